What follows belongs to an exercise in optimizing a design on an open flow for small area; a production flow would make more cautious choices. The RTL was checked by simulation tests, not by an equivalence proof against the original design. Order is by start time. A run may have started before the one above it ended, and the first run may already hold edits. Some runs may be left out. An edit can pass the tests and still lose a function that they never use. Power and IR drop assume default switching activity.

File: design.v
`default_nettype none
package dma_pkg;
   localparam int NUM_CPUS        = 2;
   localparam int NUM_CH          = 4;
   localparam int ADDR_W          = 22;
   localparam int WORD_W          = 64;
   localparam int HALF_W          = 16;
   localparam int A_W             = 24;
   localparam int HALVES_PER_WORD = 4;
   localparam logic [9:0] OP_WRITE_CA  = 10'o0010;
   localparam logic [9:0] OP_WRITE_CL  = 10'o0011;
   localparam logic [6:0] OP_CHAN_READ = 7'o033;
   localparam int CH_SEL_BASE = 8;
   typedef logic [1:0] ch_idx_t;
   typedef union packed {
      struct packed {
         logic [9:0] op;
         logic [5:0] fld;
      } wr;
      struct packed {
         logic [6:0] op;
         logic [2:0] i;
         logic [5:0] jk;     
      } rd;
   } instr_u;
   typedef struct packed {
      instr_u         instr;
      logic           mon_mode;
      logic           vld;
      logic [A_W-1:0] aj;
      logic [A_W-1:0] ak;
   } cpu_req_t;
   typedef enum logic [1:0] {NONE, WR_CA, WR_CL, RD} cpu_op_e;
   typedef struct packed {
      cpu_op_e           kind;
      logic              is_int;
      ch_idx_t           ch;
      logic              chan_ok;
      logic [ADDR_W-1:0] val;
   } cpu_op_t;
   typedef struct packed {
      logic              req;
      logic              wr;
      logic [ADDR_W-1:0] addr;
      logic [WORD_W-1:0] data;
   } mem_req_t;
   localparam int CPU_REQ_W = 16 + 1 + 1 + 2*A_W;       
   localparam int CPU_OP_W  = 2 + 1 + 2 + 1 + ADDR_W;   
endpackage
`default_nettype wire
`timescale 1ns/1ps
`default_nettype none
module cpu_instr_decode (
   input  wire                    clk,
   input  wire                    rst,
   input  wire dma_pkg::cpu_req_t i_cpu,
   output dma_pkg::cpu_op_t       o_op
);
   dma_pkg::cpu_req_t       cpu_q;
   logic [dma_pkg::A_W-1:0] ch_off;
   always_ff @(posedge clk)
   begin
      cpu_q <= i_cpu;
      if (rst)
         cpu_q.vld <= 1'b0;
   end
   always_comb
   begin
      ch_off    = cpu_q.aj - dma_pkg::A_W'(dma_pkg::CH_SEL_BASE);
      o_op      = '0;
      o_op.kind = dma_pkg::NONE;
      o_op.ch   = ch_off[1:0];
      o_op.chan_ok = (ch_off < dma_pkg::A_W'(dma_pkg::NUM_CH));    
      o_op.val     = cpu_q.ak[dma_pkg::ADDR_W-1:0];
      o_op.is_int  = (cpu_q.instr.rd.jk == 6'd0);
      if (cpu_q.vld && cpu_q.mon_mode)
      begin
         if (cpu_q.instr.wr.op == dma_pkg::OP_WRITE_CA)
            o_op.kind = dma_pkg::WR_CA;
         else if (cpu_q.instr.wr.op == dma_pkg::OP_WRITE_CL)
            o_op.kind = dma_pkg::WR_CL;
         else if (cpu_q.instr.rd.op == dma_pkg::OP_CHAN_READ)
            o_op.kind = dma_pkg::RD;
      end
   end
endmodule
`default_nettype wire
`timescale 1ns/1ps
`default_nettype none
module chan_regs (
   input  wire                     clk,
   input  wire                     rst,
   input  wire [dma_pkg::NUM_CPUS*dma_pkg::CPU_OP_W-1:0] i_op,
   input  wire                     i_cpl,
   input  wire dma_pkg::ch_idx_t   i_cpl_ch,
   output logic [dma_pkg::NUM_CH-1:0] o_active,
   output logic [dma_pkg::NUM_CH-1:0][dma_pkg::ADDR_W-1:0] o_ca,
   output logic [dma_pkg::NUM_CPUS-1:0][dma_pkg::A_W-1:0]    o_cpu_ai
);
   logic [dma_pkg::NUM_CH-1:0][dma_pkg::ADDR_W-1:0] cl;
   logic [dma_pkg::ADDR_W-1:0] ca_inc;
   logic [dma_pkg::NUM_CH-1:0] int_vec;
   logic [dma_pkg::NUM_CH-1:0] int_set;
   logic [dma_pkg::NUM_CH-1:0] int_clr;
   logic              cpl_hit;
   logic              cpl_done;
   logic              any_int;
   dma_pkg::ch_idx_t           int_idx;
   dma_pkg::cpu_op_t           op_sel;
   int                win;
   dma_pkg::cpu_op_t  op_c;
   logic [dma_pkg::NUM_CPUS-1:0]      op_rd;
   logic [dma_pkg::NUM_CPUS-1:0]      op_int;
   logic [dma_pkg::NUM_CPUS-1:0]      op_ok;
   logic [dma_pkg::NUM_CPUS-1:0][1:0] op_ch;
   always_comb
   begin
      win = 0;
      op_c = '0;
      for (int c = dma_pkg::NUM_CPUS - 1; c >= 0; c--)
      begin
         op_c      = i_op[c*dma_pkg::CPU_OP_W +: dma_pkg::CPU_OP_W];
         op_rd[c]  = (op_c.kind == dma_pkg::RD);
         op_int[c] = op_c.is_int;
         op_ok[c]  = op_c.chan_ok;
         op_ch[c]  = op_c.ch;
         if (op_c.kind != dma_pkg::NONE)
            win = c;
      end
      op_sel = i_op[win*dma_pkg::CPU_OP_W +: dma_pkg::CPU_OP_W];
   end
   always_comb
   begin
      any_int = |int_vec;
      int_idx = '0;
      for (int i = dma_pkg::NUM_CH - 1; i >= 0; i--)
         if (int_vec[i])
            int_idx = dma_pkg::ch_idx_t'(i);
   end
   assign ca_inc   = o_ca[i_cpl_ch] + 1'b1;
   assign cpl_hit  = i_cpl && o_active[i_cpl_ch];
   assign cpl_done = cpl_hit && (ca_inc == cl[i_cpl_ch]);
   assign int_set  = cpl_done ? (dma_pkg::NUM_CH'(1) << i_cpl_ch) : '0;
   assign int_clr  = (op_sel.kind == dma_pkg::RD && op_sel.is_int && any_int) ?
                     (dma_pkg::NUM_CH'(1) << int_idx) : '0;
   always_ff @(posedge clk)
   begin
      if (rst)
      begin
         o_active <= '0;
         int_vec  <= '0;
         for (int i = 0; i < dma_pkg::NUM_CH; i++)
         begin
            o_ca[i] <= '0;
            cl[i]   <= '0;
         end
      end
      else
      begin
         int_vec <= (int_vec & ~int_clr) | int_set;
         if (cpl_hit)
         begin
            o_ca[i_cpl_ch] <= ca_inc;
            if (cpl_done)
               o_active[i_cpl_ch] <= 1'b0;    
         end
         if (op_sel.chan_ok && op_sel.kind == dma_pkg::WR_CA)
         begin
            o_ca[op_sel.ch]     <= op_sel.val;
            o_active[op_sel.ch] <= (op_sel.val != cl[op_sel.ch]);
         end
         if (op_sel.chan_ok && op_sel.kind == dma_pkg::WR_CL)
            cl[op_sel.ch] <= op_sel.val;
      end
   end
   always_ff @(posedge clk)
   begin
      for (int c = 0; c < dma_pkg::NUM_CPUS; c++)
      begin
         if (rst)
            o_cpu_ai[c] <= '0;
         else if (c == win && op_rd[c])
         begin
            if (op_int[c])
               o_cpu_ai[c] <= any_int ? dma_pkg::A_W'(dma_pkg::CH_SEL_BASE) + dma_pkg::A_W'(int_idx) : '0;
            else if (op_ok[c])
               o_cpu_ai[c] <= dma_pkg::A_W'(o_ca[op_ch[c]]);
            else
               o_cpu_ai[c] <= '0;    
         end
      end
   end
endmodule
`default_nettype wire
`timescale 1ns/1ps
`default_nettype none
module chan_rx (
   input  wire                         clk,
   input  wire                         rst,
   input  wire [dma_pkg::HALF_W-1:0]   i_data,
   input  wire                         i_vld,
   output logic                        o_rdy,
   input  wire                         i_rd,
   output logic                        o_full,
   output logic [dma_pkg::WORD_W-1:0]  o_word
);
   logic [$clog2(dma_pkg::HALVES_PER_WORD)-1:0] cnt;
   logic                               take;
   assign o_rdy = !o_full;    
   assign take  = i_vld && o_rdy;
   always_ff @(posedge clk)
   begin
      if (rst)
      begin
         cnt    <= '0;
         o_full <= 1'b0;
      end
      else
      begin
         if (i_rd)
            o_full <= 1'b0;
         if (take)
         begin
            cnt <= cnt + 1'b1;
            if (cnt == dma_pkg::HALVES_PER_WORD - 1)
               o_full <= 1'b1;
         end
      end
   end
   always_ff @(posedge clk)
      if (take)
         o_word <= {o_word[dma_pkg::WORD_W-dma_pkg::HALF_W-1:0], i_data};
endmodule
`default_nettype wire
`timescale 1ns/1ps
`default_nettype none
module chan_tx (
   input  wire                         clk,
   input  wire                         rst,
   input  wire                         i_wr,
   input  wire [dma_pkg::WORD_W-1:0]   i_word,
   output logic                        o_empty,
   output logic [dma_pkg::HALF_W-1:0]  o_data,
   output logic                        o_vld,
   input  wire                         i_rdy
);
   logic [dma_pkg::WORD_W-1:0]                  shreg;
   logic [$clog2(dma_pkg::HALVES_PER_WORD)-1:0] cnt;
   logic                               sent;
   assign o_vld  = !o_empty;
   assign o_data = shreg[dma_pkg::WORD_W-1 -: dma_pkg::HALF_W];    
   assign sent   = o_vld && i_rdy;
   always_ff @(posedge clk)
   begin
      if (rst)
      begin
         o_empty <= 1'b1;
         cnt     <= '0;
      end
      else if (i_wr)
      begin
         o_empty <= 1'b0;
         cnt     <= '0;
      end
      else if (sent)
      begin
         cnt <= cnt + 1'b1;
         if (cnt == dma_pkg::HALVES_PER_WORD - 1)
            o_empty <= 1'b1;    
      end
   end
   always_ff @(posedge clk)
   begin
      if (i_wr)
         shreg <= i_word;
      else if (sent)
         shreg <= {shreg[dma_pkg::WORD_W-dma_pkg::HALF_W-1:0], dma_pkg::HALF_W'(0)};
   end
endmodule
`default_nettype wire
`timescale 1ns/1ps
`default_nettype none
module rr_arbiter (
   input  wire                         clk,
   input  wire                         rst,
   input  wire [dma_pkg::NUM_CH-1:0]   i_req,
   input  wire                         i_take,
   output logic                        o_any,
   output dma_pkg::ch_idx_t            o_grant
);
   dma_pkg::ch_idx_t last;
   dma_pkg::ch_idx_t idx;
   always_comb
   begin
      o_any   = |i_req;
      o_grant = '0;
      idx     = '0;
      for (int k = dma_pkg::NUM_CH; k >= 1; k--)
      begin
         idx = last + dma_pkg::ch_idx_t'(k);
         if (i_req[idx])
            o_grant = idx;
      end
   end
   always_ff @(posedge clk)
   begin
      if (rst)
         last <= dma_pkg::ch_idx_t'(dma_pkg::NUM_CH - 1);    
      else if (i_take)
         last <= o_grant;
   end
endmodule
`default_nettype wire
`timescale 1ns/1ps
`default_nettype none
module mem_engine (
   input  wire                         clk,
   input  wire                         rst,
   input  wire [dma_pkg::NUM_CH-1:0]   i_active,
   input  wire [dma_pkg::NUM_CH-1:0][dma_pkg::ADDR_W-1:0]   i_ca,
   input  wire [dma_pkg::NUM_CH-1:0]   i_rx_full,
   input  wire [dma_pkg::NUM_CH-1:0][dma_pkg::WORD_W-1:0]   i_rx_word,
   input  wire [dma_pkg::NUM_CH-1:0]   i_tx_empty,
   output logic [dma_pkg::NUM_CH-1:0]  o_rx_rd,
   output logic [dma_pkg::NUM_CH-1:0]  o_tx_wr,
   output logic [dma_pkg::WORD_W-1:0]  o_tx_word,
   output dma_pkg::mem_req_t           o_mem,
   input  wire                         i_mem_ack,
   input  wire [dma_pkg::WORD_W-1:0]   i_mem_rdata,
   output logic                        o_cpl,
   output dma_pkg::ch_idx_t            o_cpl_ch
);
   typedef enum logic [1:0] {IDLE, FETCH, FORWARD} state_e;
   state_e            state;
   dma_pkg::ch_idx_t           gnt;
   dma_pkg::ch_idx_t           arb_grant;
   logic [dma_pkg::ADDR_W-1:0] addr;
   logic [dma_pkg::WORD_W-1:0] data;
   logic [dma_pkg::NUM_CH-1:0] req;
   logic              arb_any;
   logic              is_in;
   logic              take;
   assign req   = i_active & (i_rx_full | i_tx_empty);
   assign take  = (state == IDLE) && arb_any;
   assign is_in = !gnt[0];    
   rr_arbiter u_arb (
      .clk     (clk),
      .rst     (rst),
      .i_req   (req),
      .i_take  (take),
      .o_any   (arb_any),
      .o_grant (arb_grant)
   );
   always_ff @(posedge clk)
   begin
      if (rst)
      begin
         state <= IDLE;
         gnt   <= '0;
      end
      else
      begin
         case (state)
            IDLE:
               if (arb_any)
               begin
                  gnt   <= arb_grant;
                  state <= FETCH;
               end
            FETCH:
               if (is_in || i_mem_ack)
                  state <= FORWARD;
            FORWARD:
               if (o_cpl)
                  state <= IDLE;
            default:
               state <= IDLE;
         endcase
      end
   end
   always_ff @(posedge clk)
   begin
      if (take)
         addr <= i_ca[arb_grant];
      if (state == FETCH && is_in)
         data <= i_rx_word[gnt];
      else if (state == FETCH && i_mem_ack)
         data <= i_mem_rdata;
   end
   always_comb
   begin
      o_rx_rd = '0;
      o_tx_wr = '0;
      if (state == FETCH && is_in)
         o_rx_rd[gnt] = 1'b1;
      if (state == FORWARD && !is_in)
         o_tx_wr[gnt] = 1'b1;
   end
   assign o_tx_word  = data;
   assign o_mem.req  = (state == FETCH && !is_in) || (state == FORWARD && is_in);
   assign o_mem.wr   = (state == FORWARD) && is_in;
   assign o_mem.addr = addr;
   assign o_mem.data = data;
   assign o_cpl      = (state == FORWARD) && (!is_in || i_mem_ack);
   assign o_cpl_ch   = gnt;
endmodule
`default_nettype wire
`timescale 1ns/1ps
`default_nettype none
module io_dma_top (
   input  wire                         clk,
   input  wire                         rst,
   input  wire [dma_pkg::NUM_CPUS*dma_pkg::CPU_REQ_W-1:0] i_cpu,
   output logic [dma_pkg::NUM_CPUS-1:0][dma_pkg::A_W-1:0]     o_cpu_ai,
   input  wire [dma_pkg::NUM_CH/2-1:0][dma_pkg::HALF_W-1:0]   i_in_data,
   input  wire [dma_pkg::NUM_CH/2-1:0] i_in_vld,
   output logic [dma_pkg::NUM_CH/2-1:0] o_in_rdy,
   output logic [dma_pkg::NUM_CH/2-1:0][dma_pkg::HALF_W-1:0]  o_out_data,
   output logic [dma_pkg::NUM_CH/2-1:0] o_out_vld,
   input  wire [dma_pkg::NUM_CH/2-1:0] i_out_rdy,
   output dma_pkg::mem_req_t           o_mem,
   input  wire                         i_mem_ack,
   input  wire [dma_pkg::WORD_W-1:0]   i_mem_rdata
);
   wire [dma_pkg::NUM_CPUS*dma_pkg::CPU_OP_W-1:0] cpu_op;
   wire [dma_pkg::NUM_CH-1:0]       active;
   wire [dma_pkg::NUM_CH-1:0][dma_pkg::ADDR_W-1:0]       ca;
   wire [dma_pkg::NUM_CH-1:0]       rx_full;
   wire [dma_pkg::NUM_CH-1:0]       tx_empty;
   wire [dma_pkg::NUM_CH-1:0][dma_pkg::WORD_W-1:0]       rx_word;
   wire [dma_pkg::NUM_CH-1:0]       rx_rd;
   wire [dma_pkg::NUM_CH-1:0]       tx_wr;
   wire [dma_pkg::WORD_W-1:0]       tx_word;
   wire                    cpl;
   wire dma_pkg::ch_idx_t           cpl_ch;
   for (genvar c = 0; c < dma_pkg::NUM_CPUS; c++)
   begin : g_cpu
      cpu_instr_decode u_dec (.clk(clk), .rst(rst), .i_cpu(i_cpu[c*dma_pkg::CPU_REQ_W +: dma_pkg::CPU_REQ_W]),
                                .o_op(cpu_op[c*dma_pkg::CPU_OP_W +: dma_pkg::CPU_OP_W]));
   end
   chan_regs u_regs (
      .clk(clk), .rst(rst), .i_op(cpu_op), .i_cpl(cpl), .i_cpl_ch(cpl_ch),
      .o_active(active), .o_ca(ca), .o_cpu_ai(o_cpu_ai)
   );
   for (genvar p = 0; p < dma_pkg::NUM_CH/2; p++)
   begin : g_pair
      assign rx_full[2*p+1]  = 1'b0;
      assign rx_word[2*p+1]  = '0;
      assign tx_empty[2*p]   = 1'b0;
      chan_rx u_rx (
         .clk(clk), .rst(rst), .i_data(i_in_data[p]), .i_vld(i_in_vld[p]),
         .o_rdy(o_in_rdy[p]), .i_rd(rx_rd[2*p]), .o_full(rx_full[2*p]),
         .o_word(rx_word[2*p])
      );
      chan_tx u_tx (
         .clk(clk), .rst(rst), .i_wr(tx_wr[2*p+1]), .i_word(tx_word),
         .o_empty(tx_empty[2*p+1]), .o_data(o_out_data[p]), .o_vld(o_out_vld[p]),
         .i_rdy(i_out_rdy[p])
      );
   end
   mem_engine u_eng (
      .clk(clk), .rst(rst), .i_active(active), .i_ca(ca),
      .i_rx_full(rx_full), .i_rx_word(rx_word), .i_tx_empty(tx_empty),
      .o_rx_rd(rx_rd), .o_tx_wr(tx_wr), .o_tx_word(tx_word),
      .o_mem(o_mem), .i_mem_ack(i_mem_ack), .i_mem_rdata(i_mem_rdata),
      .o_cpl(cpl), .o_cpl_ch(cpl_ch)
   );
endmodule
`default_nettype wire
`timescale 1ns/1ps
`default_nettype none
module io_dma (
   input  wire         clk,
   input  wire         rst,
   input  wire [15:0]  cpu0_instr,
   input  wire         cpu0_mon,
   input  wire         cpu0_vld,
   input  wire [23:0]  cpu0_aj,
   input  wire [23:0]  cpu0_ak,
   output wire [23:0]  cpu0_ai,
   input  wire [15:0]  cpu1_instr,
   input  wire         cpu1_mon,
   input  wire         cpu1_vld,
   input  wire [23:0]  cpu1_aj,
   input  wire [23:0]  cpu1_ak,
   output wire [23:0]  cpu1_ai,
   input  wire [15:0]  in0_data,
   input  wire [15:0]  in1_data,
   input  wire [1:0]   in_vld,
   output wire [1:0]   in_rdy,
   output wire [15:0]  out0_data,
   output wire [15:0]  out1_data,
   output wire [1:0]   out_vld,
   input  wire [1:0]   out_rdy,
   output wire         mem_req,
   output wire         mem_wr,
   output wire [21:0]  mem_addr,
   output wire [63:0]  mem_wdata,
   input  wire         mem_ack,
   input  wire [63:0]  mem_rdata
);
   logic [dma_pkg::NUM_CPUS*dma_pkg::CPU_REQ_W-1:0] cpu;
   logic [dma_pkg::NUM_CPUS-1:0][dma_pkg::A_W-1:0]    ai;
   logic [dma_pkg::NUM_CH/2-1:0][dma_pkg::HALF_W-1:0] in_data;
   logic [dma_pkg::NUM_CH/2-1:0][dma_pkg::HALF_W-1:0] out_data;
   dma_pkg::mem_req_t          mem;
   assign cpu     = {cpu1_instr, cpu1_mon, cpu1_vld, cpu1_aj, cpu1_ak,
                     cpu0_instr, cpu0_mon, cpu0_vld, cpu0_aj, cpu0_ak};
   assign in_data = {in1_data, in0_data};
   io_dma_top u_top (
      .clk(clk), .rst(rst), .i_cpu(cpu), .o_cpu_ai(ai),
      .i_in_data(in_data), .i_in_vld(in_vld), .o_in_rdy(in_rdy),
      .o_out_data(out_data), .o_out_vld(out_vld), .i_out_rdy(out_rdy),
      .o_mem(mem), .i_mem_ack(mem_ack), .i_mem_rdata(mem_rdata)
   );
   assign {cpu1_ai, cpu0_ai} = ai;
   assign {out1_data, out0_data} = out_data;
   assign mem_req   = mem.req;
   assign mem_wr    = mem.wr;
   assign mem_addr  = mem.addr;
   assign mem_wdata = mem.data;
endmodule
`default_nettype wire
File: config.mk
export PLATFORM = sky130hd
export DESIGN_NAME = io_dma
export DESIGN_NICKNAME = io_dma
export VERILOG_FILES = /design/flow/design.v
export SDC_FILE = /design/flow/constraint.sdc
export NUM_CORES = 4
export LEC_CHECK = 0
export CAP_MARGIN = 20
export CORE_MARGIN = 2
export CORE_UTILIZATION = 40
export SLEW_MARGIN = 20
File: constraint.sdc
create_clock -name core_clock -period 6.0 [get_ports {clk}]
set_input_delay 1.2000 -clock core_clock [delete_from_list [all_inputs] [get_ports {clk}]]
set_output_delay 1.2000 -clock core_clock [all_outputs]
set_load 0.01 [all_outputs]
File: run.sh
#!/bin/bash
# synth_recipe.tcl (not shown) runs the flow's synth.tcl, then flattens the netlist and writes it again
# the make line also repeats each setting of config.mk as NAME=value (left out here)
make -C /OpenROAD-flow-scripts/flow DESIGN_CONFIG=/design/flow/config.mk WORK_HOME=/design/flow/orfs CLKGATE_MAP_FILE= SYNTH_SCRIPT=/design/flow/synth_recipe.tcl finish
==> results of run 1 <==
==> kinds of logic after synthesis <==
group / count (synthesis)
DFF: 716
xor gates and xnor gates: 96
buffers and inverters: 297
and+or+nand+nor: 1142
muxes: 356
AOI/OAI and AO/OA: 698
other: 1
adders and majority gates: 19
==> synth_stat cells (all sizes together) (11+ instances only) <==
master	n
o31ai	12
nand3	112
a31oi	16
a21oi	296
nor4	23
clkbuf	163
inv	37
mux2	65
buf	94
a22oi	45
and3	21
nand2	456
or4	11
nand2b	16
a211oi	43
a22o	11
nand4	22
xnor2	54
mux4	105
nor2	264
nor3	79
o21ai	117
o211ai	12
or2	13
or3	11
o21a	12
ha	19
edfxtp	342
nand3b	13
dfxtp	374
mux2i	186
nor2b	41
o22ai	36
and2	48
xor2	37
==> cell usage in the layout (no fill, tap or decap), types with 39 or more instances in the layout <==
| cell type | Yosys | final |
|---|---|---|
| dfxtp_1 | 374 | 371 |
| clkdlybuf4s50_1 | 0 | 397 |
| mux4_2 | 94 | 94 |
| nor2b_1 | 41 | 39 |
| edfxtp_1 | 342 | 342 |
| a22oi_1 | 45 | 45 |
| buf_4 | 42 | 115 |
| o21ai_0 | 111 | 111 |
| nor3_1 | 76 | 75 |
| and2_1 | 45 | 45 |
| nand3_1 | 111 | 110 |
| a211oi_1 | 41 | 39 |
| mux2i_1 | 186 | 185 |
| nand2_1 | 455 | 455 |
| mux2_2 | 64 | 64 |
| nor2_1 | 263 | 262 |
| xnor2_1 | 52 | 52 |
| a21oi_1 | 296 | 295 |
| clkbuf_16 | 0 | 81 |
==> layer usage <==
metal	GRT usage, %	vias to the layer above	share of wire [%]
li1	-	12870	-
met5	0	-	0.028
met2	44.81	1716	42
met1	43.31	14290	42
met4	12.13	6	4.6
met3	8.734	349	11
==> through the flow <==
stage / utilization [%] / cells / cell area [um^2] / hold slack [ns]
2_1_floorplan: - / 3328 / 34950 / 0.4257
3_3_place_gp: 46.32 / 4739 / 40120 / 0.4292
3_5_place_dp: 46.32 / 4739 / 40120 / 0.4316
4_1_cts: 49.38 / 4883 / 42770 / 0.4342
5_1_grt: 49.39 / 4887 / 42780 / 0.4469
6_report: 49.39 / 4888 / 42780 / 0.4393
==> cell type report <==
type	instances	area, um^2	share of cell area [%]
clock inverter	42	459.2	1.073
timing repair buffer	513	4848	11.33
tap	1155	1445	3.378
inverter	40	150.1	0.3509
sequential	716	17770	41.53
multi-input combinational	2315	15920	37.20
antenna	5	12.51	0.02925
clock buffer	102	2186	5.109
==> worst register-to-register path: cells and delay by family, from the launching register on <==
family	cells	cell delay (ns)
simple gates	5	2.26
compound gates	3	0.85
buf+inv	3	0.75
fa+ha+maj	1	0.42
flops	1	0.30
mux	1	0.29
==> where the power goes <==
| group | switching, W | total [W] | internal (W) |
|---|---|---|---|
| Clock | 0.00211 | 0.00493 | 0.00282 |
| Sequential | 0.0000445 | 0.00525 | 0.00521 |
| Combinational | 0.000437 | 0.000728 | 0.000291 |
==> sequential cells by signal (all words and copies together), names as in the netlist <==
name	count
u_top.g_pair.u_rx.o_word	128
u_top.u_eng.gnt	2
u_top.u_regs.o_active	4
u_top.g_pair.u_tx.cnt	4
u_top.u_eng.data	64
u_top.g_cpu.u_dec.cpu_q	128
u_top.u_regs.cl	88
u_top.u_eng.u_arb.last	2
u_top.u_eng.addr	22
u_top.g_pair.u_tx.shreg	128
u_top.g_pair.u_rx.cnt	4
u_top.g_pair.u_tx.o_empty	2
u_top.u_regs.int_vec	4
u_top.u_eng.state	2
u_top.u_regs.o_cpu_ai	44
u_top.u_regs.o_ca	88
u_top.g_pair.u_rx.o_full	2
==> worst paths after layout <==
check,startpoint,endpoint,cells past startpoint
worst max-delay path,u_top.g_cpu[0].u_dec.cpu_q[64],u_top.u_regs.o_ca[34],13
worst min-delay path,u_top.g_pair[0].u_rx.o_word[16],u_top.g_pair[0].u_rx.o_word[32],0
worst max register to register,u_top.g_cpu[0].u_dec.cpu_q[64],u_top.u_regs.o_ca[34],13
worst min register to register,u_top.g_pair[0].u_rx.o_word[16],u_top.g_pair[0].u_rx.o_word[32],0
==> qor.csv, run 1 <==
metric,value,unit
outcome,finished clean,
Fillers,7926,
VDD IR-drop max,272.0,uV
clock sink count,716,
TritonCTS clock tree,built,
share of layout cells above drive strength 1,12.39,%
"Cell Chain, Critical Path",nor4b_1 > nand3_1 > o221a_2 > mux2i_2 > inv_1 > ha_1 > clkinv_1 > buf_4 > nor2_1 > nand2_1 > nor3_1 > a22oi_1 > o31ai_1,
Design Power,0.01091,W
Critical Path Max Stage Delay,0.89,ns
routability cong.,1.058,
Rows,108,
"Worst Path Class, Setup",flip-flop to flip-flop,
final setup fails,0,
ys async rst share,0,%
die height,299.5,um
post-synth top area cell,edfxtp_1,
vias in the first global route,27140,
Adder-Cell Fraction of Synth Area,0.6804,%
Final period util,82.80,%
largest family of logic cells by synthesized area,simple AND/OR/NAND/NOR gates,
Post-Syn Area per Cell,10.51,um^2
initial antenna violation count,13,
Worst-Margin Slew,1.157,ns
die area,89730,um^2
Cell variety after synth,97,
GRT Util Overall,30.83,%
Longest Clk Path Bufs,3,
WL final,142.0,mm
iteration count of the initial detailed-routing pass,6,
synth warn,6,
Via-to-Cell Ratio,5.980,
setup_tns,0,ns
Lkg Pwr,14.81,nW
crit path buf inv count,3,
area added between synthesis and finish,22.45,%
io pins,407,
Worst setup SP type,flip-flop,
Final nets,3919,
number of synthesized flops with an enable pin,342,
DRC,0,
Setup Skew,0.02797,ns
Tmin final,4.968,ns
Most used DFF post-synth,dfxtp_1,
RSZ-0062 raised after global routing,false,
Hold Crit Class,flip-flop to flip-flop,
Worst Path Arrival,5.51,ns
"top cells by area, synth","edfxtp_1 29%, dfxtp_1 21%, mux4_2 6.1%, mux2i_1 5.3%, nand2_1 4.9%",
DRT iter0 DRCs,3661,
grt ovf,0,
post-synthesis mux area share,14.32,%
"Max FO, Critical Path",14,
P per Cell Area,255.1,nW/um^2
Core ar.,86620,um^2
Initial Util,40.34,%
number of I/O port buffers,398,
TritonCTS Buffers,79,
max cap viols,0,
Max-slew headroom,22.66,%
Compound-Gate Fraction of Synth Area,12.39,%
CP top delay family,simple AND/OR/NAND/NOR gates,
root buf cell,clkbuf_16,
#FFs+latches synth,716,
PostCTS Resize Cnt,0,
Final Hold Viols,0,
Worst-path clk slew,0.06,ns
WL/cell,29.05,um
Antenna Nets Post-Route,0,
post-synthesis cell area,34940,um^2
"Setup Fix Bufs, Post-CTS",0,
FMAX,201.3,MHz
Synth top area share,29.39,%
Die Width,299.5,um
Critical Path Slowest Stage Cell,nor3_1,
sequential area share after synthesis,50.82,%
flop2flop setup slack,1.03,ns
Max Slew Vio Count,0,
Worst EP required,6.54,ns
largest net degree at the start of global routing,69,
worst setup margin,1.032,ns
clk latency of the worst-skew pair,0.65,ns
pre-CTS setup slack,1.349,ns
critical path capture point type,flip-flop,
simple-gate share of the synthesized area,15.13,%
Cells after Synth,3325,
CTS H-tree depth,3,
Vias,29230,
Post-CTS Hold Buffers,0,
DPL Wire Length,106.3,mm
first-pass GRT wire length,199.9,mm
post-synthesis xor/xnor area fraction,2.707,%
==> run 2: changes to the inputs <==
==> design.v (replaced) <==
`timescale 1ns/1ps
`default_nettype none
module io_dma (
   input  wire         clk,
   input  wire         rst,
   input  wire [15:0]  cpu0_instr,
   input  wire         cpu0_mon,
   input  wire         cpu0_vld,
   input  wire [23:0]  cpu0_aj,
   input  wire [23:0]  cpu0_ak,
   output wire [23:0]  cpu0_ai,
   input  wire [15:0]  cpu1_instr,
   input  wire         cpu1_mon,
   input  wire         cpu1_vld,
   input  wire [23:0]  cpu1_aj,
   input  wire [23:0]  cpu1_ak,
   output wire [23:0]  cpu1_ai,
   input  wire [15:0]  in0_data,
   input  wire [15:0]  in1_data,
   input  wire [1:0]   in_vld,
   output wire [1:0]   in_rdy,
   output wire [15:0]  out0_data,
   output wire [15:0]  out1_data,
   output wire [1:0]   out_vld,
   input  wire [1:0]   out_rdy,
   output wire         mem_req,
   output wire         mem_wr,
   output wire [21:0]  mem_addr,
   output wire [63:0]  mem_wdata,
   input  wire         mem_ack,
   input  wire [63:0]  mem_rdata
);
   wire c0_ok  = (cpu0_aj[23:2] == 22'd2);    
   wire c1_ok  = (cpu1_aj[23:2] == 22'd2);
   wire c0_v   = cpu0_vld & cpu0_mon;
   wire c1_v   = cpu1_vld & cpu1_mon;
   wire c0_wca = c0_v & (cpu0_instr[15:6] == 10'o0010);
   wire c0_wcl = c0_v & (cpu0_instr[15:6] == 10'o0011);
   wire c0_rd  = c0_v & (cpu0_instr[15:9] == 7'o033);
   wire c1_wca = c1_v & (cpu1_instr[15:6] == 10'o0010);
   wire c1_wcl = c1_v & (cpu1_instr[15:6] == 10'o0011);
   wire c1_rd  = c1_v & (cpu1_instr[15:9] == 7'o033);
   wire c0_any = c0_wca | c0_wcl | c0_rd;    
   logic        r_wca, r_wcl, r_rd0, r_rd1, r_int, r_ok;
   logic [1:0]  r_ch;
   logic [21:0] r_val;
   always_ff @(posedge clk)
   begin
      if (rst)
      begin
         r_wca <= 1'b0;
         r_wcl <= 1'b0;
         r_rd0 <= 1'b0;
         r_rd1 <= 1'b0;
      end
      else
      begin
         r_wca <= c0_any ? (c0_wca & c0_ok) : (c1_wca & c1_ok);
         r_wcl <= c0_any ? (c0_wcl & c0_ok) : (c1_wcl & c1_ok);
         r_rd0 <= c0_rd;
         r_rd1 <= !c0_any & c1_rd;
      end
      r_int <= c0_any ? (cpu0_instr[5:0] == 6'd0) : (cpu1_instr[5:0] == 6'd0);
      r_ok  <= c0_any ? c0_ok : c1_ok;
      r_ch  <= c0_any ? cpu0_aj[1:0] : cpu1_aj[1:0];
      r_val <= c0_any ? cpu0_ak[21:0] : cpu1_ak[21:0];
   end
   logic [3:0]       active;
   logic [3:0]       intv;
   logic [3:0][21:0] ca;
   logic [3:0][21:0] cl;
   localparam logic [1:0] IDLE = 2'd0, FETCH = 2'd1, FORWARD = 2'd2;
   logic [1:0]  state;
   logic [1:0]  gnt;
   logic [1:0]  last;
   logic [21:0] addr;
   logic [63:0] data;
   logic [63:0] rx0_w, rx1_w, tx0_w, tx1_w;
   logic [1:0]  rx0_cnt, rx1_cnt, tx0_cnt, tx1_cnt;
   logic        rx0_full, rx1_full, tx0_empty, tx1_empty;
   wire [3:0] req = active & {tx1_empty, rx1_full, tx0_empty, rx0_full};
   wire       arb_any = |req;
   logic [1:0] grant;
   always_comb
   begin
      grant = 2'd0;
      for (int k = 4; k >= 1; k--)
         if (req[2'(last + 2'(k))])
            grant = 2'(last + 2'(k));
   end
   wire        idle    = (state == IDLE);
   wire        fetch   = (state == FETCH);
   wire        forward = (state == FORWARD);
   wire        is_in   = !gnt[0];
   wire        take    = idle & arb_any;
   wire        cpl     = forward & (!is_in | mem_ack);
   wire [1:0]  ca_idx  = idle ? grant : gnt;
   wire [21:0] ca_sel  = ca[ca_idx];
   wire [21:0] ca_inc  = ca_sel + 22'd1;
   wire        cpl_hit = cpl & active[gnt];
   wire        cpl_done = cpl_hit & (ca_inc == cl[gnt]);
   wire        any_int = |intv;
   logic [1:0] int_idx;
   always_comb
   begin
      int_idx = 2'd0;
      for (int i = 3; i >= 0; i--)
         if (intv[i])
            int_idx = 2'(i);
   end
   wire       rd_any  = r_rd0 | r_rd1;
   wire [3:0] int_clr = (rd_any & r_int & any_int) ? (4'd1 << int_idx) : 4'd0;
   wire [3:0] int_set = cpl_done ? (4'd1 << gnt) : 4'd0;
   wire       wr_act  = (r_val != cl[r_ch]);
   always_ff @(posedge clk)
   begin
      if (rst)
      begin
         active <= '0;
         intv   <= '0;
         ca     <= '0;
         cl     <= '0;
      end
      else
      begin
         intv <= (intv & ~int_clr) | int_set;
         if (cpl_hit)
         begin
            ca[gnt] <= ca_inc;
            if (cpl_done)
               active[gnt] <= 1'b0;
         end
         if (r_wca)
         begin
            ca[r_ch]     <= r_val;
            active[r_ch] <= wr_act;
         end
         if (r_wcl)
            cl[r_ch] <= r_val;
      end
   end
   logic [23:0] ai0, ai1;
   wire  [21:0] rd_res = r_int ? (any_int ? {18'd0, 2'b10, int_idx} : 22'd0)
                                : (r_ok ? ca[r_ch] : 22'd0);
   always_ff @(posedge clk)
   begin
      if (rst)
      begin
         ai0 <= '0;
         ai1 <= '0;
      end
      else
      begin
         if (r_rd0)
            ai0 <= {2'b00, rd_res};
         if (r_rd1)
            ai1 <= {2'b00, rd_res};
      end
   end
   assign cpu0_ai = ai0;
   assign cpu1_ai = ai1;
   always_ff @(posedge clk)
   begin
      if (rst)
      begin
         state <= IDLE;
         gnt   <= '0;
         last  <= 2'd3;    
      end
      else
      begin
         if (take)
            last <= grant;
         case (state)
            IDLE:
               if (arb_any)
               begin
                  gnt   <= grant;
                  state <= FETCH;
               end
            FETCH:
               if (is_in || mem_ack)
                  state <= FORWARD;
            FORWARD:
               if (cpl)
                  state <= IDLE;
            default:
               state <= IDLE;
         endcase
      end
   end
   always_ff @(posedge clk)
   begin
      if (take)
         addr <= ca_sel;
      if (fetch && is_in)
         data <= gnt[1] ? rx1_w : rx0_w;
   end
   assign mem_req   = (fetch & !is_in) | (forward & is_in);
   assign mem_wr    = forward & is_in;
   assign mem_addr  = addr;
   assign mem_wdata = data;
   wire rx0_take = in_vld[0] & !rx0_full;
   wire rx1_take = in_vld[1] & !rx1_full;
   wire rx0_rd   = fetch & is_in & !gnt[1];
   wire rx1_rd   = fetch & is_in &  gnt[1];
   assign in_rdy = {!rx1_full, !rx0_full};
   always_ff @(posedge clk)
   begin
      if (rst)
      begin
         rx0_cnt  <= '0;
         rx1_cnt  <= '0;
         rx0_full <= 1'b0;
         rx1_full <= 1'b0;
      end
      else
      begin
         if (rx0_rd)
            rx0_full <= 1'b0;
         if (rx0_take)
         begin
            rx0_cnt <= rx0_cnt + 2'd1;
            if (rx0_cnt == 2'd3)
               rx0_full <= 1'b1;
         end
         if (rx1_rd)
            rx1_full <= 1'b0;
         if (rx1_take)
         begin
            rx1_cnt <= rx1_cnt + 2'd1;
            if (rx1_cnt == 2'd3)
               rx1_full <= 1'b1;
         end
      end
   end
   always_ff @(posedge clk)
   begin
      if (rx0_take)
         rx0_w <= {rx0_w[47:0], in0_data};
      if (rx1_take)
         rx1_w <= {rx1_w[47:0], in1_data};
   end
   wire tx_ld  = fetch & !is_in & mem_ack;
   wire tx0_wr = forward & !is_in & !gnt[1];
   wire tx1_wr = forward & !is_in &  gnt[1];
   wire tx0_sent = !tx0_empty & out_rdy[0];
   wire tx1_sent = !tx1_empty & out_rdy[1];
   assign out_vld = {!tx1_empty, !tx0_empty};
   always_ff @(posedge clk)
   begin
      if (rst)
      begin
         tx0_empty <= 1'b1;
         tx1_empty <= 1'b1;
         tx0_cnt   <= '0;
         tx1_cnt   <= '0;
      end
      else
      begin
         if (tx0_wr)
         begin
            tx0_empty <= 1'b0;
            tx0_cnt   <= '0;
         end
         else if (tx0_sent)
         begin
            tx0_cnt <= tx0_cnt + 2'd1;
            if (tx0_cnt == 2'd3)
               tx0_empty <= 1'b1;
         end
         if (tx1_wr)
         begin
            tx1_empty <= 1'b0;
            tx1_cnt   <= '0;
         end
         else if (tx1_sent)
         begin
            tx1_cnt <= tx1_cnt + 2'd1;
            if (tx1_cnt == 2'd3)
               tx1_empty <= 1'b1;
         end
      end
   end
   always_ff @(posedge clk)
   begin
      if (tx_ld && !gnt[1])
         tx0_w <= mem_rdata;
      if (tx_ld && gnt[1])
         tx1_w <= mem_rdata;
   end
   assign out0_data = tx0_cnt[1] ? (tx0_cnt[0] ? tx0_w[15:0]  : tx0_w[31:16])
                                 : (tx0_cnt[0] ? tx0_w[47:32] : tx0_w[63:48]);
   assign out1_data = tx1_cnt[1] ? (tx1_cnt[0] ? tx1_w[15:0]  : tx1_w[31:16])
                                 : (tx1_cnt[0] ? tx1_w[47:32] : tx1_w[63:48]);
endmodule
`default_nettype wire
--- a/config.mk
+++ b/config.mk
@@ -5,7 +5,8 @@
 export SDC_FILE = /design/flow/constraint.sdc
 export NUM_CORES = 4
 export LEC_CHECK = 0
+export ABC_AREA = 1
 export CAP_MARGIN = 20
 export CORE_MARGIN = 2
-export CORE_UTILIZATION = 40
+export CORE_UTILIZATION = 60
 export SLEW_MARGIN = 20
==> run 2 against run 1 <==
  * Largest cell class unchanged
  * Die area shrank 37%
  * Synthesized cell count grew 26%
  * Global-route usage grew 18 points
  * Clock-buffer cell count shrank 19
  * Hold slack gained 0.0069 ns
==> qor.csv, run 2 <==
metric,value,unit,change
Worst setup SP type,flip-flop,,unchanged
max cap viols,0,,unchanged
Worst-path clk slew,0.07,ns,was 0.06 ns
Cells after Synth,4204,,was 3325
Via-to-Cell Ratio,6.535,,was 5.980
Area after DPL,36900,um^2,was 40120 um^2
GRT Util Overall,48.61,%,was 30.83%
Tmin final,5.678,ns,was 4.968 ns
Cell variety after synth,64,,was 97
area added between synthesis and finish,19.89,%,was 22.45%
Rows,85,,was 108
Worst Path Arrival,6.19,ns,was 5.51 ns
die height,237.0,um,was 299.5 um
outcome,finished clean,,unchanged
P per Cell Area,240.4,nW/um^2,was 255.1 nW/um^2
Core ar.,53710,um^2,was 86620 um^2
TritonCTS clock tree,built,,unchanged
WL final,140.9,mm,was 142.0 mm
number of I/O port buffers,398,,unchanged
Setup Skew,0.02884,ns,was 0.02797 ns
Longest Clk Path Bufs,3,,unchanged
number of synthesized flops with an enable pin,342,,unchanged
TritonCTS Buffers,61,,was 79
initial antenna violation count,7,,was 13
Initial Util,60.64,%,was 40.34%
FMAX,176.1,MHz,was 201.3 MHz
Vias,34120,,was 29230
sequential area share after synthesis,48.50,%,was 50.82%
Antenna Nets Post-Route,0,,unchanged
io pins,407,,unchanged
"commonest non-fill, non-tap cells in the layout","1244 x nand2_1, 397 x clkdlybuf4s50_1, 371 x o21ai_0",,"was 455 x nand2_1, 397 x clkdlybuf4s50_1, 371 x dfxtp_1"
setup_tns,0,ns,unchanged
WL/cell,26.99,um,was 29.05 um
DPL Wire Length,95.89,mm,was 106.3 mm
ys async rst share,0,%,unchanged
most frequent cell after synthesis,nand2_1,,unchanged
"Max FO, Critical Path",25,,was 14
Final nets,4719,,was 3919
DRT iter0 DRCs,6222,,was 3661
Worst-Margin Slew,1.250,ns,was 1.157 ns
VDD IR-drop max,335.3,uV,was 272.0 uV
Final period util,94.64,%,was 82.80%
"Worst Path Class, Setup",flip-flop to flip-flop,,unchanged
Fin Hold WS,0.4462,ns,was 0.4393 ns
CTS H-tree depth,2,,was 3
post-synthesis cell area,32570,um^2,was 34940 um^2
clock sink count,618,,was 716
Max-slew headroom,16.49,%,was 22.66%
clk latency of the worst-skew pair,0.68,ns,was 0.65 ns
share of layout cells above drive strength 1,6.996,%,was 12.39%
DRC,0,,unchanged
area of the multi-input gates,14820,um^2,was 15920 um^2
Reg area,15810,um^2,was 17770 um^2
Synth top area share,31.53,%,was 29.39%
Post-CTS Hold Buffers,0,,unchanged
Regs by FF count,"ca: 88 flops, cl: 88 flops",,"was u_top.g_cpu.u_dec.cpu_q: 128 flops, u_top.g_pair.u_rx.o_word: 128 flops, u_top.g_pair.u_tx.shreg: 128 flops"
Die Width,237.0,um,was 299.5 um
"commonest non-fill, non-tap cell in the layout",nand2_1,,unchanged
Final Hold Viols,0,,unchanged
grt ovf,0,,unchanged
synth warn,1,,was 6
"top cells by area, synth","edfxtp_1 32%, dfxtp_1 17%, nand2_1 14%, o21ai_0 5.7%, a21oi_1 4.7%",,"was edfxtp_1 29%, dfxtp_1 21%, mux4_2 6.1%, mux2i_1 5.3%, nand2_1 4.9%"
largest net degree at the start of global routing,109,,was 69
die area,56160,um^2,was 89730 um^2
Worst EP required,6.51,ns,was 6.54 ns
RSZ-0062 raised after global routing,false,,unchanged
critical path capture point type,flip-flop,,unchanged
"top cells by count, synth","1244 x nand2_1, 371 x o21ai_0, 344 x nor2_1",,"was 455 x nand2_1, 374 x dfxtp_1, 342 x edfxtp_1"
Post-Syn Area per Cell,7.747,um^2,was 10.51 um^2
iteration count of the initial detailed-routing pass,9,,was 6
#FFs+latches synth,618,,was 716
"Setup Fix Bufs, Post-CTS",0,,unchanged
final setup fails,0,,unchanged
routability cong.,1.137,,was 1.058
post-synth top area cell,edfxtp_1,,unchanged
root buf cell,clkbuf_16,,unchanged
Fillers,3912,,was 7926
Final Util,72.70,%,was 49.39%
first-pass GRT wire length,202.2,mm,was 199.9 mm
Lkg Pwr,14.47,nW,was 14.81 nW
vias in the first global route,31370,,was 27140
Most used DFF post-synth,edfxtp_1,,was dfxtp_1
"Design Area, Final",39050,um^2,was 42780 um^2
Max Slew Vio Count,0,,unchanged
PostCTS Resize Cnt,0,,unchanged
Hold Crit Class,flip-flop to flip-flop,,unchanged
run 2: layout make-up:
class	count	share of cell area (%)
clock buffers	83	4.374
clock inverters	31	0.9453
multi-input cells	3081	37.96
diodes	8	0.05127
repair buffers	467	11.67
flip-flops and latches	618	40.49
inverters	237	2.288
well taps	696	2.230
run 2: kinds of logic after synthesis:
group | after synthesis | share of synthesized area (%)
other cells | 1 | 0.01151
mux | 27 | 0.9220
simple gates | 2067 | 26.92
compound gates | 919 | 15.50
flops | 618 | 48.50
fa+ha+maj | 18 | 0.6915
xor+xnor | 46 | 1.283
buf+inv | 508 | 6.177
run 2: path summary, 6_finish.rpt:
kind	start	to	slack, ns	depth (start not counted)
worst max-delay path	last[0]	active[2]	0.32	24
worst min-delay path	rx1_w[24]	rx1_w[40]	0.45	0
worst max register to register	last[0]	active[2]	0.32	24
worst min register to register	rx1_w[24]	rx1_w[40]	0.45	0
run 2: critical path, stage by stage (launching register included):
cell,delay (ns)
dfxtp_1,0.63
inv_1,0.24
nand3_1,0.13
nand2_1,0.09
nand2_1,0.14
inv_2,0.06
nor2_4,0.10
nand2_2,0.08
nand2_2,0.08
nand3_4,0.35
nand2_4,0.46
nand2_1,0.12
nand3_1,0.09
nand2_1,0.35
nand3_4,0.31
xor2_1,0.73
xor2_1,0.15
a21oi_1,0.20
nand2_1,0.07
nor3_1,0.13
nand3_1,0.11
nor2_2,0.45
nand3_2,0.23
nand3_1,0.11
a21oi_1,0.09
run 2: through the flow:
| step | cells | setup slack [ns] | power, W |
|---|---|---|---|
| global placement | 5095 | 0.9409 | 0.005342 |
| finish | 5221 | 0.3218 | 0.009386 |
| CTS | 5210 | 0.7299 | 0.009295 |
| detailed placement | 5096 | 0.8304 | 0.005357 |
| floorplan | 4207 | 1.115 | 0.005016 |
| global route | 5218 | 0.2346 | 0.009538 |
run 2: routing by layer:
metal  track usage (%)  up-vias  part of all wire (%)
met5                 0        -                0.0064
met4             31.34        2                   7.9
met3             15.09      604                    15
met2             72.17     2935                    42
met1             61.64    15780                    35
li1                  -    14800                     -
run 2: where the power goes:
group | internal, W | leakage [nW] | switching, W
Clock | 0.00226 | 1.02 | 0.00180
Sequential | 0.00454 | 5.41 | 0.0000541
Combinational | 0.000262 | 8.03 | 0.000471
==> run 3: changes to the inputs <==
--- a/design.v
+++ b/design.v
@@ -72,7 +72,6 @@
    localparam logic [1:0] IDLE = 2'd0, FETCH = 2'd1, FORWARD = 2'd2;
    logic [1:0]  state;
    logic [1:0]  gnt;
-   logic [1:0]  last;
    logic [21:0] addr;
    logic [63:0] data;
    logic [63:0] rx0_w, rx1_w, tx0_w, tx1_w;
@@ -85,8 +84,8 @@
    begin
       grant = 2'd0;
       for (int k = 4; k >= 1; k--)
-         if (req[2'(last + 2'(k))])
-            grant = 2'(last + 2'(k));
+         if (req[2'(gnt + 2'(k))])
+            grant = 2'(gnt + 2'(k));
    end
    wire        idle    = (state == IDLE);
    wire        fetch   = (state == FETCH);
@@ -164,13 +163,10 @@
       if (rst)
       begin
          state <= IDLE;
-         gnt   <= '0;
-         last  <= 2'd3;    
-      end
-      else
-      begin
-         if (take)
-            last <= grant;
+         gnt   <= 2'd3;    
+      end
+      else
+      begin
          case (state)
             IDLE:
                if (arb_any)
@@ -193,9 +189,9 @@
    begin
       if (take)
          addr <= ca_sel;
-      if (fetch && is_in)
-         data <= gnt[1] ? rx1_w : rx0_w;
-   end
+   end
+   always_ff @(posedge clk)
+      data <= ({64{rx0_rd}} & rx0_w) | ({64{rx1_rd}} & rx1_w) | ({64{!(rx0_rd | rx1_rd)}} & data);
    assign mem_req   = (fetch & !is_in) | (forward & is_in);
    assign mem_wr    = forward & is_in;
    assign mem_addr  = addr;
==> flow/run.sh (new file) <==
#!/bin/bash
# Own layout flow: the standard synthesis, then a re-mapping of its combinational logic
# (flip-flop instances kept as they are), then the standard ORFS steps with small port buffers
# and a lighter clock tree. Each tool's output goes to a log file in this folder.
set -euo pipefail
W=$PWD
R=$W/orfs/results/$FLOW_PLATFORM/io_dma/base
LIB=$FLOW_HOME/platforms/sky130hd/lib/sky130_fd_sc_hd__tt_025C_1v80.lib
ABC_SCRIPT=$W/flow/resyn.abc
LAYOUT_VARS=(
  "BUFFER_PORTS_ARGS=-buffer_cell sky130_fd_sc_hd__buf_1"
  "CTS_ARGS=-sink_clustering_enable -repair_clock_nets -dont_use_dummy_load -buf_list {sky130_fd_sc_hd__clkbuf_4 sky130_fd_sc_hd__clkbuf_8} -sink_clustering_size 20 -sink_clustering_max_diameter 50"
)

# 1. Standard synthesis, unchanged
bash standard.sh synth > $W/1_standard_synth.log 2>&1
cp $R/1_2_yosys.v $W/std_1_2_yosys.v

# 2. Re-map the combinational cells; flip-flops and tie cells stay as black boxes
# The standard synthesis's own dont_use list, as its ABC call was given it
DONT_USE=$(grep -o -- "-dont_use [^ ]*" $W/orfs/logs/$FLOW_PLATFORM/io_dma/base/1_2_yosys.log | sort -u | tr '\n' ' ')
SEQ=$(grep -o 'sky130_fd_sc_hd__[a-z0-9_]*' $W/std_1_2_yosys.v | sort -u | grep -E '__(dfxtp|dfrtp|dfstp|dfbbp|dfrbp|dfsbp|dfxbp|edfxtp|edfxbp|sdf|sedf|dl|conb)' | tr '\n' ' ')
cat > $W/resyn.ys <<EOT
read_liberty -ignore_miss_func $LIB
blackbox $SEQ
read_verilog $W/std_1_2_yosys.v
hierarchy -top $FLOW_TOP
flatten
opt_clean
techmap
opt -fast
abc -script $ABC_SCRIPT -liberty $LIB $DONT_USE -D 6000
read_liberty -lib -overwrite $LIB
opt_clean -purge
hilomap -singleton -hicell sky130_fd_sc_hd__conb_1 HI -locell sky130_fd_sc_hd__conb_1 LO
insbuf -buf sky130_fd_sc_hd__buf_4 A X
opt_clean -purge
rename -hide w:*.*
check -assert -mapped
stat -liberty $LIB
write_verilog -noattr -nohex -nodec $W/resyn_1_2_yosys.v
EOT
ok=0
if yosys -s $W/resyn.ys > $W/2_resyn.log 2>&1; then
  # Keep the result only if its flip-flops are exactly the standard synthesis's
  regs() { grep -E "^\s*sky130_fd_sc_hd__[a-z0-9_]+ " "$1" | grep -E "$(echo $SEQ | tr ' ' '|' | sed 's/|$//')" | grep -v conb | sed 's/  *(\s*$//;s/^ *//' | sort; }
  regs $W/std_1_2_yosys.v > $W/regs_std.txt
  regs $W/resyn_1_2_yosys.v > $W/regs_resyn.txt
  if [ -s $W/regs_std.txt ] && cmp -s $W/regs_std.txt $W/regs_resyn.txt; then ok=1; fi
fi
echo "resynthesis used: $ok" | tee $W/resyn_used.txt
if [ $ok = 1 ]; then
  cp $W/resyn_1_2_yosys.v $R/1_2_yosys.v
  rm -f $R/1_synth.odb $R/1_synth.sdc
fi

# 3. Layout
bash standard.sh "${LAYOUT_VARS[@]}" finish > $W/3_layout.log 2>&1
==> flow/resyn.abc (new file) <==
strash
&get -n
&fraig -x
&put
scorr
dc2
strash
&get -n
&deepsyn -T 60
&dch -f
&nf -R 1000
&put
==> standard.sh (new file) <==
#!/bin/bash
# synth_recipe.tcl (not shown) runs the flow's synth.tcl, then flattens the netlist and writes it again
# the make line also repeats each setting of config.mk as NAME=value (left out here)
make -C /OpenROAD-flow-scripts/flow DESIGN_CONFIG=/design/flow/config.mk WORK_HOME=/design/flow/orfs CLKGATE_MAP_FILE= SYNTH_SCRIPT=/design/flow/synth_recipe.tcl "${@:-finish}"
--- a/config.mk
+++ b/config.mk
@@ -5,8 +5,7 @@
 export SDC_FILE = /design/flow/constraint.sdc
 export NUM_CORES = 4
 export LEC_CHECK = 0
-export ABC_AREA = 1
 export CAP_MARGIN = 20
 export CORE_MARGIN = 2
-export CORE_UTILIZATION = 60
+export CORE_UTILIZATION = 65
 export SLEW_MARGIN = 20
removed: run.sh
==> run 3 against run 2 <==
  * Via count decreased by 41%
  * Clock power decreased by 51%
  * Critical path depth increased by 3
  * Largest cell class unchanged
  * Die area decreased by 31%
  * Clock-buffer cell count decreased by 36
  * Sequential power decreased by 1%
  * Synthesized area decreased by 25%
  * Non-clock buffer count increased by 5
  * Cell count decreased by 43%
  * Flip-flop and latch count decreased by 2
  * Still clean
  * Fmax increased by 1.2%
  * Wire length decreased by 46%
==> qor.csv, run 3 <==
metric,value,unit,change
area added between synthesis and finish,9.758,%,was 19.89%
RSZ-0062 raised after global routing,false,,unchanged
Critical Path Slowest Stage Cell,nor4_2,,was xor2_1
Reg power frac,66.9,%,was 48.9%
"commonest non-fill, non-tap cells in the layout","397 x buf_1, 336 x dfxtp_1, 278 x edfxtp_1",,"was 1244 x nand2_1, 397 x clkdlybuf4s50_1, 371 x o21ai_0"
P per Cell Area,253.7,nW/um^2,was 240.4 nW/um^2
Final Hold Viols,0,,unchanged
first-pass GRT wire length,111.7,mm,was 202.2 mm
clock network power share,29.1,%,was 43.2%
worst r2r path cells,27,,was 24
TritonCTS clock tree,built,,unchanged
DRT iter0 DRCs,2804,,was 6222
Worst-Margin Slew,1.200,ns,was 1.250 ns
outcome,finished clean,,unchanged
FMAX,178.3,MHz,was 176.1 MHz
CP top delay family,simple AND/OR/NAND/NOR gates,,unchanged
Final period util,93.49,%,was 94.64%
number of I/O port buffers,398,,unchanged
iteration count of the initial detailed-routing pass,8,,was 9
Design Power,0.006766,W,was 0.009386 W
synth warn,1,,unchanged
dpl cells,2925,,was 5096
Sw Pwr,0.001512,W,was 0.002324 W
Antenna Nets Post-Route,0,,unchanged
initial antenna violation count,4,,was 7
Final nets,2743,,was 4719
DRC,0,,unchanged
Die Width,197.3,um,was 237.0 um
Core ar.,36700,um^2,was 53710 um^2
WL/cell,25.56,um,was 26.99 um
critical path capture point type,flip-flop,,unchanged
HP Start,rx1_w[18],,was rx1_w[24]
"Design Area, Final",26670,um^2,was 39050 um^2
P_int,0.005254,W,was 0.007063 W
flop2flop setup slack,0.39,ns,was 0.32 ns
share of layout cells above drive strength 1,6.185,%,was 6.996%
"Worst Path Class, Setup",flip-flop to flip-flop,,unchanged
cell count of the worst hold path,0,,unchanged
post-synthesis cell area,24300,um^2,was 32570 um^2
Max-slew headroom,20.01,%,was 16.49%
Hold Crit Class,flip-flop to flip-flop,,unchanged
crit path buf inv count,1,,was 2
Worst-path clk slew,0.11,ns,was 0.07 ns
Critical Path Max Stage Delay,0.36,ns,was 0.73 ns
area of the multi-input gates,8177,um^2,was 14820 um^2
Longest Clk Path Bufs,3,,unchanged
FF-to-FF End,active[2],,unchanged
io pins,407,,unchanged
Rows,70,,was 85
Initial Util,66.21,%,was 60.64%
Post-Syn Area per Cell,11.40,um^2,was 7.747 um^2
Logic pwr share,4.0,%,was 7.8%
die area,38950,um^2,was 56160 um^2
Tmin final,5.610,ns,was 5.678 ns
Lkg Pwr,9.313,nW,was 14.47 nW
"Cell Count, Final, Fillers Out",2979,,was 5221
CTS H-tree depth,2,,unchanged
vias in the first global route,19130,,was 31370
Regs by FF count,"ca: 88 flops, cl: 88 flops",,unchanged
largest net degree at the start of global routing,46,,was 109
VDD IR-drop max,291.1,uV,was 335.3 uV
die height,197.3,um,was 237.0 um
Setup Skew,0.09157,ns,was 0.02884 ns
Fillers,2707,,was 3912
clock sink count,616,,was 618
GRT Util Overall,38.31,%,was 48.61%
worst hold path endpoint,rx1_w[34],,was rx1_w[40]
Reg2Reg Launch Point,state[1],,was last[0]
max cap viols,0,,unchanged
Cells after Synth,2132,,was 4204
pre-CTS setup slack,-0.03033,ns,was 0.8304 ns
routability cong.,1.045,,was 1.137
clk latency of the worst-skew pair,0.69,ns,was 0.68 ns
Vias,20010,,was 34120
Area after DPL,25910,um^2,was 36900 um^2
Reg area,15120,um^2,was 15810 um^2
switching share of total power,22.34,%,was 24.76%
Max Slew Vio Count,0,,unchanged
grt ovf,0,,unchanged
worst setup margin,0.3903,ns,was 0.3218 ns
Worst EP required,6.55,ns,was 6.51 ns
Via-to-Cell Ratio,6.716,,was 6.535
final setup fails,0,,unchanged
"Max FO, Critical Path",6,,was 25
"commonest non-fill, non-tap cell in the layout",buf_1,,was nand2_1
DPL Wire Length,51.89,mm,was 95.89 mm
WL final,76.15,mm,was 140.9 mm
root buf cell,clkbuf_8,,was clkbuf_16
Worst Path Arrival,6.16,ns,was 6.19 ns
Worst setup SP type,flip-flop,,unchanged
TritonCTS Buffers,47,,was 61
-- run 3: changes by cell type in the layout (fill, tap and decap cells not counted), moves of 64 or more --
| cell | delta |
|---|---|
| buf_1 | +397 |
| dfxtp_1 | +65 |
| nand2_1 | -980 |
| nor2_1 | -145 |
| a21oi_1 | -284 |
| inv_1 | -220 |
| clkdlybuf4s50_1 | -397 |
| o22ai_1 | +81 |
| nand3_1 | -286 |
| a22o_1 | +84 |
| a22oi_1 | +106 |
| edfxtp_1 | -64 |
| o21ai_0 | -232 |
-- run 3: worst max path at each step --
stage               depth (start not counted)     start  slack, ns   endpoint
global route                               26    gnt[1]       0.02  active[2]
floorplan                                  25    gnt[0]       0.03  active[0]
detailed placement                         25  state[1]      -0.03  active[2]
CTS                                        27  state[1]       0.12  active[2]
finish                                     27  state[1]       0.39  active[2]
global placement                           25  state[1]       0.12  active[0]
-- run 3: timing repair --
action,in CTS,in global routing
pin swaps,0,1
setup buffers,0,1
gates cloned,0,0
resized for setup,3,8
setup endpoints to repair,6,8
hold buffers,0,0
-- run 3: through the flow --
stage	utilization, %	setup TNS (ns)	hold WS, ns
after floorplan	-	0	0.4081
after global placement	70.58	0	0.4112
after detailed placement	70.60	-0.06493	0.4195
after CTS	72.42	0	0.4242
after global routing	72.66	0	0.4288
final	72.67	0	0.4227
-- run 3: layout make-up --
type,count,share of cell area (%)
Antenna cell,5,0.04692
Clock buffer,47,2.426
Inverter,16,0.2252
Multi-Input combinational cell,1355,30.66
Sequential cell,616,56.68
Tap cell,468,2.196
Timing Repair Buffer,472,7.765
-- run 3: power by group through the flow --
| stage | registers, W | logic, W | clock network (W) |
|---|---|---|---|
| 6_report | 0.00453 | 0.000271 | 0.00197 |
| 5_1_grt | 0.00453 | 0.000287 | 0.00211 |
| 4_1_cts | 0.00452 | 0.000261 | 0.00196 |
| 3_5_place_dp | 0.00462 | 0.000259 | 0 |
| 3_3_place_gp | 0.00461 | 0.000252 | 0 |
| 2_1_floorplan | 0.00459 | 0.000133 | 0 |
-- run 3: per-layer routing --
metal / vias to the layer above / global-route usage [%] / share of wire (%)
met5: - / 0 / 0
li1: 8739 / - / -
met2: 1505 / 59.86 / 45
met1: 9488 / 49.09 / 37
met4: 0 / 16.90 / 4.8
met3: 276 / 12.51 / 14
==> run 4: changes to the inputs <==
--- a/flow/run.sh
+++ b/flow/run.sh
@@ -9,7 +9,7 @@
 ABC_SCRIPT=$W/flow/resyn.abc
 LAYOUT_VARS=(
   "BUFFER_PORTS_ARGS=-buffer_cell sky130_fd_sc_hd__buf_1"
-  "CTS_ARGS=-sink_clustering_enable -repair_clock_nets -dont_use_dummy_load -buf_list {sky130_fd_sc_hd__clkbuf_4 sky130_fd_sc_hd__clkbuf_8} -sink_clustering_size 20 -sink_clustering_max_diameter 50"
+  "CTS_ARGS=-sink_clustering_enable -repair_clock_nets -dont_use_dummy_load -buf_list {sky130_fd_sc_hd__clkbuf_4} -sink_clustering_size 10 -sink_clustering_max_diameter 30"
 )
 
 # 1. Standard synthesis, unchanged
==> run 4 against run 3 <==
  * Register-to-register slack is essentially flat
  * Critical path depth is the same
  * Total power increased by 2.7%
  * First-iteration DRC count increased by 2.0%
  * Wire length rose by 0.90%
  * Worst setup slack worse by 0.0028 ns
  * Hold slack got worse by 0.0083 ns
  * Core utilization grew 0.49 points
  * Clock skew grew 0.0047 ns
  * Clock power grew 9%
  * Critical path type unchanged
  * Highest routed layer unchanged
==> qor.csv, run 4 <==
metric,value,unit,change
outcome,finished clean,,unchanged
Max-slew headroom,20.80,%,was 20.01%
worst r2r path cells,27,,unchanged
"commonest non-fill, non-tap cells in the layout","397 x buf_1, 336 x dfxtp_1, 278 x edfxtp_1",,unchanged
setup_tns,0,ns,unchanged
Longest Clk Path Bufs,3,,unchanged
RSZ-0062 raised after global routing,false,,unchanged
Worst-Margin Slew,1.188,ns,was 1.200 ns
"Worst Path Class, Setup",flip-flop to flip-flop,,unchanged
grt ovf,0,,unchanged
TritonCTS Buffers,108,,was 47
max cap viols,0,,unchanged
WL/cell,25.23,um,was 25.56 um
Initial Util,66.21,%,unchanged
Vias,20430,,was 20010
final setup fails,0,,unchanged
TritonCTS clock tree,built,,unchanged
largest net degree at the start of global routing,46,,unchanged
Via-to-Cell Ratio,6.709,,was 6.716
Max Slew Vio Count,0,,unchanged
Reg2Reg Launch Point,state[1],,unchanged
HP Start,rx0_w[21],,was rx1_w[18]
critical path capture point type,flip-flop,,unchanged
DRC,0,,unchanged
Rows,70,,unchanged
Post-CTS Hold Buffers,0,,unchanged
Core ar.,36700,um^2,unchanged
first-pass GRT wire length,113.0,mm,was 111.7 mm
flop2flop setup slack,0.39,ns,about the same
Worst-path clk slew,0.09,ns,was 0.11 ns
Final Hold Viols,0,,unchanged
CTS H-tree depth,3,,was 2
area added between synthesis and finish,10.50,%,was 9.758%
FF-to-FF End,active[0],,was active[2]
Cells after Synth,2132,,unchanged
FMAX,178.2,MHz,was 178.3 MHz
DRT iter0 DRCs,2860,,was 2804
synth warn,1,,unchanged
Hold Crit Class,flip-flop to flip-flop,,unchanged
"Max FO, Critical Path",6,,unchanged
area of the multi-input gates,8180,um^2,was 8177 um^2
number of I/O port buffers,398,,unchanged
cell count of the worst hold path,0,,unchanged
VDD IR-drop max,227.5,uV,was 291.1 uV
Regs by FF count,"ca: 88 flops, cl: 88 flops",,unchanged
Worst EP required,6.68,ns,was 6.55 ns
"commonest non-fill, non-tap cell in the layout",buf_1,,unchanged
GRT Util Overall,38.70,%,was 38.31%
clock sink count,616,,unchanged
Die Width,197.3,um,unchanged
Lkg Pwr,9.471,nW,was 9.313 nW
Antenna Nets Post-Route,0,,unchanged
Reg area,15120,um^2,unchanged
die height,197.3,um,unchanged
Fillers,2724,,was 2707
root buf cell,clkbuf_4,,was clkbuf_8
vias in the first global route,19620,,was 19130
die area,38950,um^2,unchanged
Critical Path Slowest Stage Cell,nor4_2,,unchanged
worst hold path endpoint,rx0_w[37],,was rx1_w[34]
Final period util,93.54,%,was 93.49%
share of layout cells above drive strength 1,8.453,%,was 6.185%
clk latency of the worst-skew pair,0.87,ns,was 0.69 ns
routability cong.,1.045,,unchanged
P per Cell Area,258.7,nW/um^2,was 253.7 nW/um^2
Worst setup SP type,flip-flop,,unchanged
iteration count of the initial detailed-routing pass,9,,was 8
Setup Skew,0.09626,ns,was 0.09157 ns
Worst Path Arrival,6.29,ns,was 6.16 ns
Final Util,73.16,%,was 72.67%
io pins,407,,unchanged
initial antenna violation count,7,,was 4
Final nets,2804,,was 2743
Tmin final,5.613,ns,was 5.610 ns
Critical Path Max Stage Delay,0.35,ns,was 0.36 ns
WL final,76.84,mm,was 76.15 mm
post-synthesis cell area,24300,um^2,unchanged
Post-Syn Area per Cell,11.40,um^2,unchanged
DPL Wire Length,51.89,mm,unchanged
## run 4: stage by stage
stage / area, um^2 / setup WS, ns / hold WS [ns] / instances / power, W
2_1_floorplan: 24330 / 0.02833 / 0.4081 / 2135 / 0.004727
3_3_place_gp: 25900 / 0.1186 / 0.4112 / 2925 / 0.004863
3_5_place_dp: 25910 / -0.03033 / 0.4195 / 2925 / 0.004878
4_1_cts: 26740 / 0.1230 / 0.4160 / 3033 / 0.006944
5_1_grt: 26840 / 0.03881 / 0.4167 / 3043 / 0.007164
6_report: 26850 / 0.3875 / 0.4144 / 3045 / 0.006946
## run 4: layout make-up
type	count	area share, %
antenna	10	0.09320
sequential	616	56.30
multi-input combinational	1355	30.47
tap	468	2.181
inverter	16	0.2237
timing repair buffer	472	7.712
clock buffer	108	3.020
## run 4: layer usage
layer	wire length [um]	share of wire [%]	vias to the layer above	track usage (%)
li1	-	-	8912	-
met4	3849	5.0	0	18.80
met2	34430	45	1635	60.13
met1	27730	36	9557	48.98
met5	0	0	-	0
met3	10840	14	324	12.92
## run 4: worst max-delay path, delay by kind of cell, from the launching register on
kind                   cells  cell delay (ns)
XOR/XNOR                   2             0.40
AO/OA/AOI/OAI              8             1.44
buffers and inverters      1             0.20
flip-flops                 1             0.33
AND/OR/NAND/NOR           16             3.09
## run 4: worst max path at each step
stage,slack [ns],start,cells past startpoint,to
2_1_floorplan,0.03,gnt[0],25,active[0]
3_3_place_gp,0.12,state[1],25,active[0]
3_5_place_dp,-0.03,state[1],25,active[2]
4_1_cts,0.12,state[1],27,active[0]
5_1_grt,0.04,state[1],27,active[0]
6_report,0.39,state[1],27,active[0]
## run 4: repair_timing
item / 4_1_cts / 5_1_grt
setup buffers: 0 / 1
pin swaps: 0 / 3
resized for setup: 3 / 9
endpoints found under the setup margin: 6 / 8
## run 4: report_power, final
group,switching (W),leakage (nW),total [W],internal (W)
registers,0.0000677,5.33,0.00453,0.00446
logic,0.000179,3.65,0.000273,0.0000934
clock network,0.00133,0.497,0.00215,0.000816
total,0.00158,9.47,0.00695,0.00537
==> run 5: changes to the inputs <==
--- a/design.v
+++ b/design.v
@@ -41,8 +41,8 @@
    wire c1_wcl = c1_v & (cpu1_instr[15:6] == 10'o0011);
    wire c1_rd  = c1_v & (cpu1_instr[15:9] == 7'o033);
    wire c0_any = c0_wca | c0_wcl | c0_rd;    
-   logic        r_wca, r_wcl, r_rd0, r_rd1, r_int, r_ok;
-   logic [1:0]  r_ch;
+   logic        r_wca, r_wcl, r_rd0, r_rd1, r_int;
+   logic [3:0]  r_sel;    
    logic [21:0] r_val;
    always_ff @(posedge clk)
    begin
@@ -61,8 +61,7 @@
          r_rd1 <= !c0_any & c1_rd;
       end
       r_int <= c0_any ? (cpu0_instr[5:0] == 6'd0) : (cpu1_instr[5:0] == 6'd0);
-      r_ok  <= c0_any ? c0_ok : c1_ok;
-      r_ch  <= c0_any ? cpu0_aj[1:0] : cpu1_aj[1:0];
+      r_sel <= c0_any ? ({3'd0, c0_ok} << cpu0_aj[1:0]) : ({3'd0, c1_ok} << cpu1_aj[1:0]);
       r_val <= c0_any ? cpu0_ak[21:0] : cpu1_ak[21:0];
    end
    logic [3:0]       active;
@@ -75,8 +74,10 @@
    logic [21:0] addr;
    logic [63:0] data;
    logic [63:0] rx0_w, rx1_w, tx0_w, tx1_w;
-   logic [1:0]  rx0_cnt, rx1_cnt, tx0_cnt, tx1_cnt;
-   logic        rx0_full, rx1_full, tx0_empty, tx1_empty;
+   logic [1:0]  rx0_cnt, rx1_cnt;
+   logic        rx0_full, rx1_full;
+   wire         tx0_empty = !out_vld[0];
+   wire         tx1_empty = !out_vld[1];
    wire [3:0] req = active & {tx1_empty, rx1_full, tx0_empty, rx0_full};
    wire       arb_any = |req;
    logic [1:0] grant;
@@ -110,7 +111,18 @@
    wire       rd_any  = r_rd0 | r_rd1;
    wire [3:0] int_clr = (rd_any & r_int & any_int) ? (4'd1 << int_idx) : 4'd0;
    wire [3:0] int_set = cpl_done ? (4'd1 << gnt) : 4'd0;
-   wire       wr_act  = (r_val != cl[r_ch]);
+   logic [21:0] cl_r, ca_r;    
+   always_comb
+   begin
+      cl_r = '0;
+      ca_r = '0;
+      for (int i = 0; i < 4; i++)
+      begin
+         cl_r = cl_r | ({22{r_sel[i]}} & cl[i]);
+         ca_r = ca_r | ({22{r_sel[i]}} & ca[i]);
+      end
+   end
+   wire       wr_act  = (r_val != cl_r);
    always_ff @(posedge clk)
    begin
       if (rst)
@@ -129,18 +141,21 @@
             if (cpl_done)
                active[gnt] <= 1'b0;
          end
-         if (r_wca)
-         begin
-            ca[r_ch]     <= r_val;
-            active[r_ch] <= wr_act;
-         end
-         if (r_wcl)
-            cl[r_ch] <= r_val;
+         for (int i = 0; i < 4; i++)
+         begin
+            if (r_wca && r_sel[i])
+            begin
+               ca[i]     <= r_val;
+               active[i] <= wr_act;
+            end
+            if (r_wcl && r_sel[i])
+               cl[i] <= r_val;
+         end
       end
    end
    logic [23:0] ai0, ai1;
    wire  [21:0] rd_res = r_int ? (any_int ? {18'd0, 2'b10, int_idx} : 22'd0)
-                                : (r_ok ? ca[r_ch] : 22'd0);
+                                : ca_r;
    always_ff @(posedge clk)
    begin
       if (rst)
@@ -240,42 +255,27 @@
    wire tx_ld  = fetch & !is_in & mem_ack;
    wire tx0_wr = forward & !is_in & !gnt[1];
    wire tx1_wr = forward & !is_in &  gnt[1];
-   wire tx0_sent = !tx0_empty & out_rdy[0];
-   wire tx1_sent = !tx1_empty & out_rdy[1];
-   assign out_vld = {!tx1_empty, !tx0_empty};
-   always_ff @(posedge clk)
-   begin
-      if (rst)
-      begin
-         tx0_empty <= 1'b1;
-         tx1_empty <= 1'b1;
-         tx0_cnt   <= '0;
-         tx1_cnt   <= '0;
+   logic [3:0] tx0_pos, tx1_pos;
+   assign out_vld = {|tx1_pos, |tx0_pos};
+   wire tx0_sent = out_vld[0] & out_rdy[0];
+   wire tx1_sent = out_vld[1] & out_rdy[1];
+   always_ff @(posedge clk)
+   begin
+      if (rst)
+      begin
+         tx0_pos <= '0;
+         tx1_pos <= '0;
       end
       else
       begin
          if (tx0_wr)
-         begin
-            tx0_empty <= 1'b0;
-            tx0_cnt   <= '0;
-         end
+            tx0_pos <= 4'b0001;
          else if (tx0_sent)
-         begin
-            tx0_cnt <= tx0_cnt + 2'd1;
-            if (tx0_cnt == 2'd3)
-               tx0_empty <= 1'b1;
-         end
+            tx0_pos <= {tx0_pos[2:0], 1'b0};
          if (tx1_wr)
-         begin
-            tx1_empty <= 1'b0;
-            tx1_cnt   <= '0;
-         end
+            tx1_pos <= 4'b0001;
          else if (tx1_sent)
-         begin
-            tx1_cnt <= tx1_cnt + 2'd1;
-            if (tx1_cnt == 2'd3)
-               tx1_empty <= 1'b1;
-         end
+            tx1_pos <= {tx1_pos[2:0], 1'b0};
       end
    end
    always_ff @(posedge clk)
@@ -285,9 +285,9 @@
       if (tx_ld && gnt[1])
          tx1_w <= mem_rdata;
    end
-   assign out0_data = tx0_cnt[1] ? (tx0_cnt[0] ? tx0_w[15:0]  : tx0_w[31:16])
-                                 : (tx0_cnt[0] ? tx0_w[47:32] : tx0_w[63:48]);
-   assign out1_data = tx1_cnt[1] ? (tx1_cnt[0] ? tx1_w[15:0]  : tx1_w[31:16])
-                                 : (tx1_cnt[0] ? tx1_w[47:32] : tx1_w[63:48]);
+   assign out0_data = ({16{tx0_pos[0]}} & tx0_w[63:48]) | ({16{tx0_pos[1]}} & tx0_w[47:32])
+                    | ({16{tx0_pos[2]}} & tx0_w[31:16]) | ({16{tx0_pos[3]}} & tx0_w[15:0]);
+   assign out1_data = ({16{tx1_pos[0]}} & tx1_w[63:48]) | ({16{tx1_pos[1]}} & tx1_w[47:32])
+                    | ({16{tx1_pos[2]}} & tx1_w[31:16]) | ({16{tx1_pos[3]}} & tx1_w[15:0]);
 endmodule
 `default_nettype wire
--- a/flow/run.sh
+++ b/flow/run.sh
@@ -9,7 +9,7 @@
 ABC_SCRIPT=$W/flow/resyn.abc
 LAYOUT_VARS=(
   "BUFFER_PORTS_ARGS=-buffer_cell sky130_fd_sc_hd__buf_1"
-  "CTS_ARGS=-sink_clustering_enable -repair_clock_nets -dont_use_dummy_load -buf_list {sky130_fd_sc_hd__clkbuf_4} -sink_clustering_size 10 -sink_clustering_max_diameter 30"
+  "CTS_ARGS=-sink_clustering_enable -repair_clock_nets -dont_use_dummy_load -buf_list {sky130_fd_sc_hd__clkbuf_4 sky130_fd_sc_hd__clkbuf_8} -sink_clustering_size 20 -sink_clustering_max_diameter 50"
 )
 
 # 1. Standard synthesis, unchanged
==> run 5 against run 4 <==
  * Still clean on timing, DRC and antenna
  * Sequential share of layout area increased by 1.2 points
  * Synthesized area decreased by 1.7%
  * Combinational power decreased by 42%
  * Critical path depth decreased by 1
  * Worst setup slack got worse by 0.11 ns
  * Synthesized cell count decreased by 6.1%
  * Hold slack improved by 0.0092 ns
  * First-iteration DRC count decreased by 6.5%
  * Core utilization decreased by 0.79 points
  * Largest cell class unchanged
==> qor.csv, run 5 <==
metric,value,unit,change
outcome,finished clean,,unchanged
Worst-path clk slew,0.11,ns,was 0.09 ns
final setup fails,0,,unchanged
Worst setup SP type,flip-flop,,unchanged
iteration count of the initial detailed-routing pass,12,,was 9
most frequent CP cell,nand3_1,,
Cells after Synth,2002,,was 2132
Regs by FF count,"ca: 88 flops, cl: 88 flops",,unchanged
area added between synthesis and finish,10.38,%,was 10.50%
share of layout cells above drive strength 1,7.179,%,was 8.453%
initial antenna violation count,2,,was 7
dpl cells,2799,,was 2925
Longest Clk Path Bufs,3,,unchanged
Rows,70,,unchanged
"Cell Count, Final, Fillers Out",2852,,was 3045
Lkg Pwr,9.522,nW,was 9.471 nW
Max Slew Vio Count,0,,unchanged
Final nets,2619,,was 2804
Max-slew headroom,18.31,%,was 20.80%
Final Hold Viols,0,,unchanged
setup_tns,0,ns,unchanged
Worst Path Arrival,6.23,ns,was 6.29 ns
routability cong.,0.9592,,was 1.045
Fin Hold WS,0.4236,ns,was 0.4144 ns
Critical Path Max Stage Delay,0.59,ns,was 0.35 ns
critical path capture point type,flip-flop,,unchanged
post-synthesis cell area,23890,um^2,was 24300 um^2
max cap viols,0,,unchanged
first-pass GRT wire length,99.20,mm,was 113.0 mm
clock sink count,619,,was 616
synth warn,1,,unchanged
largest net degree at the start of global routing,65,,was 46
Final period util,95.41,%,was 93.54%
TritonCTS Buffers,46,,was 108
Core ar.,36430,um^2,was 36700 um^2
"Worst Path Class, Setup",flip-flop to flip-flop,,unchanged
io pins,407,,unchanged
DPL Wire Length,43.47,mm,was 51.89 mm
Vias,18650,,was 20430
P per Cell Area,250.3,nW/um^2,was 258.7 nW/um^2
VDD IR-drop max,293.4,uV,was 227.5 uV
Tmin final,5.725,ns,was 5.613 ns
"commonest non-fill, non-tap cells in the layout","397 x buf_1, 341 x dfxtp_1, 278 x edfxtp_1",,"was 397 x buf_1, 336 x dfxtp_1, 278 x edfxtp_1"
DRT iter0 DRCs,2674,,was 2860
Initial Util,65.57,%,was 66.21%
Die Width,195.7,um,was 197.3 um
root buf cell,clkbuf_8,,was clkbuf_4
clk latency of the worst-skew pair,0.67,ns,was 0.87 ns
"commonest non-fill, non-tap cell in the layout",buf_1,,unchanged
die area,38300,um^2,was 38950 um^2
Post-CTS Hold Buffers,0,,unchanged
Worst-Margin Slew,1.225,ns,was 1.188 ns
Via-to-Cell Ratio,6.538,,was 6.709
die height,195.7,um,was 197.3 um
GRT Util Overall,33.48,%,was 38.70%
TritonCTS clock tree,built,,unchanged
Antenna Nets Post-Route,0,,unchanged
vias in the first global route,17660,,was 19620
Critical Path Slowest Stage Cell,or4_1,,was nor4_2
"Max FO, Critical Path",5,,was 6
FMAX,174.7,MHz,was 178.2 MHz
Hold Crit Class,flip-flop to flip-flop,,unchanged
grt ovf,0,,unchanged
DRC,0,,unchanged
Worst EP required,6.50,ns,was 6.68 ns
Post-Syn Area per Cell,11.93,um^2,was 11.40 um^2
WL final,66.43,mm,was 76.84 mm
WL/cell,23.29,um,was 25.23 um
Setup Skew,0.07165,ns,was 0.09626 ns
Design Power,0.006601,W,was 0.006946 W
Fillers,2646,,was 2724
CTS H-tree depth,2,,was 3
number of I/O port buffers,398,,unchanged
[run 5: through the flow]
stage	area [um^2]	utilization [%]	setup WS, ns
2_1_floorplan	23920	-	0.06407
3_3_place_gp	25560	70.16	0.1025
3_5_place_dp	25560	70.16	-0.09042
4_1_cts	26220	71.96	0.04452
5_1_grt	26370	72.37	-0.08562
6_report	26370	72.38	0.2754
[run 5: report_power, final]
| group | switching, W | internal (W) |
|---|---|---|
| registers | 0.0000567 | 0.00447 |
| clock network | 0.00123 | 0.000688 |
| logic | 0.0000999 | 0.0000579 |
| total | 0.00139 | 0.00521 |
[run 5: critical path: cells and delay by family, from the launching register on]
kind | cells | cell delay (ns)
compound gates | 5 | 0.74
buf+inv | 3 | 0.48
flops | 1 | 0.31
simple gates | 18 | 4.02
[run 5: what timing repair did]
action | 4_1_cts | 5_1_grt
endpoints found under the setup margin | 8 | 11
gates cloned | 0 | 0
setup buffers | 0 | 5
gates resized for setup | 3 | 14
pin swaps | 0 | 4
[run 5: layout make-up]
type	count	area, um^2	area share (%)
flip-flops and latches	619	15170	57.54
multi-input cells	1200	7726	29.30
repair buffers	479	2103	7.976
clock buffers	46	633.1	2.401
well taps	468	585.6	2.221
inverters	38	142.6	0.5409
diodes	2	5.005	0.01898
[run 5: routing by layer]
metal	vias to the layer above	global-route usage [%]	wire length (um)
met1	8812	45.90	25690
met4	2	12.54	2330
met5	-	0	13
met2	1299	50.99	29630
li1	8322	-	-
met3	211	9.885	8767
[run 5: path summary, 6_finish.rpt]
path,from,end,slack (ns),depth (start not counted)
worst min-delay path,rx1_w[31],rx1_w[47],0.42,0
worst min register to register,rx1_w[31],rx1_w[47],0.42,0
worst max register to register,tx1_pos[2],active[3],0.28,26
worst max-delay path,tx1_pos[2],active[3],0.28,26
==> run 6: changes to the inputs <==
--- a/design.v
+++ b/design.v
@@ -41,6 +41,8 @@
    wire c1_wcl = c1_v & (cpu1_instr[15:6] == 10'o0011);
    wire c1_rd  = c1_v & (cpu1_instr[15:9] == 7'o033);
    wire c0_any = c0_wca | c0_wcl | c0_rd;    
+   wire c0_int = (cpu0_instr[5:0] == 6'd0);
+   wire c1_int = (cpu1_instr[5:0] == 6'd0);
    logic        r_wca, r_wcl, r_rd0, r_rd1, r_int;
    logic [3:0]  r_sel;    
    logic [21:0] r_val;
@@ -60,8 +62,9 @@
          r_rd0 <= c0_rd;
          r_rd1 <= !c0_any & c1_rd;
       end
-      r_int <= c0_any ? (cpu0_instr[5:0] == 6'd0) : (cpu1_instr[5:0] == 6'd0);
-      r_sel <= c0_any ? ({3'd0, c0_ok} << cpu0_aj[1:0]) : ({3'd0, c1_ok} << cpu1_aj[1:0]);
+      r_int <= c0_any ? (c0_rd & c0_int) : (c1_rd & c1_int);
+      r_sel <= c0_any ? ({3'd0, c0_ok & !(c0_rd & c0_int)} << cpu0_aj[1:0])
+                      : ({3'd0, c1_ok & !(c1_rd & c1_int)} << cpu1_aj[1:0]);
       r_val <= c0_any ? cpu0_ak[21:0] : cpu1_ak[21:0];
    end
    logic [3:0]       active;
@@ -154,8 +157,7 @@
       end
    end
    logic [23:0] ai0, ai1;
-   wire  [21:0] rd_res = r_int ? (any_int ? {18'd0, 2'b10, int_idx} : 22'd0)
-                                : ca_r;
+   wire  [21:0] rd_res = ca_r | {18'd0, r_int & any_int, 1'b0, {2{r_int}} & int_idx};
    always_ff @(posedge clk)
    begin
       if (rst)
==> run 6 against run 5 <==
  * Still clean
  * Flip-flop and latch count unchanged
  * Fmax up 1.5%
  * Synthesized cell count down 0.20%
==> qor.csv, run 6 <==
metric,value,unit,change
Lkg Pwr,9.525,nW,was 9.522 nW
worst r2r path cells,32,,was 26
die height,195.7,um,about the same
Worst setup SP type,flip-flop,,unchanged
Vias,18690,,was 18650
number of I/O port buffers,398,,unchanged
"commonest non-fill, non-tap cells in the layout","397 x buf_1, 341 x dfxtp_1, 296 x nand2_1",,"was 397 x buf_1, 341 x dfxtp_1, 278 x edfxtp_1"
Rows,70,,unchanged
most frequent CP cell,nand2_1,,was nand3_1
clock sink count,619,,unchanged
Design Power,0.006624,W,was 0.006601 W
Regs by FF count,"ca: 88 flops, cl: 88 flops",,unchanged
Final Hold Viols,0,,unchanged
area added between synthesis and finish,11.01,%,was 10.38%
routability cong.,0.9340,,was 0.9592
met3 usage,8.149,%,was 9.885%
synth warn,1,,unchanged
first-pass GRT wire length,103.6,mm,was 99.20 mm
grt ovf,0,,unchanged
critical path capture point type,flip-flop,,unchanged
Hold Crit Class,flip-flop to flip-flop,,unchanged
"Max FO, Critical Path",4,,was 5
iteration count of the initial detailed-routing pass,8,,was 12
final setup fails,0,,unchanged
Core ar.,36350,um^2,was 36430 um^2
Post-CTS Hold Buffers,0,,unchanged
Final nets,2621,,was 2619
largest net degree at the start of global routing,67,,was 65
share of layout cells above drive strength 1,7.466,%,was 7.179%
Antenna Nets Post-Route,0,,unchanged
Max Slew Vio Count,0,,unchanged
vias in the first global route,18210,,was 17660
Die Width,195.7,um,about the same
Max-slew headroom,17.01,%,was 18.31%
Final period util,94.03,%,was 95.41%
Via-to-Cell Ratio,6.529,,was 6.538
Initial Util,65.68,%,was 65.57%
DPL Wire Length,46.13,mm,was 43.47 mm
P per Cell Area,250.0,nW/um^2,was 250.3 nW/um^2
TritonCTS Buffers,46,,unchanged
Cells after Synth,1998,,was 2002
Reg2Reg Launch Point,tx1_pos[3],,was tx1_pos[2]
Critical Path Max Stage Delay,0.35,ns,was 0.59 ns
initial antenna violation count,9,,was 2
Worst-Margin Slew,1.243,ns,was 1.225 ns
TritonCTS clock tree,built,,unchanged
Post-Syn Area per Cell,11.95,um^2,was 11.93 um^2
io pins,407,,unchanged
Worst EP required,6.48,ns,was 6.50 ns
CTS H-tree depth,2,,unchanged
worst setup margin,0.3580,ns,was 0.2754 ns
clk latency of the worst-skew pair,0.68,ns,was 0.67 ns
FF-to-FF End,active[2],,was active[3]
GRT Util Overall,35.58,%,was 33.48%
Setup Skew,0.05814,ns,was 0.07165 ns
WL final,69.39,mm,was 66.43 mm
DRT iter0 DRCs,2532,,was 2674
HP Start,rx1_w[42],,was rx1_w[31]
Final Util,72.92,%,was 72.38%
Longest Clk Path Bufs,3,,unchanged
post-synthesis cell area,23870,um^2,was 23890 um^2
"commonest non-fill, non-tap cell in the layout",buf_1,,unchanged
Top Usage Layer GRT,met2,,unchanged
Critical Path Slowest Stage Cell,dfxtp_1,,was or4_1
flop2flop setup slack,0.36,ns,was 0.28 ns
WL/cell,24.25,um,was 23.29 um
Worst-path clk slew,0.11,ns,about the same
global-route met1 utilization,47.50,%,was 45.90%
Tmin final,5.642,ns,was 5.725 ns
worst hold path endpoint,rx1_w[58],,was rx1_w[47]
max cap viols,0,,unchanged
FMAX,177.2,MHz,was 174.7 MHz
DRC,0,,unchanged
VDD IR-drop max,214.6,uV,was 293.4 uV
outcome,finished clean,,unchanged
pre-CTS setup slack,-0.1685,ns,was -0.09042 ns
global-route met2 utilization,56.26,%,was 50.99%
"Worst Path Class, Setup",flip-flop to flip-flop,,unchanged
cell count of the worst hold path,0,,unchanged
root buf cell,clkbuf_8,,unchanged
Worst Path Arrival,6.13,ns,was 6.23 ns
die area,38280,um^2,was 38300 um^2
[run 6: worst max path at each step]
stage               startpoint         to  slack (ns)  depth (start not counted)
floorplan           tx1_pos[2]  active[2]        0.02                         30
global placement    tx1_pos[2]  active[2]        0.04                         32
detailed placement  tx1_pos[2]  active[2]       -0.17                         32
CTS                 tx1_pos[2]  active[2]       0.003                         32
global route        tx1_pos[3]  active[1]      -0.006                         32
finish              tx1_pos[3]  active[2]        0.36                         32
[run 6: cell type report]
type,count,area [um^2]
sequential,619,15170
fill,2643,9844
multi-input combinational,1205,7785
timing repair buffer,485,2187
clock buffer,46,633.1
tap,468,585.6
inverter,29,112.6
antenna,10,25.02
[run 6: metal layers]
metal	vias up	part of all wire (%)
li1	8324	-
met4	2	4.4
met5	-	0.023
met3	197	12
met2	1264	46
met1	8898	37
[run 6: per-stage QoR]
| stage | std cells | TNS (ns) | hold slack (ns) | instance area, um^2 |
|---|---|---|---|---|
| floorplan | 2001 | 0 | 0.4081 | 23960 |
| global placement | 2800 | 0 | 0.4100 | 25650 |
| detailed placement | 2803 | -0.6853 | 0.4227 | 25710 |
| CTS | 2850 | 0 | 0.4020 | 26380 |
| global route | 2860 | -0.007632 | 0.4275 | 26500 |
| finish | 2862 | 0 | 0.4082 | 26500 |
[run 6: worst max-delay path: cells and delay by family (launching register included)]
family | cells | cell delay (ns)
DFF | 1 | 0.35
and+or+nand+nor | 23 | 3.90
buffers and inverters | 2 | 0.30
AOI/OAI and AO/OA | 5 | 0.61
xor gates and xnor gates | 2 | 0.32
[run 6: report_power, final]
group / switching, W / internal [W] / leakage [nW]
Clock: 0.00125 / 0.000688 / 0.331
Combinational: 0.000106 / 0.0000594 / 3.87
Sequential: 0.0000530 / 0.00447 / 5.32
Total: 0.00141 / 0.00521 / 9.52
[run 6: timing repair]
item,4_1_cts,5_1_grt
resized for setup,5,13
pin swaps,1,7
setup buffers,1,1
setup endpoints to repair,8,12
==> run 7: changes to the inputs <==
--- a/config.mk
+++ b/config.mk
@@ -7,5 +7,5 @@
 export LEC_CHECK = 0
 export CAP_MARGIN = 20
 export CORE_MARGIN = 2
-export CORE_UTILIZATION = 65
+export CORE_UTILIZATION = 75
 export SLEW_MARGIN = 20
==> run 7 against run 6 <==
  * Still clean
  * Critical path depth unchanged
  * Global-route usage up 5.9 points
  * Synthesized cell count unchanged
  * Critical path type unchanged
  * Design area down 0.49%
  * Worst setup slack worse by 0.0081 ns
  * Sequential power about the same
  * Clock-buffer cell count down 3
==> qor.csv, run 7 <==
metric,value,unit,change
die height,182.4,um,was 195.7 um
P per Cell Area,248.9,nW/um^2,was 250.0 nW/um^2
worst hold path endpoint,data[56],,was rx1_w[58]
"Worst Path Class, Setup",flip-flop to flip-flop,,unchanged
critical path capture point type,flip-flop,,unchanged
Critical Path Slowest Stage Cell,dfxtp_1,,unchanged
Longest Clk Path Bufs,3,,unchanged
HP Start,rx1_w[56],,was rx1_w[42]
Post-CTS Hold Buffers,0,,unchanged
Final Hold Viols,0,,unchanged
DPL Wire Length,47.60,mm,was 46.13 mm
WL/cell,25.48,um,was 24.25 um
"Design Area, Final",26370,um^2,was 26500 um^2
Worst EP required,6.44,ns,was 6.48 ns
setup_tns,0,ns,unchanged
clock network power share,28.6,%,was 29.3%
Worst setup SP type,flip-flop,,unchanged
flop2flop setup slack,0.35,ns,was 0.36 ns
CTS H-tree depth,2,,unchanged
root buf cell,clkbuf_8,,unchanged
number of I/O port buffers,398,,unchanged
initial antenna violation count,14,,was 9
"Max FO, Critical Path",5,,was 4
largest net degree at the start of global routing,67,,unchanged
Rows,65,,was 70
FMAX,177.0,MHz,was 177.2 MHz
Hold Crit Class,flip-flop to flip-flop,,unchanged
Regs by FF count,"ca: 88 flops, cl: 88 flops",,unchanged
WL final,71.30,mm,was 69.39 mm
Reg area,15170,um^2,unchanged
final setup fails,0,,unchanged
Reg power frac,68.9,%,was 68.2%
TritonCTS Buffers,43,,was 46
iteration count of the initial detailed-routing pass,9,,was 8
Critical Path Max Stage Delay,0.33,ns,was 0.35 ns
clk latency of the worst-skew pair,0.63,ns,was 0.68 ns
FF-to-FF End,active[1],,was active[2]
first-pass GRT wire length,105.1,mm,was 103.6 mm
max cap viols,0,,unchanged
share of layout cells above drive strength 1,7.299,%,was 7.466%
area of the multi-input gates,7760,um^2,was 7785 um^2
DRC,0,,unchanged
"commonest non-fill, non-tap cells in the layout","397 x buf_1, 341 x dfxtp_1, 297 x nand2_1",,"was 397 x buf_1, 341 x dfxtp_1, 296 x nand2_1"
P_int,0.005171,W,was 0.005214 W
Logic pwr share,2.5,%,about the same
Tmin final,5.650,ns,was 5.642 ns
Die Width,182.4,um,was 195.7 um
area added between synthesis and finish,10.47,%,was 11.01%
Antenna Nets Post-Route,0,,unchanged
Reg2Reg Launch Point,tx1_pos[3],,unchanged
vias in the first global route,18750,,was 18210
clock sink count,619,,unchanged
post-synthesis cell area,23870,um^2,unchanged
DRT iter0 DRCs,2911,,was 2532
Worst-Margin Slew,1.241,ns,was 1.243 ns
Area after DPL,25640,um^2,was 25710 um^2
io pins,407,,unchanged
"commonest non-fill, non-tap cell in the layout",buf_1,,unchanged
Lkg Pwr,9.500,nW,was 9.525 nW
TritonCTS clock tree,built,,unchanged
Final period util,94.17,%,was 94.03%
Final nets,2621,,unchanged
Initial Util,75.85,%,was 65.68%
outcome,finished clean,,unchanged
Setup Skew,0.07864,ns,was 0.05814 ns
Post-Syn Area per Cell,11.95,um^2,unchanged
synth warn,1,,unchanged
cell count of the worst hold path,2,,was 0
Cells after Synth,1998,,unchanged
worst r2r path cells,32,,unchanged
die area,33280,um^2,was 38280 um^2
routability cong.,0.9939,,was 0.9340
Core ar.,31470,um^2,was 36350 um^2
switching share of total power,21.24,%,was 21.30%
Vias,19300,,was 18690
Via-to-Cell Ratio,6.899,,was 6.529
Worst Path Arrival,6.09,ns,was 6.13 ns
Sw Pwr,0.001394,W,was 0.001411 W
grt ovf,0,,unchanged
VDD IR-drop max,220.4,uV,was 214.6 uV
Worst-path clk slew,0.12,ns,was 0.11 ns
Fillers,1722,,was 2643
Max Slew Vio Count,0,,unchanged
Max-slew headroom,16.97,%,was 17.01%
GRT Util Overall,41.49,%,was 35.58%
[run 7: worst max-delay path: cells and delay by family (launching register included)]
family                 cells  cell delay (ns)
AND/OR/NAND/NOR           22             3.65
AO/OA/AOI/OAI              5             0.64
buffers and inverters      3             0.45
XOR/XNOR                   2             0.44
flip-flops                 1             0.33
[run 7: worst max-delay path by stage]
stage | slack [ns] | cells past startpoint | end | startpoint
floorplan | 0.02 | 30 | active[2] | tx1_pos[2]
global placement | 0.18 | 32 | active[1] | tx1_pos[2]
finish | 0.35 | 32 | active[1] | tx1_pos[3]
global route | -0.02 | 32 | active[1] | tx1_pos[3]
detailed placement | -0.004 | 32 | active[1] | tx1_pos[2]
CTS | 0.001 | 32 | active[1] | tx1_pos[2]
[run 7: final cells by class]
cell class                 count  area share (%)
sequential                   619           57.54
multi-input combinational   1205           29.42
timing repair buffer         488           8.340
clock buffer                  43           2.244
tap                          402           1.907
inverter                      29          0.4317
antenna                       12          0.1139
[run 7: metal layers]
layer	GRT usage, %	vias to the layer above	wire length [um]
met5	0	-	13
met4	25.42	2	4829
met3	9.479	290	8837
met2	67.37	1611	33640
met1	51.00	9069	23980
li1	-	8332	-
[run 7: through the flow]
step | setup WS (ns) | util (%) | total power [W] | hold WS [ns] | cells
4_1_cts | 0.001324 | 83.40 | 0.006536 | 0.4307 | 2784
6_report | 0.3499 | 83.79 | 0.006565 | 0.4241 | 2798
3_5_place_dp | -0.004005 | 81.47 | 0.004775 | 0.4323 | 2741
2_1_floorplan | 0.01558 | - | 0.004655 | 0.4081 | 2001
3_3_place_gp | 0.1796 | 81.47 | 0.004760 | 0.4105 | 2741
5_1_grt | -0.02154 | 83.78 | 0.006704 | 0.4500 | 2797
[run 7: timing repair]
action                                  4_1_cts  5_1_grt
pin swaps                                     0        9
setup buffers                                 0        1
hold endpoints to repair                      0        0
gates resized for setup                       2       15
endpoints found under the setup margin        4       14
[run 7: power groups by stage]
stage	combinational (W)	sequential, W	clock [W]
2_1_floorplan	0.0000573	0.00460	0
3_3_place_gp	0.000151	0.00461	0
3_5_place_dp	0.000159	0.00462	0
4_1_cts	0.000159	0.00452	0.00186
5_1_grt	0.000176	0.00453	0.00200
6_report	0.000167	0.00452	0.00188
==> run 8: changes to the inputs <==
--- a/flow/run.sh
+++ b/flow/run.sh
@@ -9,7 +9,7 @@
 ABC_SCRIPT=$W/flow/resyn.abc
 LAYOUT_VARS=(
   "BUFFER_PORTS_ARGS=-buffer_cell sky130_fd_sc_hd__buf_1"
-  "CTS_ARGS=-sink_clustering_enable -repair_clock_nets -dont_use_dummy_load -buf_list {sky130_fd_sc_hd__clkbuf_4 sky130_fd_sc_hd__clkbuf_8} -sink_clustering_size 20 -sink_clustering_max_diameter 50"
+  "CTS_ARGS=-sink_clustering_enable -repair_clock_nets -dont_use_dummy_load -buf_list {sky130_fd_sc_hd__clkbuf_4 sky130_fd_sc_hd__clkbuf_8} -sink_clustering_size 18 -sink_clustering_max_diameter 45"
 )
 
 # 1. Standard synthesis, unchanged
==> run 8 against run 7 <==
  * Clock-buffer cell count rose by 6
  * Die area unchanged
  * Synthesized cell count is the same
  * Global-route usage up 0.18 points
  * Cell count increased by 0.21%
==> qor.csv, run 8 <==
metric,value,unit,change
Post-CTS Hold Buffers,0,,unchanged
Lkg Pwr,9.550,nW,was 9.500 nW
FMAX,178.8,MHz,was 177.0 MHz
Final Util,84.08,%,was 83.79%
clock sink count,619,,unchanged
routability cong.,0.9939,,unchanged
final setup fails,0,,unchanged
Final period util,93.20,%,was 94.17%
Core ar.,31470,um^2,unchanged
GRT Util Overall,41.68,%,was 41.49%
share of layout cells above drive strength 1,7.570,%,was 7.299%
"commonest non-fill, non-tap cells in the layout","397 x buf_1, 341 x dfxtp_1, 297 x nand2_1",,unchanged
"Worst Path Class, Setup",flip-flop to flip-flop,,unchanged
WL/cell,25.54,um,was 25.48 um
io pins,407,,unchanged
HP Start,rx1_w[19],,was rx1_w[56]
Cells after Synth,1998,,unchanged
DRC,0,,unchanged
vias in the first global route,18720,,was 18750
CTS H-tree depth,2,,unchanged
Worst-path clk slew,0.11,ns,was 0.12 ns
Critical Path Max Stage Delay,0.33,ns,about the same
clk latency of the worst-skew pair,0.65,ns,was 0.63 ns
Rows,65,,unchanged
Setup Skew,0.08551,ns,was 0.07864 ns
outcome,finished clean,,unchanged
dpl cells,2741,,unchanged
worst hold path endpoint,rx1_w[35],,was data[56]
Tmin final,5.592,ns,was 5.650 ns
Final nets,2628,,was 2621
grt ovf,0,,unchanged
area added between synthesis and finish,10.84,%,was 10.47%
Max Slew Vio Count,0,,unchanged
Vias,19430,,was 19300
cell count of the worst hold path,0,,was 2
Regs by FF count,"ca: 88 flops, cl: 88 flops",,unchanged
first-pass GRT wire length,105.2,mm,was 105.1 mm
Worst-Margin Slew,1.267,ns,was 1.241 ns
die height,182.4,um,unchanged
Post-Syn Area per Cell,11.95,um^2,unchanged
worst r2r path cells,32,,unchanged
FF-to-FF End,active[1],,unchanged
critical path capture point type,flip-flop,,unchanged
P per Cell Area,252.3,nW/um^2,was 248.9 nW/um^2
Worst setup SP type,flip-flop,,unchanged
WL final,71.61,mm,was 71.30 mm
"Max FO, Critical Path",5,,unchanged
iteration count of the initial detailed-routing pass,11,,was 9
initial antenna violation count,13,,was 14
TritonCTS Buffers,49,,was 43
Via-to-Cell Ratio,6.930,,was 6.899
Initial Util,75.85,%,unchanged
DRT iter0 DRCs,3226,,was 2911
Worst Path Arrival,6.03,ns,was 6.09 ns
"Cell Count, Final, Fillers Out",2804,,was 2798
largest net degree at the start of global routing,67,,unchanged
DPL Wire Length,47.60,mm,unchanged
root buf cell,clkbuf_8,,unchanged
Max-slew headroom,15.26,%,was 16.97%
Final Hold Viols,0,,unchanged
die area,33280,um^2,unchanged
Hold Crit Class,flip-flop to flip-flop,,unchanged
Reg2Reg Launch Point,tx1_pos[3],,unchanged
max cap viols,0,,unchanged
TritonCTS clock tree,built,,unchanged
post-synthesis cell area,23870,um^2,unchanged
synth warn,1,,unchanged
Critical Path Slowest Stage Cell,dfxtp_1,,unchanged
"commonest non-fill, non-tap cell in the layout",buf_1,,unchanged
VDD IR-drop max,242.2,uV,was 220.4 uV
Worst EP required,6.44,ns,about the same
flop2flop setup slack,0.41,ns,was 0.35 ns
Longest Clk Path Bufs,3,,unchanged
number of I/O port buffers,398,,unchanged
Die Width,182.4,um,unchanged
Antenna Nets Post-Route,0,,unchanged
run 8: final cells by class:
| class | instances | area [um^2] |
|---|---|---|
| Sequential cell | 619 | 15170 |
| Tap cell | 402 | 503.0 |
| Inverter | 29 | 113.9 |
| Antenna cell | 11 | 27.53 |
| Clock buffer | 49 | 674.4 |
| Timing Repair Buffer | 489 | 2215 |
| Multi-Input combinational cell | 1205 | 7755 |
| Fill cell | 1717 | 5011 |
run 8: critical path: cells and delay by family, from the launching register on:
family                    cells  cell delay [ns]
AOI/OAI and AO/OA             5             0.62
xor gates and xnor gates      2             0.44
buffers and inverters         3             0.44
DFF                           1             0.33
and+or+nand+nor              22             3.59
run 8: metal layers:
layer  GRT usage [%]  wire, um  vias to the layer above  share of wire, %
met4           24.81      4493                        0               6.3
li1                -         -                     8355                 -
met1           51.56     24170                     9178                34
met3           9.020      8826                      297                12
met5               0         0                        -                 0
met2           68.03     34130                     1601                48
run 8: through the flow:
step	TNS (ns)	area [um^2]	hold WS [ns]	setup slack, ns	power (W)
after floorplan	0	23960	0.4081	0.01558	0.004655
after global routing	-0.02375	26460	0.4385	-0.02375	0.006820
after CTS	0	26330	0.4244	0.002981	0.006644
after detailed placement	-0.004005	25640	0.4323	-0.004005	0.004775
final	0	26460	0.4204	0.4082	0.006676
after global placement	0	25640	0.4105	0.1796	0.004760
run 8: where the power goes:
group	internal (W)	switching, W
logic	0.0000585	0.000109
clock network	0.000730	0.00126
registers	0.00447	0.0000556
run 8: worst max path at each step:
stage	start	depth (start not counted)	to	slack [ns]
2_1_floorplan	tx1_pos[2]	30	active[2]	0.02
3_3_place_gp	tx1_pos[2]	32	active[1]	0.18
3_5_place_dp	tx1_pos[2]	32	active[1]	-0.004
4_1_cts	tx1_pos[2]	32	active[1]	0.003
5_1_grt	tx1_pos[3]	32	active[1]	-0.02
6_report	tx1_pos[3]	32	active[1]	0.41
run 8: repair_timing:
action	CTS	global route
pin swaps	0	9
gates cloned	0	0
setup buffers	0	1
gates resized for setup	2	15
endpoints found under the setup margin	4	15
==> run 9: changes to the inputs <==
--- a/design.v
+++ b/design.v
@@ -41,8 +41,6 @@
    wire c1_wcl = c1_v & (cpu1_instr[15:6] == 10'o0011);
    wire c1_rd  = c1_v & (cpu1_instr[15:9] == 7'o033);
    wire c0_any = c0_wca | c0_wcl | c0_rd;    
-   wire c0_int = (cpu0_instr[5:0] == 6'd0);
-   wire c1_int = (cpu1_instr[5:0] == 6'd0);
    logic        r_wca, r_wcl, r_rd0, r_rd1, r_int;
    logic [3:0]  r_sel;    
    logic [21:0] r_val;
@@ -62,9 +60,8 @@
          r_rd0 <= c0_rd;
          r_rd1 <= !c0_any & c1_rd;
       end
-      r_int <= c0_any ? (c0_rd & c0_int) : (c1_rd & c1_int);
-      r_sel <= c0_any ? ({3'd0, c0_ok & !(c0_rd & c0_int)} << cpu0_aj[1:0])
-                      : ({3'd0, c1_ok & !(c1_rd & c1_int)} << cpu1_aj[1:0]);
+      r_int <= c0_any ? (cpu0_instr[5:0] == 6'd0) : (cpu1_instr[5:0] == 6'd0);
+      r_sel <= c0_any ? ({3'd0, c0_ok} << cpu0_aj[1:0]) : ({3'd0, c1_ok} << cpu1_aj[1:0]);
       r_val <= c0_any ? cpu0_ak[21:0] : cpu1_ak[21:0];
    end
    logic [3:0]       active;
@@ -157,7 +154,8 @@
       end
    end
    logic [23:0] ai0, ai1;
-   wire  [21:0] rd_res = ca_r | {18'd0, r_int & any_int, 1'b0, {2{r_int}} & int_idx};
+   wire  [21:0] rd_res = r_int ? (any_int ? {18'd0, 2'b10, int_idx} : 22'd0)
+                                : ca_r;
    always_ff @(posedge clk)
    begin
       if (rst)
--- a/flow/run.sh
+++ b/flow/run.sh
@@ -9,7 +9,7 @@
 ABC_SCRIPT=$W/flow/resyn.abc
 LAYOUT_VARS=(
   "BUFFER_PORTS_ARGS=-buffer_cell sky130_fd_sc_hd__buf_1"
-  "CTS_ARGS=-sink_clustering_enable -repair_clock_nets -dont_use_dummy_load -buf_list {sky130_fd_sc_hd__clkbuf_4 sky130_fd_sc_hd__clkbuf_8} -sink_clustering_size 18 -sink_clustering_max_diameter 45"
+  "CTS_ARGS=-sink_clustering_enable -repair_clock_nets -dont_use_dummy_load -buf_list {sky130_fd_sc_hd__clkbuf_4 sky130_fd_sc_hd__clkbuf_8} -sink_clustering_size 20 -sink_clustering_max_diameter 50"
 )
 
 # 1. Standard synthesis, unchanged
==> run 9 against run 8 <==
  * Still clean on timing, DRC and antenna
  * Clock power fell by 7%
  * Clock-buffer cell count fell by 5
  * Clock skew down 0.031 ns
  * Synthesized cell count is 0.20% higher
  * Sequential power barely moved
  * Sequential share of layout area up 0.65 points
  * Largest power group unchanged
  * Highest routed layer is now met5
==> qor.csv, run 9 <==
metric,value,unit,change
outcome,finished clean,,unchanged
DRT iter0 DRCs,3571,,was 3226
VDD IR-drop max,263.1,uV,was 242.2 uV
Die Width,182.5,um,was 182.4 um
Vias,19080,,was 19430
Worst Path Arrival,6.07,ns,was 6.03 ns
die area,33300,um^2,was 33280 um^2
FMAX,178.9,MHz,was 178.8 MHz
Worst setup SP type,flip-flop,,unchanged
flop2flop setup slack,0.41,ns,about the same
clk latency of the worst-skew pair,0.61,ns,was 0.65 ns
Final Util,83.13,%,was 84.08%
vias in the first global route,18410,,was 18720
routability cong.,0.9674,,was 0.9939
P per Cell Area,250.1,nW/um^2,was 252.3 nW/um^2
"Design Area, Final",26170,um^2,was 26460 um^2
CTS H-tree depth,2,,unchanged
Max-slew headroom,20.00,%,was 15.26%
DRC,0,,unchanged
FF-to-FF End,active[3],,was active[1]
area added between synthesis and finish,9.521,%,was 10.84%
"commonest non-fill, non-tap cells in the layout","397 x buf_1, 341 x dfxtp_1, 278 x edfxtp_1",,"was 397 x buf_1, 341 x dfxtp_1, 297 x nand2_1"
Worst-Margin Slew,1.196,ns,was 1.267 ns
ANT cells,0,,was 11
WL final,67.45,mm,was 71.61 mm
Critical Path Slowest Stage Cell,or4_1,,was dfxtp_1
share of layout cells above drive strength 1,6.698,%,was 7.570%
io pins,407,,unchanged
Regs by FF count,"ca: 88 flops, cl: 88 flops",,unchanged
initial antenna violation count,1,,was 13
Initial Util,75.91,%,was 75.85%
WL/cell,24.30,um,was 25.54 um
Cells after Synth,2002,,was 1998
Tmin final,5.588,ns,was 5.592 ns
Lkg Pwr,9.457,nW,was 9.550 nW
final setup fails,0,,unchanged
max cap viols,0,,unchanged
post-synthesis cell area,23890,um^2,was 23870 um^2
number of I/O port buffers,398,,unchanged
TritonCTS Buffers,44,,was 49
Final nets,2611,,was 2628
Antenna Nets Post-Route,0,,unchanged
TritonCTS clock tree,built,,unchanged
Reg2Reg Launch Point,tx1_pos[2],,was tx1_pos[3]
RSZ-0062 raised after global routing,false,,
Critical Path End,active[3],,was active[1]
iteration count of the initial detailed-routing pass,14,,was 11
Critical Path Max Stage Delay,0.60,ns,was 0.33 ns
Hold Crit Class,flip-flop to flip-flop,,unchanged
Max Slew Vio Count,0,,unchanged
critical path capture point type,flip-flop,,unchanged
"Max FO, Critical Path",5,,unchanged
pre-CTS setup slack,0.05647,ns,was -0.004005 ns
first-pass GRT wire length,100.3,mm,was 105.2 mm
"Worst Path Class, Setup",flip-flop to flip-flop,,unchanged
Area after DPL,25430,um^2,was 25640 um^2
Rows,65,,unchanged
setup_tns,0,ns,unchanged
worst r2r path cells,27,,was 32
die height,182.5,um,was 182.4 um
Post-Syn Area per Cell,11.93,um^2,was 11.95 um^2
root buf cell,clkbuf_8,,unchanged
Setup Skew,0.05490,ns,was 0.08551 ns
grt ovf,0,,unchanged
GRT Util Overall,39.07,%,was 41.68%
Via-to-Cell Ratio,6.872,,was 6.930
worst setup margin,0.4116,ns,was 0.4082 ns
Longest Clk Path Bufs,3,,unchanged
Final period util,93.14,%,was 93.20%
Core ar.,31470,um^2,unchanged
"commonest non-fill, non-tap cell in the layout",buf_1,,unchanged
synth warn,1,,unchanged
Final Hold Viols,0,,unchanged
largest net degree at the start of global routing,67,,unchanged
CP startpoint,tx1_pos[2],,was tx1_pos[3]
DPL Wire Length,44.76,mm,was 47.60 mm
clock sink count,619,,unchanged
Worst-path clk slew,0.11,ns,about the same
Worst EP required,6.48,ns,was 6.44 ns
run 9: final cells by class:
type | count | area [um^2]
Sequential cell | 619 | 15170
Multi-Input combinational cell | 1200 | 7677
Fill cell | 1781 | 5309
Timing Repair Buffer | 473 | 2062
Clock buffer | 44 | 605.6
Tap cell | 402 | 503.0
Inverter | 38 | 142.6
run 9: repair_timing:
action | 4_1_cts | 5_1_grt
resized for setup | 0 | 13
setup endpoints to repair | 0 | 12
hold buffers | 0 | 0
setup buffers | 0 | 3
run 9: where the power goes:
| part | leakage [nW] | switching, W | internal, W |
|---|---|---|---|
| clock network | 0.316 | 0.00120 | 0.000660 |
| logic | 3.78 | 0.000102 | 0.0000576 |
| registers | 5.36 | 0.0000585 | 0.00447 |
run 9: how the worst min path moves through the flow:
stage / start / to / slack (ns) / cells after the start
final: rx1_w[43] / rx1_w[59] / 0.42 / 0
after global placement: rx0_w[51] / data[51] / 0.41 / 2
after floorplan: rx0_w[51] / data[51] / 0.41 / 2
after global routing: rx1_w[32] / rx1_w[48] / 0.44 / 0
after detailed placement: rx0_w[51] / data[51] / 0.43 / 2
after CTS: rx1_w[43] / rx1_w[59] / 0.41 / 0
run 9: stage by stage:
step	total power [W]	hold WS [ns]	cells
floorplan	0.004656	0.4081	2005
global placement	0.004758	0.4104	2727
detailed placement	0.004772	0.4282	2727
CTS	0.006530	0.4091	2771
global route	0.006702	0.4374	2776
finish	0.006543	0.4230	2776
run 9: critical path: cells and delay by family, from the launching register on:
family,cells,cell delay (ns)
compound gates,7,1.12
xor+xnor,2,0.47
buf+inv,2,0.35
flops,1,0.32
simple gates,16,3.21
run 9: metal layers:
layer  track usage (%)  vias up  wire [um]
met5                 0        -         13
met1             51.16     8920      23790
met2             61.41     1535      30670
met3             11.36      296       9766
li1                  -     8323          -
met4             16.81        2       3209

re-timing with driven ports:
Ports are ideal in the flow. The routed layouts listed here were re-timed in OpenROAD. Step 1 assumes that a clkbuf_16 drives the clock port and a buf_2 every other input. Step 2, shift: input delay + t, output delay - t, t = (earliest + latest rising clock arrival at the registers) / 2. This alone moves slack from input paths to output paths. a / b / c = no drivers / after step 1 / after step 2; a / b = the first two.
run	shift t [ns]	slack for setup (ns)	pins driven straight from the clock port
run 1	0.698	1.032 / 1.032 / 1.032	1
run 2	0.733	0.322 / 0.322 / 0.322	1
run 3	0.703	0.390 / 0.390 / 0.390	1
run 4	0.877	0.387 / 0.388 / 0.388	1
run 5	0.687	0.275 / 0.275 / 0.275	1
run 6	0.699	0.358 / 0.358 / 0.358	1
run 7	0.637	0.350 / 0.350 / 0.350	1
run 8	0.659	0.408 / 0.408 / 0.408	1
run 9	0.629	0.412 / 0.412 / 0.412	1
After both steps every run listed still meets setup and hold.
